This is an optimization exercise on Yosys and OpenROAD, whose aim is small area and few clock cycles, not a production implementation.
RTL that was checked went through simulation tests only; none was proved equivalent to the original.
Order is by start time. A run may have started before the one above it ended, and the first run may already hold edits.
The series may have gaps, and a smaller design here may also do less where the tests do not look.
The RTL of runs 3 and 4 was laid out without a check of its function.
No activity file was given, so power comes from the tool's default toggle rates.

## config.mk

```make
export PLATFORM = sky130hd
export DESIGN_NAME = cpu_top
export DESIGN_NICKNAME = cpu_top
export VERILOG_FILES = /design/flow/design.v
export SDC_FILE = /design/flow/constraint.sdc
export NUM_CORES = 4
export LEC_CHECK = 0
export CAP_MARGIN = 20
export CORE_MARGIN = 2
export CORE_UTILIZATION = 40
export SLEW_MARGIN = 20
```

## constraint.sdc

```tcl
create_clock -name core_clock -period 10.0 [get_ports {clk}]
set_input_delay 2.0000 -clock core_clock [delete_from_list [all_inputs] [get_ports {clk}]]
set_output_delay 2.0000 -clock core_clock [all_outputs]
set_load 0.01 [all_outputs]
```

## design.v

```verilog
`default_nettype none
package cpu_pkg;
  localparam int data_w = 16;
  localparam int reg_addr_w = 4;
  localparam logic [3:0] op_add = 4'b0000;
  localparam logic [3:0] op_sub = 4'b0001;
  localparam logic [3:0] op_xor = 4'b0010;
  localparam logic [3:0] op_sll = 4'b0100;
  localparam logic [3:0] op_sra = 4'b0101;
  localparam logic [3:0] op_ror = 4'b0110;
  localparam logic [3:0] op_lw  = 4'b1000;
  localparam logic [3:0] op_sw  = 4'b1001;
  localparam logic [3:0] op_llb = 4'b1010;
  localparam logic [3:0] op_lhb = 4'b1011;
  localparam logic [3:0] op_b   = 4'b1100;
  localparam logic [3:0] op_br  = 4'b1101;
  localparam logic [3:0] op_pcs = 4'b1110;
  localparam logic [3:0] op_hlt = 4'b1111;
  localparam logic [2:0] cond_ne = 3'd0;
  localparam logic [2:0] cond_eq = 3'd1;
  localparam logic [2:0] cond_gt = 3'd2;
  localparam logic [2:0] cond_lt = 3'd3;
  localparam logic [2:0] cond_ge = 3'd4;
  localparam logic [2:0] cond_le = 3'd5;
  localparam logic [2:0] cond_ov = 3'd6;
  localparam logic [2:0] cond_al = 3'd7;
  localparam logic [1:0] fwd_none   = 2'd0;
  localparam logic [1:0] fwd_ex_mem = 2'd1;
  localparam logic [1:0] fwd_mem_wb = 2'd2;
  localparam logic [data_w-1:0] nop_inst = 16'hA000;
endpackage
`default_nettype wire
`default_nettype none
module pipe_reg #(
  parameter int         W      = 32,
  parameter logic [W-1:0] BUBBLE = '0
) (
  input  logic         clk,
  input  logic         rst_n,
  input  logic         hold,
  input  logic         clear,
  input  logic [W-1:0] d,
  output logic [W-1:0] q
);
  always_ff @(posedge clk or negedge rst_n) begin
    if (!rst_n) begin
      q <= BUBBLE;
    end else if (clear) begin
      q <= BUBBLE;
    end else if (!hold) begin
      q <= d;
    end
  end
endmodule
`default_nettype wire
`default_nettype none
module fetch_stage (
  input  logic        clk,
  input  logic        rst_n,
  input  logic [15:0] inst,
  input  logic        stall,
  input  logic        br_taken,
  input  logic [15:0] br_target,
  output logic [15:0] pc,
  output logic [15:0] if_inst,
  output logic [15:0] if_pc_plus2
);
  logic [15:0] pc_plus2;
  logic        fetch_hlt;
  logic [15:0] pc_next;
  assign pc_plus2 = pc + 16'd2;
  assign fetch_hlt = (inst[15:12] == cpu_pkg::op_hlt);
  always_comb begin
    if (stall) begin
      pc_next = pc;
    end else if (br_taken) begin
      pc_next = br_target;
    end else if (fetch_hlt) begin
      pc_next = pc;
    end else begin
      pc_next = pc_plus2;
    end
  end
  always_ff @(posedge clk or negedge rst_n) begin
    if (!rst_n) begin
      pc <= '0;
    end else begin
      pc <= pc_next;
    end
  end
  assign if_inst = inst;
  assign if_pc_plus2 = pc_plus2;
endmodule
`default_nettype wire
`default_nettype none
module decode_stage (
  input  logic        clk,
  input  logic        rst_n,
  input  logic [15:0] if_inst,
  input  logic [15:0] if_pc_plus2,
  input  logic        wb_en,
  input  logic [3:0]  wb_rd,
  input  logic [15:0] wb_data,
  input  logic [2:0]  flags,       
  output logic [3:0]  id_op,
  output logic [15:0] id_rs_val,
  output logic [15:0] id_rt_val,
  output logic [15:0] id_imm,
  output logic [3:0]  id_shamt,
  output logic [3:0]  id_rs,
  output logic [3:0]  id_rt,
  output logic [3:0]  id_rd,
  output logic [15:0] id_pc_plus2,
  output logic        id_reg_write,
  output logic        id_mem_read,
  output logic        id_mem_write,
  output logic        id_halt,
  output logic [3:0]  rs,
  output logic [3:0]  rt,
  output logic        uses_rt,
  output logic        is_branch,
  output logic        is_br_reg,
  output logic        br_taken,
  output logic [15:0] br_target
);
  logic [15:0] regs [16];
  logic [3:0]  op;
  logic [2:0]  cond;
  logic [3:0]  rd;
  logic        uses_rs;
  logic        src2_hi;
  logic [15:0] rs_val;
  logic [15:0] rt_val;
  logic        cond_met;
  logic        fz;
  logic        fv;
  logic        fn;
  assign fz = flags[2];
  assign fv = flags[1];
  assign fn = flags[0];
  assign op = if_inst[15:12];
  assign cond = if_inst[11:9];
  assign rd = if_inst[11:8];
  assign src2_hi = (op == cpu_pkg::op_sw) || (op == cpu_pkg::op_llb) || (op == cpu_pkg::op_lhb);
  assign uses_rt = (op == cpu_pkg::op_add) || (op == cpu_pkg::op_sub) || (op == cpu_pkg::op_xor)
                   || src2_hi;
  assign uses_rs = !op[3] || (op == cpu_pkg::op_lw) || (op == cpu_pkg::op_sw)
                   || (op == cpu_pkg::op_br);
  assign rs = uses_rs ? if_inst[7:4] : '0;
  assign rt = src2_hi ? if_inst[11:8] : if_inst[3:0];
  always_ff @(posedge clk or negedge rst_n) begin
    if (!rst_n) begin
      for (int i = 0; i < 16; i++) begin
        regs[i] <= '0;
      end
    end else if (wb_en && wb_rd != '0) begin
      regs[wb_rd] <= wb_data;
    end
  end
  assign rs_val = (rs == '0) ? '0 : (wb_en && wb_rd == rs) ? wb_data : regs[rs];
  assign rt_val = (rt == '0) ? '0 : (wb_en && wb_rd == rt) ? wb_data : regs[rt];
  always_comb begin
    case (cond)
      cpu_pkg::cond_ne: cond_met = !fz;
      cpu_pkg::cond_eq: cond_met = fz;
      cpu_pkg::cond_gt: cond_met = !fz && !fn;
      cpu_pkg::cond_lt: cond_met = fn;
      cpu_pkg::cond_ge: cond_met = fz || !fn;
      cpu_pkg::cond_le: cond_met = fn || fz;
      cpu_pkg::cond_ov: cond_met = fv;
      default:          cond_met = 1'b1;
    endcase
  end
  assign is_branch = (op == cpu_pkg::op_b) || (op == cpu_pkg::op_br);
  assign is_br_reg = (op == cpu_pkg::op_br);
  assign br_taken = is_branch && cond_met;
  assign br_target = is_br_reg ? rs_val
                   : if_pc_plus2 + {{6{if_inst[8]}}, if_inst[8:0], 1'b0};
  always_comb begin
    id_op = op;
    id_rs_val = rs_val;
    id_rt_val = rt_val;
    id_shamt = if_inst[3:0];
    id_rs = rs;
    id_rt = rt;
    id_rd = rd;
    id_pc_plus2 = if_pc_plus2;
    id_reg_write = (!op[3] || op == cpu_pkg::op_lw || op == cpu_pkg::op_llb
                    || op == cpu_pkg::op_lhb || op == cpu_pkg::op_pcs) && (rd != '0);
    id_mem_read = (op == cpu_pkg::op_lw);
    id_mem_write = (op == cpu_pkg::op_sw);
    id_halt = (op == cpu_pkg::op_hlt);
    case (op)
      cpu_pkg::op_llb: id_imm = {8'h00, if_inst[7:0]};
      cpu_pkg::op_lhb: id_imm = {if_inst[7:0], 8'h00};
      default:         id_imm = {{11{if_inst[3]}}, if_inst[3:0], 1'b0};
    endcase
  end
endmodule
`default_nettype wire
`default_nettype none
module hazard_unit (
  input  logic       ex_mem_reg_write,
  input  logic       ex_mem_mem_read,
  input  logic [3:0] ex_mem_rd,
  input  logic [3:0] id_ex_op,
  input  logic [3:0] id_ex_rs,
  input  logic [3:0] id_ex_rt,
  input  logic [3:0] id_ex_rd,
  input  logic       id_ex_reg_write,
  input  logic       id_ex_mem_read,
  input  logic       id_ex_mem_write,
  input  logic [3:0] mem_wb_rd,
  input  logic       mem_wb_en,
  input  logic [3:0] rs,
  input  logic [3:0] rt,
  input  logic       uses_rt,
  input  logic       is_branch,
  input  logic       is_br_reg,
  input  logic       br_taken,
  output logic       stall,
  output logic       flush,
  output logic [1:0] fwd_a,
  output logic [1:0] fwd_b,
  output logic [1:0] fwd_store
);
  logic       load_use;
  logic       flag_wait;
  logic       reg_wait;
  logic [1:0] sel_rs;
  logic [1:0] sel_rt;
  always_comb begin
    if (id_ex_rs != '0 && ex_mem_reg_write && !ex_mem_mem_read && ex_mem_rd == id_ex_rs) begin
      sel_rs = cpu_pkg::fwd_ex_mem;
    end else if (id_ex_rs != '0 && mem_wb_en && mem_wb_rd == id_ex_rs) begin
      sel_rs = cpu_pkg::fwd_mem_wb;
    end else begin
      sel_rs = cpu_pkg::fwd_none;
    end
    if (id_ex_rt != '0 && ex_mem_reg_write && !ex_mem_mem_read && ex_mem_rd == id_ex_rt) begin
      sel_rt = cpu_pkg::fwd_ex_mem;
    end else if (id_ex_rt != '0 && mem_wb_en && mem_wb_rd == id_ex_rt) begin
      sel_rt = cpu_pkg::fwd_mem_wb;
    end else begin
      sel_rt = cpu_pkg::fwd_none;
    end
  end
  assign load_use = id_ex_mem_read && id_ex_rd != '0
                    && (id_ex_rd == rs || (uses_rt && id_ex_rd == rt));
  assign flag_wait = is_branch && !id_ex_op[3];
  assign reg_wait = is_br_reg && rs != '0
                    && ((id_ex_reg_write && id_ex_rd == rs)
                        || (ex_mem_reg_write && ex_mem_rd == rs));
  assign stall = load_use || flag_wait || reg_wait;
  assign flush = br_taken && !stall;
  assign fwd_a = sel_rs;
  assign fwd_b = id_ex_mem_write ? cpu_pkg::fwd_none : sel_rt;
  assign fwd_store = id_ex_mem_write ? sel_rt : cpu_pkg::fwd_none;
endmodule
`default_nettype wire
`default_nettype none
module alu (
  input  logic [3:0]  op,
  input  logic [15:0] a,
  input  logic [15:0] b,
  input  logic [3:0]  shamt,
  output logic [15:0] result,
  output logic [2:0]  flags_out,   
  output logic [2:0]  flags_wen
);
  logic [15:0] sum;
  logic [15:0] diff;
  logic        add_ovf;
  logic        sub_ovf;
  logic [31:0] rot;
  assign sum = a + b;
  assign diff = a - b;
  assign add_ovf = (a[15] == b[15]) && (sum[15] != a[15]);
  assign sub_ovf = (a[15] != b[15]) && (diff[15] != a[15]);
  assign rot = {a, a} >> shamt;
  always_comb begin
    case (op)
      cpu_pkg::op_add: result = add_ovf ? (a[15] ? 16'h8000 : 16'h7FFF) : sum;
      cpu_pkg::op_sub: result = sub_ovf ? (a[15] ? 16'h8000 : 16'h7FFF) : diff;
      cpu_pkg::op_xor: result = a ^ b;
      cpu_pkg::op_sll: result = a << shamt;
      cpu_pkg::op_sra: result = $signed(a) >>> shamt;
      cpu_pkg::op_ror: result = rot[15:0];
      cpu_pkg::op_lw, cpu_pkg::op_sw: result = {a[15:1], 1'b0} + b;
      default: result = sum;
    endcase
  end
  assign flags_out[2] = (result == '0);
  assign flags_out[1] = (op == cpu_pkg::op_sub) ? sub_ovf : add_ovf;
  assign flags_out[0] = result[15];
  always_comb begin
    case (op)
      cpu_pkg::op_add, cpu_pkg::op_sub: flags_wen = 3'b111;
      cpu_pkg::op_xor, cpu_pkg::op_sll, cpu_pkg::op_sra, cpu_pkg::op_ror: flags_wen = 3'b100;
      default: flags_wen = 3'b000;
    endcase
  end
endmodule
`default_nettype wire
`default_nettype none
module execute_stage (
  input  logic        clk,
  input  logic        rst_n,
  input  logic [3:0]  id_op,
  input  logic [15:0] id_rs_val,
  input  logic [15:0] id_rt_val,
  input  logic [15:0] id_imm,
  input  logic [3:0]  id_shamt,
  input  logic [3:0]  id_rd,
  input  logic [15:0] id_pc_plus2,
  input  logic        id_reg_write,
  input  logic        id_mem_read,
  input  logic        id_mem_write,
  input  logic        id_halt,
  input  logic [1:0]  fwd_a,
  input  logic [1:0]  fwd_b,
  input  logic [1:0]  fwd_store,
  input  logic [15:0] wb_data,
  output logic        ex_mem_valid,
  output logic        ex_mem_reg_write,
  output logic        ex_mem_mem_read,
  output logic        ex_mem_mem_write,
  output logic [3:0]  ex_mem_rd,
  output logic [15:0] ex_mem_alu_out,
  output logic [15:0] ex_mem_store_data,
  output logic        ex_mem_halt,
  output logic [2:0]  flags        
);
  logic [15:0] op_a;
  logic [15:0] op_b;
  logic [15:0] store_val;
  logic [15:0] alu_b;
  logic [15:0] alu_res;
  logic [15:0] merged;
  logic [15:0] ex_res;
  logic [2:0]  alu_flags;
  logic [2:0]  alu_wen;
  always_comb begin
    case (fwd_a)
      cpu_pkg::fwd_ex_mem: op_a = ex_mem_alu_out;
      cpu_pkg::fwd_mem_wb: op_a = wb_data;
      default:             op_a = id_rs_val;
    endcase
    case (fwd_b)
      cpu_pkg::fwd_ex_mem: op_b = ex_mem_alu_out;
      cpu_pkg::fwd_mem_wb: op_b = wb_data;
      default:             op_b = id_rt_val;
    endcase
    case (fwd_store)
      cpu_pkg::fwd_ex_mem: store_val = ex_mem_alu_out;
      cpu_pkg::fwd_mem_wb: store_val = wb_data;
      default:             store_val = id_rt_val;
    endcase
  end
  assign alu_b = id_mem_read || id_mem_write ? id_imm : op_b;
  alu u_alu (
    .op        (id_op),
    .a         (op_a),
    .b         (alu_b),
    .shamt     (id_shamt),
    .result    (alu_res),
    .flags_out (alu_flags),
    .flags_wen (alu_wen)
  );
  assign merged = (id_op == cpu_pkg::op_lhb) ? ((op_b & 16'h00FF) | id_imm)
                                             : ((op_b & 16'hFF00) | id_imm);
  always_comb begin
    case (id_op)
      cpu_pkg::op_pcs:                  ex_res = id_pc_plus2;
      cpu_pkg::op_llb, cpu_pkg::op_lhb: ex_res = merged;
      default:                          ex_res = alu_res;
    endcase
  end
  always_ff @(posedge clk or negedge rst_n) begin
    if (!rst_n) begin
      flags <= '0;
    end else begin
      flags <= (alu_flags & alu_wen) | (flags & ~alu_wen);
    end
  end
  always_ff @(posedge clk or negedge rst_n) begin
    if (!rst_n) begin
      ex_mem_valid <= 1'b0;
      ex_mem_reg_write <= 1'b0;
      ex_mem_mem_read <= 1'b0;
      ex_mem_mem_write <= 1'b0;
      ex_mem_halt <= 1'b0;
    end else begin
      ex_mem_valid <= id_reg_write || id_mem_read || id_mem_write || id_halt;
      ex_mem_reg_write <= id_reg_write;
      ex_mem_mem_read <= id_mem_read;
      ex_mem_mem_write <= id_mem_write;
      ex_mem_halt <= id_halt;
    end
  end
  always_ff @(posedge clk) begin
    ex_mem_rd <= id_rd;
    ex_mem_alu_out <= ex_res;
    ex_mem_store_data <= store_val;
  end
endmodule
`default_nettype wire
`default_nettype none
module mem_wb_stage (
  input  logic        clk,
  input  logic        rst_n,
  input  logic        ex_mem_valid,
  input  logic        ex_mem_reg_write,
  input  logic        ex_mem_mem_read,
  input  logic        ex_mem_mem_write,
  input  logic [3:0]  ex_mem_rd,
  input  logic [15:0] ex_mem_alu_out,
  input  logic [15:0] ex_mem_store_data,
  input  logic        ex_mem_halt,
  output logic [15:0] dmem_addr,
  output logic [15:0] dmem_wdata,
  output logic        dmem_rd,
  output logic        dmem_wr,
  input  logic [15:0] dmem_rdata,
  output logic        wb_en,
  output logic [3:0]  wb_rd,
  output logic [15:0] wb_data,
  output logic        hlt
);
  logic        mem_wb_reg_write;
  logic        mem_wb_mem_to_reg;
  logic [3:0]  mem_wb_rd;
  logic [15:0] mem_wb_alu;
  logic [15:0] mem_wb_load_data;
  logic        mem_wb_halt;
  assign dmem_addr = ex_mem_alu_out;
  assign dmem_wdata = ex_mem_store_data;
  assign dmem_rd = ex_mem_valid && ex_mem_mem_read;
  assign dmem_wr = ex_mem_valid && ex_mem_mem_write;
  always_ff @(posedge clk or negedge rst_n) begin
    if (!rst_n) begin
      mem_wb_reg_write <= 1'b0;
      mem_wb_mem_to_reg <= 1'b0;
      mem_wb_rd <= '0;
      mem_wb_alu <= '0;
      mem_wb_load_data <= '0;
      mem_wb_halt <= 1'b0;
    end else begin
      mem_wb_reg_write <= ex_mem_reg_write;
      mem_wb_mem_to_reg <= ex_mem_mem_read;
      mem_wb_rd <= ex_mem_rd;
      mem_wb_alu <= ex_mem_alu_out;
      mem_wb_load_data <= dmem_rdata;
      mem_wb_halt <= mem_wb_halt || ex_mem_halt;
    end
  end
  assign wb_en = mem_wb_reg_write;
  assign wb_rd = mem_wb_rd;
  assign wb_data = mem_wb_mem_to_reg ? mem_wb_load_data : mem_wb_alu;
  assign hlt = mem_wb_halt;
endmodule
`default_nettype wire
`default_nettype none
module cpu_top (
  input  logic        clk,
  input  logic        rst_n,
  output logic [15:0] inst_addr,
  input  logic [15:0] inst,
  output logic [15:0] dmem_addr,
  output logic [15:0] dmem_wdata,
  output logic        dmem_rd,
  output logic        dmem_wr,
  input  logic [15:0] dmem_rdata,
  output logic [15:0] pc,
  output logic        hlt
);
  localparam int IdExW = 4 + 16 + 16 + 16 + 4 + 4 + 4 + 4 + 16 + 4;
  logic [15:0]      if_inst_d;
  logic [15:0]      if_pc_plus2_d;
  logic [31:0]      if_id_d;
  logic [31:0]      if_id_q;
  logic [IdExW-1:0] id_ex_d;
  logic [IdExW-1:0] id_ex_q;
  logic [3:0]  d_op;
  logic [15:0] d_rs_val;
  logic [15:0] d_rt_val;
  logic [15:0] d_imm;
  logic [3:0]  d_shamt;
  logic [3:0]  d_rs;
  logic [3:0]  d_rt;
  logic [3:0]  d_rd;
  logic [15:0] d_pc_plus2;
  logic        d_reg_write;
  logic        d_mem_read;
  logic        d_mem_write;
  logic        d_halt;
  logic [3:0]  x_op;
  logic [15:0] x_rs_val;
  logic [15:0] x_rt_val;
  logic [15:0] x_imm;
  logic [3:0]  x_shamt;
  logic [3:0]  x_rs;
  logic [3:0]  x_rt;
  logic [3:0]  x_rd;
  logic [15:0] x_pc_plus2;
  logic        x_reg_write;
  logic        x_mem_read;
  logic        x_mem_write;
  logic        x_halt;
  logic        stall;
  logic        flush;
  logic        br_taken;
  logic [15:0] br_target;
  logic [3:0]  rs;
  logic [3:0]  rt;
  logic        uses_rt;
  logic        is_branch;
  logic        is_br_reg;
  logic        wb_en;
  logic [3:0]  wb_rd;
  logic [15:0] wb_data;
  logic [2:0]  flags;
  logic [1:0]  fwd_a;
  logic [1:0]  fwd_b;
  logic [1:0]  fwd_store;
  logic        ex_mem_valid;
  logic        ex_mem_reg_write;
  logic        ex_mem_mem_read;
  logic        ex_mem_mem_write;
  logic [3:0]  ex_mem_rd;
  logic [15:0] ex_mem_alu_out;
  logic [15:0] ex_mem_store_data;
  logic        ex_mem_halt;
  assign inst_addr = pc;
  fetch_stage u_fetch (
    .clk(clk), .rst_n(rst_n), .inst(inst), .stall(stall), .br_taken(br_taken),
    .br_target(br_target), .pc(pc), .if_inst(if_inst_d), .if_pc_plus2(if_pc_plus2_d)
  );
  assign if_id_d = {if_inst_d, if_pc_plus2_d};
  pipe_reg #(.W(32), .BUBBLE({cpu_pkg::nop_inst, 16'h0000})) u_if_id (
    .clk(clk), .rst_n(rst_n), .hold(stall), .clear(flush),
    .d(if_id_d), .q(if_id_q)
  );
  decode_stage u_decode (
    .clk(clk), .rst_n(rst_n), .if_inst(if_id_q[31:16]), .if_pc_plus2(if_id_q[15:0]),
    .wb_en(wb_en), .wb_rd(wb_rd), .wb_data(wb_data), .flags(flags),
    .id_op(d_op), .id_rs_val(d_rs_val), .id_rt_val(d_rt_val), .id_imm(d_imm),
    .id_shamt(d_shamt), .id_rs(d_rs), .id_rt(d_rt), .id_rd(d_rd),
    .id_pc_plus2(d_pc_plus2), .id_reg_write(d_reg_write), .id_mem_read(d_mem_read),
    .id_mem_write(d_mem_write), .id_halt(d_halt),
    .rs(rs), .rt(rt), .uses_rt(uses_rt), .is_branch(is_branch), .is_br_reg(is_br_reg),
    .br_taken(br_taken), .br_target(br_target)
  );
  assign id_ex_d = {d_op, d_rs_val, d_rt_val, d_imm, d_shamt, d_rs, d_rt, d_rd, d_pc_plus2,
                    d_reg_write, d_mem_read, d_mem_write, d_halt};
  assign {x_op, x_rs_val, x_rt_val, x_imm, x_shamt, x_rs, x_rt, x_rd, x_pc_plus2,
          x_reg_write, x_mem_read, x_mem_write, x_halt} = id_ex_q;
  pipe_reg #(.W(IdExW), .BUBBLE({cpu_pkg::op_llb, {(IdExW-4){1'b0}}})) u_id_ex (
    .clk(clk), .rst_n(rst_n), .hold(1'b0), .clear(stall),
    .d(id_ex_d), .q(id_ex_q)
  );
  hazard_unit u_hazard (
    .ex_mem_reg_write(ex_mem_reg_write), .ex_mem_mem_read(ex_mem_mem_read),
    .ex_mem_rd(ex_mem_rd), .id_ex_op(x_op), .id_ex_rs(x_rs), .id_ex_rt(x_rt),
    .id_ex_rd(x_rd), .id_ex_reg_write(x_reg_write), .id_ex_mem_read(x_mem_read),
    .id_ex_mem_write(x_mem_write), .mem_wb_rd(wb_rd), .mem_wb_en(wb_en),
    .rs(rs), .rt(rt), .uses_rt(uses_rt), .is_branch(is_branch), .is_br_reg(is_br_reg),
    .br_taken(br_taken), .stall(stall), .flush(flush), .fwd_a(fwd_a), .fwd_b(fwd_b),
    .fwd_store(fwd_store)
  );
  execute_stage u_execute (
    .clk(clk), .rst_n(rst_n), .id_op(x_op), .id_rs_val(x_rs_val), .id_rt_val(x_rt_val),
    .id_imm(x_imm), .id_shamt(x_shamt), .id_rd(x_rd), .id_pc_plus2(x_pc_plus2),
    .id_reg_write(x_reg_write), .id_mem_read(x_mem_read), .id_mem_write(x_mem_write),
    .id_halt(x_halt), .fwd_a(fwd_a), .fwd_b(fwd_b), .fwd_store(fwd_store),
    .wb_data(wb_data), .ex_mem_valid(ex_mem_valid), .ex_mem_reg_write(ex_mem_reg_write),
    .ex_mem_mem_read(ex_mem_mem_read), .ex_mem_mem_write(ex_mem_mem_write),
    .ex_mem_rd(ex_mem_rd), .ex_mem_alu_out(ex_mem_alu_out),
    .ex_mem_store_data(ex_mem_store_data), .ex_mem_halt(ex_mem_halt), .flags(flags)
  );
  mem_wb_stage u_mem_wb (
    .clk(clk), .rst_n(rst_n), .ex_mem_valid(ex_mem_valid),
    .ex_mem_reg_write(ex_mem_reg_write), .ex_mem_mem_read(ex_mem_mem_read),
    .ex_mem_mem_write(ex_mem_mem_write), .ex_mem_rd(ex_mem_rd),
    .ex_mem_alu_out(ex_mem_alu_out), .ex_mem_store_data(ex_mem_store_data),
    .ex_mem_halt(ex_mem_halt), .dmem_addr(dmem_addr), .dmem_wdata(dmem_wdata),
    .dmem_rd(dmem_rd), .dmem_wr(dmem_wr), .dmem_rdata(dmem_rdata), .wb_en(wb_en),
    .wb_rd(wb_rd), .wb_data(wb_data), .hlt(hlt)
  );
endmodule
`default_nettype wire
```

## run.sh

```bash
#!/bin/bash
# synth_recipe.tcl (not shown) runs the flow's synth.tcl, then flattens the netlist and writes it again
# the make line also repeats each setting of config.mk as NAME=value (left out here)
make -C /OpenROAD-flow-scripts/flow DESIGN_CONFIG=/design/flow/config.mk WORK_HOME=/design/flow/orfs CLKGATE_MAP_FILE= SYNTH_SCRIPT=/design/flow/synth_recipe.tcl finish
```

==> results of run 1 <==
cells in the final DEF (no fill, tap or decap), types with 33 or more instances in the layout:
cell               n
inv_1             73
mux2i_1           46
clkdlybuf4s50_1   99
a21oi_1          319
nor3_1            33
ha_1              45
clkbuf_16         51
nand3_1           72
buf_4             98
dfrtp_1          418
nor2_1           406
o22ai_1           40
dfxtp_1           36
a221oi_1          54
a22oi_1          128
xnor2_1           53
nand2_1          298
o21ai_0          215
nand4_1           40
where the power goes:
part / leakage [nW] / internal [mW] / switching (mW)
logic: 6.35 / 2.63 / 4.94
registers: 5.38 / 2.70 / 0.951
clock network: 0.851 / 1.14 / 0.815
total: 12.6 / 6.46 / 6.71
metrics by stage:
stage	hold slack, ns	utilization, %	total power [mW]
2_1_floorplan	0.345	-	7.91
3_3_place_gp	0.378	43.3	10.9
3_5_place_dp	0.412	43.3	10.9
4_1_cts	0.427	45.9	12.9
5_1_grt	0.441	45.9	13.8
6_report	0.436	45.9	13.2
cells by family after synthesis:
logic type / after synthesis / synth area share [%]
AO/OA/AOI/OAI: 1053 / 25.4
AND/OR/NAND/NOR: 1042 / 17.1
flip-flops: 459 / 41.9
buffers and inverters: 348 / 5.23
multiplexers: 113 / 5.30
XOR/XNOR: 80 / 2.59
adder cells (fa/ha/maj): 50 / 2.46
layout make-up:
class,instances,area (um2)
Sequential cell,459,11300
Inverter,82,308
Antenna cell,2,5.00
Clock inverter,22,293
Fill cell,6528,36300
Tap cell,873,1090
Clock buffer,73,1440
Timing Repair Buffer,201,1790
Multi-Input combinational cell,2338,14500
how the worst max path moves through the flow:
stage	start	end	slack [ns]	cells past startpoint
final	u_execute.ex_mem_rd[3]	flop	1.40	25
after global routing	u_execute.ex_mem_rd[3]	flop	0.82	27
after CTS	u_execute.ex_mem_rd[3]	flop	1.59	27
after detailed placement	u_execute.ex_mem_rd[3]	flop	1.72	27
after global placement	u_execute.ex_mem_rd[3]	flop	1.89	27
after floorplan	u_mem_wb.mem_wb_rd[2]	flop	3.44	30
layer usage:
metal | routed length (um) | track usage, % | up-vias
met1 | 51700 | 48.8 | 13032
met3 | 14000 | 9.28 | 351
li1 | - | - | 11435
met4 | 5020 | 13.0 | 4
met5 | 26 | 0 | -
met2 | 50600 | 49.3 | 1727
critical path, cell delays in order, from the launching register on:
cell	delay, ns
dfxtp_1	0.51
xor2_1	0.16
nor4_4	0.82
and2_1	0.79
o31a_1	0.34
inv_1	0.26
ha_1	0.41
o21bai_1	0.09
a21oi_1	0.48
nand2b_1	0.24
a41oi_1	0.20
a221oi_1	0.46
o21bai_1	0.13
a21oi_1	0.26
o21bai_1	0.10
a21oi_1	0.21
fa_1	0.38
nor2_1	0.17
a221o_1	0.36
mux2i_1	0.22
o221ai_1	0.16
a221o_1	0.29
o32ai_1	0.62
nand3_1	0.15
a2111o_1	0.43
o32ai_2	0.22
==> load_flow_metrics.sql, run 1 <==
INSERT INTO impl_metrics (metric_group, metric, value, unit) VALUES
('status', 'outcome', 'timing/DRC/antenna clean', ''),
('power_and_ir_drop', 'peakVddDrop', '0.155', 'mV'),
('cts', 'clk_transition_reported_paths', '0.06', 'ns'),
('min_path', 'hold-path-cell-count', '1', ''),
('setup_path', 'rrSetupSlack', '1.40', 'ns'),
('cts', 'cts.hold.buffers_added', '0', ''),
('logic_synthesis', 'synth_edf_count', '0', ''),
('placement', 'finalWeightedCongestion', '1.02', ''),
('logic_synthesis', 'synth_top_cell_by_area', 'dfrtp_1', ''),
('drt', 'wire_per_inst', '30.0', 'um'),
('grt', 'wire_length_of_the_first_global_routing_pass', '177000', 'um'),
('timing', 'timing.final.crit_share', '86.0', '%'),
('timing', 'final.setup.worst_slack', '1.40', 'ns'),
('drt', 'route.vias.total', '26549', ''),
('cells_and_area', 'largest_registers', 'u_decode.regs x240, u_id_ex.q x88, u_if_id.q x32', ''),
('die', 'chipHeight', '264', 'um'),
('run', 'drv_cap', '0', ''),
('cts', 'tritoncts_num_sinks', '459', ''),
('cells_and_area', 'final_design_area_no_fill', '30800', 'um2'),
('die', 'floorplan.initialDensity', '40.3', '%'),
('cells_and_area', 'areaGrowthSynthToFinish', '14.0', '%'),
('setup_path', 'worst_ep_required_time', '10.48', 'ns'),
('cells_and_area', 'number_of_flip_flops_under_the_largest_register_name', '240', ''),
('die', 'die_area', '69600', 'um2'),
('timing', 'report.final.setup_viol', '0', ''),
('grt', 'grt_usage', '34.2', '%'),
('cts', 'htreeDepth', '2', ''),
('die', 'core_area', '67000', 'um2'),
('cts', 'worst_skew_pair.late_latency', '0.65', 'ns'),
('setup_path', 'crit-reg2reg-launch', 'u_execute.ex_mem_rd[3]', ''),
('logic_synthesis', 'synth-seq-area-share', '41.9', '%'),
('setup_path', 'critical_path_class', 'flop to flop', ''),
('drt', 'drc', '0', ''),
('timing', 'setup_repair_after_global_routing_missed_its_margin', 'false', ''),
('logic_synthesis', 'syn-instance-count', '3145', ''),
('grt', 'maximum_number_of_pins_on_one_net_before_global_route_repair', '169', ''),
('timing', 'finalHoldViolations', '0', ''),
('grt', 'grt.overflow.total', '0', ''),
('grt', 'initial_antenna_violation_count', '4', ''),
('setup_path', 'cp-end-kind', 'flop', ''),
('drt', 'routed_wirelength', '121000', 'um'),
('cells_and_area', 'finish.net_count', '3217', ''),
('cts', 'cts_post_setup_buffers_inserted', '0', ''),
('die', 'placementRows', '95', ''),
('die', 'design.portCount', '101', ''),
('logic_synthesis', 'dominant_cell_by_count_in_the_synthesized_netlist', 'nor2_1', ''),
('cts', 'cts.path.max_buffers', '3', ''),
('placement', 'port_buffers', '100', ''),
('timing', 'max_freq', '0.116', 'GHz'),
('cells_and_area', 'register_containing_the_most_flip_flops_in_the_final_layout', 'u_decode.regs', ''),
('setup_path', 'start_kind', 'flop', ''),
('drt', 'firstDrtPassIters', '8', ''),
('timing', 'timing_worst_slew_pin_value', '1.29', 'ns'),
('timing', 'worst_slew_margin_rel', '13.8', '%'),
('logic_synthesis', 'post_synth_main_area_contributors', 'dfrtp_1 (39%), nor2_1 (6.0%), a21oi_1 (5.9%), nand2_1 (4.1%), o21ai_0 (4.0%)', ''),
('logic_synthesis', 'ys_dominant_reg_cell', 'dfrtp_1', ''),
('cts', 'ctsResizeCount', '0', ''),
('timing', 'fin_skew', '0.0701', 'ns'),
('logic_synthesis', 'synth_area_per_cell', '8.59', 'um2'),
('placement', 'dpl.hpwl', '85100', 'um'),
('cts', 'cts_tree', 'done', ''),
('placement', 'post-place-cells', '3953', ''),
('drt', 'ant_nets', '0', ''),
('placement', 'preCtsSetupSlack', '1.72', 'ns'),
('die', 'die_width', '264', 'um'),
('cells_and_area', 'finish.cell_count_without_fillers', '4050', ''),
('logic_synthesis', 'mappedNetlistArea', '27000', 'um2'),
('logic_synthesis', 'synth-async-reset-ratio', '92.2', '%'),
('cells_and_area', 'drive_above_1_share', '10.3', '%'),
('drt', 'viasPerCell', '6.56', ''),
('min_path', 'hold_end', 'u_mem_wb.mem_wb_halt', '');
Testbench counts, summed over its fixed seeds: cycles 31,751.
==> run 2, diff against run 1 <==
==> design.v (replaced) <==
`default_nettype none
module cpu_top (
  input  logic        clk,
  input  logic        rst_n,
  output logic [15:0] inst_addr,
  input  logic [15:0] inst,
  output logic [15:0] dmem_addr,
  output logic [15:0] dmem_wdata,
  output logic        dmem_rd,
  output logic        dmem_wr,
  input  logic [15:0] dmem_rdata,
  output logic [15:0] pc,
  output logic        hlt
);
  logic [15:1]       pc_q;       
  logic [3:0]        ir_op;      
  logic [11:0]       ir_lo;
  logic [2:0]        flags_q;    
  logic              hlt_q;
  logic [15:1]       valid_q;    
  logic [15:1][15:0] regs;
  logic [3:0]  rd;
  logic [3:0]  rs;
  logic [3:0]  rt;
  logic [3:0]  rb;
  logic [15:0] a_val;
  logic [15:0] b_val;
  logic [15:1] sel_a;
  logic [15:1] sel_b;
  assign rd = ir_lo[11:8];
  assign rs = ir_lo[7:4];
  assign rt = ir_lo[3:0];
  assign rb = ir_op[3] ? rd : rt;
  always_comb begin
    for (int i = 1; i < 16; i++) begin
      sel_a[i] = valid_q[i] && (rs == 4'(i));
      sel_b[i] = valid_q[i] && (rb == 4'(i));
    end
    a_val = '0;
    b_val = '0;
    for (int i = 1; i < 16; i++) begin
      a_val = a_val | ({16{sel_a[i]}} & regs[i]);
      b_val = b_val | ({16{sel_b[i]}} & regs[i]);
    end
  end
  logic        is_sub;
  logic        is_mem;
  logic [15:0] add_x;
  logic [15:0] add_y;
  logic [15:0] sum;
  logic        ovf;
  logic [15:0] sat;
  assign is_sub = (ir_op == 4'b0001);
  assign is_mem = ir_op[3];
  assign add_x = is_mem ? {a_val[15:1], 1'b0} : a_val;
  assign add_y = is_mem ? {{11{rt[3]}}, rt, 1'b0} : (is_sub ? ~b_val : b_val);
  assign sum = add_x + add_y + {15'd0, is_sub};
  assign ovf = (add_x[15] == add_y[15]) && (sum[15] != add_x[15]);
  assign sat = ovf ? {a_val[15], {15{!a_val[15]}}} : sum;
  logic [3:0]  shamt;
  logic [3:0]  rot_amt;
  logic [15:0] rot;
  logic [15:0] shl_keep;
  logic [15:0] sra_keep;
  logic [15:0] shf;
  assign shamt = rt;
  assign rot_amt = (ir_op[1:0] == 2'b00) ? 4'(-shamt) : shamt;
  always_comb begin
    rot = a_val;
    if (rot_amt[0]) rot = {rot[0], rot[15:1]};
    if (rot_amt[1]) rot = {rot[1:0], rot[15:2]};
    if (rot_amt[2]) rot = {rot[3:0], rot[15:4]};
    if (rot_amt[3]) rot = {rot[7:0], rot[15:8]};
    for (int i = 0; i < 16; i++) begin
      shl_keep[i] = (i >= shamt);
      sra_keep[i] = (i + shamt < 16);
    end
  end
  always_comb begin
    case (ir_op[1:0])
      2'b00:   shf = rot & shl_keep;
      2'b01:   shf = (rot & sra_keep) | ({16{a_val[15]}} & ~sra_keep);
      default: shf = rot;
    endcase
  end
  logic [15:0] res;
  logic [15:0] wdata;
  logic        we;
  logic [2:0]  flags_d;
  always_comb begin
    case (ir_op)
      4'b0000, 4'b0001: res = sat;
      4'b0010:          res = a_val ^ b_val;
      4'b1010:          res = {b_val[15:8], ir_lo[7:0]};
      4'b1011:          res = {ir_lo[7:0], b_val[7:0]};
      4'b1110:          res = {pc_q, 1'b0};    
      default:          res = shf;
    endcase
  end
  assign wdata = (ir_op == 4'b1000) ? dmem_rdata : res;
  assign we = !ir_op[3] || ir_op == 4'b1000 || ir_op == 4'b1010 || ir_op == 4'b1011
              || ir_op == 4'b1110;
  always_comb begin
    flags_d = flags_q;
    if (!ir_op[3]) begin
      flags_d[2] = (res == '0);
      if (ir_op[2:1] == 2'b00) begin
        flags_d[1] = ovf;
        flags_d[0] = res[15];
      end
    end
  end
  function automatic logic cond_met(input logic [2:0] c, input logic [2:0] f);
    case (c)
      3'd0: cond_met = !f[2];
      3'd1: cond_met = f[2];
      3'd2: cond_met = !f[2] && !f[0];
      3'd3: cond_met = f[0];
      3'd4: cond_met = f[2] || !f[0];
      3'd5: cond_met = f[0] || f[2];
      3'd6: cond_met = f[1];
      default: cond_met = 1'b1;
    endcase
  endfunction
  logic br_taken;
  assign br_taken = (ir_op == 4'b1101) && cond_met(rd[3:1], flags_q);
  assign dmem_addr = sum;
  assign dmem_wdata = b_val;
  assign dmem_rd = (ir_op == 4'b1000);
  assign dmem_wr = (ir_op == 4'b1001);
  logic        f_b;
  logic        f_hlt;
  logic [15:1] pc_d;
  assign f_b = (inst[15:12] == 4'b1100) && cond_met(inst[11:9], flags_d);
  assign f_hlt = (inst[15:12] == 4'b1111);
  always_comb begin
    if (br_taken) pc_d = a_val[15:1];
    else if (f_b) pc_d = pc_q + {{6{inst[8]}}, inst[8:0]} + 15'd1;
    else if (f_hlt) pc_d = pc_q;
    else pc_d = pc_q + 15'd1;
  end
  assign inst_addr = {pc_q, 1'b0};
  assign pc = inst_addr;
  assign hlt = hlt_q;
  always_ff @(posedge clk or negedge rst_n) begin
    if (!rst_n) begin
      pc_q <= '0;
      ir_op <= 4'b1100;
      flags_q <= '0;
      hlt_q <= 1'b0;
      valid_q <= '0;
    end else begin
      pc_q <= pc_d;
      ir_op <= br_taken ? 4'b1100 : inst[15:12];
      flags_q <= flags_d;
      hlt_q <= hlt_q || (f_hlt && !br_taken);
      for (int i = 1; i < 16; i++) begin
        if (we && rd == 4'(i)) valid_q[i] <= 1'b1;
      end
    end
  end
  always_ff @(posedge clk) begin
    ir_lo <= inst[11:0];
  end
  for (genvar i = 1; i < 16; i++) begin : g_reg
    always_ff @(posedge clk) begin
      if (we && rd == 4'(i)) regs[i] <= wdata;
    end
  end
endmodule
`default_nettype wire
==> load_flow_metrics.sql, run 2 <==
INSERT INTO impl_metrics (metric_group, metric, value, unit) VALUES
('power_and_ir_drop', 'peakVddDrop', '0.120', 'mV'),
('setup_path', 'timing.critical_path.slowest_stage_cell', 'dfstp_2', ''),
('grt', 'grt_usage', '36.5', '%'),
('cells_and_area', 'final_util', '46.5', '%'),
('logic_synthesis', 'synth_simple_gate_area_share', '20.7', '%'),
('setup_path', 'cp_arrival', '6.92', 'ns'),
('cts', 'cts_post_setup_buffers_inserted', '0', ''),
('setup_path', 'critical_path_class', 'flop to primary output', ''),
('logic_synthesis', 'ys_types', '111', ''),
('status', 'outcome', 'timing/DRC/antenna clean', ''),
('timing', 'setup_repair_after_global_routing_missed_its_margin', 'false', ''),
('setup_path', 'reg2reg_to', 'pc_q[13]', ''),
('timing', 'slew_viol_final', '0', ''),
('die', 'floorplan.initialDensity', '40.5', '%'),
('grt', 'wire_length_of_the_first_global_routing_pass', '129000', 'um'),
('drt', 'routed_wirelength', '92800', 'um'),
('logic_synthesis', 'synth_top_cell_by_area', 'edfxtp_1', ''),
('grt', 'grt.overflow.total', '0', ''),
('setup_path', 'critPathMaxFanout', '28', ''),
('drt', 'viasPerCell', '7.09', ''),
('min_path', 'timing.hold.worst.class', 'flop to flop', ''),
('setup_path', 'critical_path.max_stage_delay', '0.86', 'ns'),
('drt', 'drc', '0', ''),
('cts', 'tritoncts_num_sinks', '290', ''),
('grt', 'initial_antenna_violation_count', '2', ''),
('die', 'die_width', '221', 'um'),
('die', 'chipHeight', '221', 'um'),
('placement', 'dpl.hpwl', '65900', 'um'),
('setup_path', 'crit-reg2reg-launch', 'ir_op[3]', ''),
('cts', 'worst_skew_pair.late_latency', '0.56', 'ns'),
('logic_synthesis', 'yosysTopAreaCellShare', '38.3', '%'),
('cells_and_area', 'final_cell_mix', 'edfxtp_1 (240), nand2_1 (153), nor2_1 (135)', ''),
('timing', 'finalWorstPathRequiredPeriod', '8.92', 'ns'),
('timing', 'worst_slew_margin_rel', '13.6', '%'),
('timing', 'timing_worst_slew_pin_value', '1.29', 'ns'),
('logic_synthesis', 'synth_edf_count', '240', ''),
('cts', 'ctsResizeCount', '0', ''),
('logic_synthesis', 'synth-seq-cells', '290', ''),
('logic_synthesis', 'syn-instance-count', '1919', ''),
('cts', 'cts_tree', 'done', ''),
('cts', 'cts_made_buffers', '35', ''),
('setup_path', 'rrSetupSlack', '1.90', 'ns'),
('logic_synthesis', 'yosys_warnings', '1', ''),
('drt', 'route.vias.total', '18561', ''),
('timing', 'fin_skew', '0.0258', 'ns'),
('timing', 'finalHoldViolations', '0', ''),
('logic_synthesis', 'synthesized_area_fraction_occupied_by_ao_oa_aoi_and_oai_cells', '22.9', '%'),
('cts', 'clock_tree.root_cell', 'clkbuf_16', ''),
('power_and_ir_drop', 'static-leakage-power', '7.84', 'nW'),
('cts', 'htreeDepth', '2', ''),
('die', 'die_area', '48800', 'um2'),
('logic_synthesis', 'synth-seq-area-share', '44.6', '%'),
('cts', 'cts.hold.buffers_added', '0', ''),
('logic_synthesis', 'synth_top_cells_by_count', 'edfxtp_1 (240), nand2_1 (153), nor2_1 (150)', ''),
('timing', 'final.setup.tns', '0', 'ns'),
('timing', 'timing.final.crit_share', '89.2', '%'),
('cells_and_area', 'finish.net_count', '2055', ''),
('logic_synthesis', 'combinational_family_with_the_most_area_after_synthesis', 'compound AO/OA/AOI/OAI gates', ''),
('cells_and_area', 'register_containing_the_most_flip_flops_in_the_final_layout', 'regs', ''),
('cells_and_area', 'number_of_flip_flops_under_the_largest_register_name', '240', ''),
('logic_synthesis', 'synth.mux.area_fraction', '1.77', '%'),
('run', 'drv_cap', '0', ''),
('cts', 'cts.path.max_buffers', '3', ''),
('cts', 'clk_transition_reported_paths', '0.06', 'ns'),
('power_and_ir_drop', 'power_density_over_cell_area', '202', 'nW/um2'),
('cells_and_area', 'mostFrequentLayoutCell', 'edfxtp_1', ''),
('die', 'core_area', '46500', 'um2'),
('cells_and_area', 'number_of_fill_cells', '4355', ''),
('die', 'placementRows', '79', ''),
('drt', 'firstDrtPassIters', '7', ''),
('min_path', 'hold-path-cell-count', '1', ''),
('drt', 'drt_first_iter_violations', '2980', ''),
('grt', 'maximum_number_of_pins_on_one_net_before_global_route_repair', '49', ''),
('drt', 'ant_nets', '0', ''),
('min_path', 'hold_path.startpoint', 'hlt_q', ''),
('cells_and_area', 'largest_registers', 'regs x240, pc_q x15, valid_q x15', ''),
('logic_synthesis', 'synth-async-reset-ratio', '13.1', '%'),
('timing', 'report.final.setup_viol', '0', ''),
('logic_synthesis', 'dominant_cell_by_count_in_the_synthesized_netlist', 'edfxtp_1', ''),
('setup_path', 'cp-end-kind', 'primary output', ''),
('placement', 'finalWeightedCongestion', '1.01', ''),
('min_path', 'hold_end', 'hlt_q', ''),
('grt', 'vias_in_the_first_global_route', '17354', ''),
('logic_synthesis', 'ys_dominant_reg_cell', 'edfxtp_1', ''),
('logic_synthesis', 'post_synth_main_area_contributors', 'edfxtp_1 (38%), dfrtp_1 (4.8%), a22oi_1 (3.9%), nand2_1 (3.1%), nor2_1 (3.0%)', ''),
('logic_synthesis', 'synth_area_per_cell', '9.81', 'um2'),
('logic_synthesis', 'synthXorXnorAreaFrac', '2.37', '%'),
('setup_path', 'worst_ep_required_time', '8.00', 'ns'),
('drt', 'wire_per_inst', '35.4', 'um'),
('cells_and_area', 'drive_above_1_share', '12.0', '%'),
('logic_synthesis', 'mappedNetlistArea', '18800', 'um2'),
('die', 'design.portCount', '101', ''),
('setup_path', 'rr_worst_depth', '24', ''),
('placement', 'port_buffers', '98', ''),
('logic_synthesis', 'adder_cell_share_of_the_synthesized_area', '2.45', '%'),
('setup_path', 'start_kind', 'flop', ''),
('setup_path', 'cp_cell_sequence', 'or3b_1 > o22ai_2 > and2_1 > a22oi_1 > nand3_1 > a211oi_1 > inv_1 > o22ai_1 > a21oi_1 > ha_1 > a21oi_1 > o22ai_1 > o211ai_1 > a32oi_1 > inv_1 > nor2_1 > nor2_1 > xor2_1 > clkdlybuf4s50_1', ''),
('power_and_ir_drop', 'total_power', '4.36', 'mW'),
('timing', 'max_freq', '0.112', 'GHz'),
('cells_and_area', 'areaGrowthSynthToFinish', '14.7', '%');
[run 2: changes by cell type in the layout (fill, tap and decap cells not counted), sizes merged, moves of 37 or more]
cell	before	now
dfrtp	419	36
nor2	430	151
edfxtp	0	240
a21oi	319	97
nand2	298	154
o21ai	225	95
and3	30	72
a221oi	54	16
mux2i	62	25
[run 2: per-layer routing]
layer	share of wire, %	global-route usage [%]	wire, um
met5	0	0	0
met4	7.9	23.6	7320
met3	11	8.41	10500
met1	37	46.5	34600
met2	43	55.9	40300
[run 2: power breakdown]
group	internal [mW]	switching [mW]
clock network	0.686	0.518
registers	1.44	0.170
logic	0.603	0.937
[run 2: final cells by class]
cell class | instances | area [um2] | area share [%]
Inverter | 54 | 203 | 0.939
Sequential cell | 290 | 8400 | 38.9
Antenna cell | 1 | 2.50 | 0.0116
Multi-Input combinational cell | 1430 | 9590 | 44.4
Clock buffer | 43 | 958 | 4.44
Clock inverter | 18 | 109 | 0.504
Timing Repair Buffer | 175 | 1560 | 7.23
Tap cell | 607 | 759 | 3.52
[run 2: worst max path at each step]
stage,start,endpoint,slack (ns),cells past startpoint
floorplan,ir_op[3],dmem_addr[14],3.70,21
global placement,ir_lo[4],dmem_addr[14],2.06,18
detailed placement,ir_op[3],dmem_addr[15],1.92,19
CTS,ir_op[3],dmem_addr[15],1.34,19
global route,ir_op[3],dmem_addr[15],0.96,19
finish,ir_op[3],dmem_addr[15],1.08,19
[run 2: critical path: cells and delay by family (launching register included)]
family          cells  cell delay, ns
compound gates      9            2.53
xor+xnor            1            0.17
fa+ha+maj           1            0.35
buf+inv             3            0.89
flops               1            0.86
simple gates        5            1.55
[run 2: logic make-up (layout without fill, tap and decap cells)]
group / Yosys count / in the layout
fa+ha+maj: 35 / 35
buf+inv: 200 / 290
flops: 290 / 290
mux: 32 / 32
simple gates: 724 / 724
other cells: 1 / 3
xor+xnor: 51 / 51
compound gates: 586 / 586
[run 2: through the flow]
step	setup slack, ns	std cells	hold WS (ns)	cell area [um2]
6_report	1.08	2618	0.475	21600
5_1_grt	0.961	2617	0.500	21600
4_1_cts	1.34	2617	0.473	21600
3_5_place_dp	1.92	2556	0.459	20500
3_3_place_gp	2.06	2554	0.450	20500
2_1_floorplan	3.70	1920	0.473	18800
Testbench counts for the RTL of run 2, summed over its fixed seeds: cycles 27,393.
==> run 3, diff against run 2 <==
--- a/design.v
+++ b/design.v
@@ -131,12 +131,31 @@
   logic        f_b;
   logic        f_hlt;
+  logic        f_jump;
+  logic [8:0]  f_off;
+  logic [15:1] pc_inc;
+  logic [15:1] pc_tgt;
   logic [15:1] pc_d;
   assign f_b = (inst[15:12] == 4'b1100) && cond_met(inst[11:9], flags_d);
   assign f_hlt = (inst[15:12] == 4'b1111);
+  assign f_off = f_hlt ? 9'h1ff : inst[8:0];
+  assign f_jump = f_b || f_hlt;
+  always_comb begin
+    logic ci;
+    logic ct;
+    logic y;
+    ci = 1'b1;
+    ct = 1'b1;
+    for (int i = 1; i < 16; i++) begin
+      y = f_off[(i > 9) ? 8 : i - 1];
+      pc_inc[i] = pc_q[i] ^ ci;
+      ci = pc_q[i] & ci;
+      pc_tgt[i] = pc_q[i] ^ y ^ ct;
+      ct = (pc_q[i] & y) | (pc_q[i] & ct) | (y & ct);
+    end
+  end
   always_comb begin
     if (br_taken) pc_d = a_val[15:1];
-    else if (f_b) pc_d = pc_q + {{6{inst[8]}}, inst[8:0]} + 15'd1;
-    else if (f_hlt) pc_d = pc_q;
-    else pc_d = pc_q + 15'd1;
+    else if (f_jump) pc_d = pc_tgt;
+    else pc_d = pc_inc;
   end
   assign inst_addr = {pc_q, 1'b0};
--- a/config.mk
+++ b/config.mk
@@ -9,3 +9,5 @@
 export CORE_MARGIN = 2
 export CORE_UTILIZATION = 40
+export CTS_BUF_LIST = sky130_fd_sc_hd__clkbuf_4 sky130_fd_sc_hd__clkbuf_8
+export CTS_CLUSTER_SIZE = 20
 export SLEW_MARGIN = 20
==> load_flow_metrics.sql, run 3 <==
INSERT INTO impl_metrics (metric_group, metric, value, unit) VALUES
('placement', 'preCtsSetupSlack', '0.966', 'ns'),
('setup_path', 'worst_ep_required_time', '8.00', 'ns'),
('setup_path', 'cp-end-kind', 'primary output', ''),
('power_and_ir_drop', 'power_density_over_cell_area', '193', 'nW/um2'),
('status', 'outcome', 'timing/DRC/antenna clean', ''),
('power_and_ir_drop', 'combinationalPowerShare', '33.1', '%'),
('power_and_ir_drop', 'peakVddDrop', '0.158', 'mV'),
('die', 'core_area', '45300', 'um2'),
('timing', 'timing.final.crit_share', '90.6', '%'),
('logic_synthesis', 'synth_top_cell_by_area', 'edfxtp_1', ''),
('placement', 'finalWeightedCongestion', '1.03', ''),
('drt', 'drt_first_iter_violations', '3287', ''),
('die', 'chipHeight', '218', 'um'),
('cts', 'cts_made_buffers', '50', ''),
('grt', 'grt_usage', '37.1', '%'),
('min_path', 'timing.hold.worst.class', 'flop to flop', ''),
('placement', 'placedInstanceArea', '20200', 'um2'),
('power_and_ir_drop', 'power.switching', '1.51', 'mW'),
('cells_and_area', 'final_cell_mix', 'edfxtp_1 (240), nand2_1 (139), and3_1 (112), a22oi_1 (109), nor2_1 (98)', ''),
('setup_path', 'cp_arrival', '7.06', 'ns'),
('setup_path', 'critPathCapture', 'dmem_addr[14]', ''),
('logic_synthesis', 'synth-async-reset-ratio', '13.1', '%'),
('logic_synthesis', 'synth-seq-cells', '290', ''),
('cells_and_area', 'finish.net_count', '1960', ''),
('cells_and_area', 'number_of_flip_flops_under_the_largest_register_name', '240', ''),
('logic_synthesis', 'dominant_cell_by_count_in_the_synthesized_netlist', 'edfxtp_1', ''),
('power_and_ir_drop', 'p_int', '2.59', 'mW'),
('power_and_ir_drop', 'static-leakage-power', '7.82', 'nW'),
('run', 'drv_cap', '0', ''),
('logic_synthesis', 'post_synth_main_area_contributors', 'edfxtp_1 (39%), dfrtp_1 (4.9%), a22oi_1 (4.5%), and3_1 (3.8%), nand2_1 (2.8%)', ''),
('timing', 'slew_viol_final', '0', ''),
('timing', 'setup_repair_after_global_routing_missed_its_margin', 'false', ''),
('die', 'placementRows', '78', ''),
('die', 'design.portCount', '101', ''),
('power_and_ir_drop', 'power.share.clock', '28.5', '%'),
('logic_synthesis', 'synth.mux.area_fraction', '1.17', '%'),
('timing', 'fin_skew', '0.0651', 'ns'),
('setup_path', 'start_kind', 'flop', ''),
('cells_and_area', 'areaGrowthSynthToFinish', '15.8', '%'),
('grt', 'initial_antenna_violation_count', '6', ''),
('cells_and_area', 'seq_area', '8400', 'um2'),
('setup_path', 'critPathMaxFanout', '36', ''),
('logic_synthesis', 'mappedNetlistArea', '18300', 'um2'),
('cells_and_area', 'number_of_fill_cells', '4265', ''),
('logic_synthesis', 'synth_area_per_cell', '10.3', 'um2'),
('cells_and_area', 'largest_registers', 'regs x240, pc_q x15, valid_q x15', ''),
('die', 'floorplan.initialDensity', '40.5', '%'),
('setup_path', 'critical_path_class', 'flop to primary output', ''),
('setup_path', 'crit-reg2reg-launch', 'ir_lo[6]', ''),
('drt', 'ant_nets', '0', ''),
('cells_and_area', 'final_design_area_no_fill', '21300', 'um2'),
('power_and_ir_drop', 'total_power', '4.11', 'mW'),
('cts', 'worst_skew_pair.late_latency', '0.68', 'ns'),
('setup_path', 'reg2reg_to', 'pc_q[15]', ''),
('timing', 'finalHoldViolations', '0', ''),
('logic_synthesis', 'ys_dominant_reg_cell', 'edfxtp_1', ''),
('logic_synthesis', 'ys_types', '116', ''),
('power_and_ir_drop', 'seqPwrFrac', '38.5', '%'),
('cts', 'cts.path.max_buffers', '3', ''),
('logic_synthesis', 'adder_cell_share_of_the_synthesized_area', '3.82', '%'),
('logic_synthesis', 'synth_top_cells_by_count', 'edfxtp_1 (240), nand2_1 (139), and3_1 (112)', ''),
('grt', 'vias_in_the_first_global_route', '16880', ''),
('die', 'die_width', '218', 'um'),
('timing', 'finalWorstPathRequiredPeriod', '9.06', 'ns'),
('cells_and_area', 'final_util', '46.9', '%'),
('drt', 'drc', '0', ''),
('logic_synthesis', 'synthesized_area_fraction_occupied_by_ao_oa_aoi_and_oai_cells', '23.5', '%'),
('logic_synthesis', 'synth_edf_count', '240', ''),
('cells_and_area', 'mostFrequentLayoutCell', 'edfxtp_1', ''),
('timing', 'final.setup.worst_slack', '0.940', 'ns'),
('grt', 'maximum_number_of_pins_on_one_net_before_global_route_repair', '39', ''),
('cts', 'cts_tree', 'done', ''),
('cts', 'clock_tree.root_cell', 'clkbuf_8', ''),
('placement', 'port_buffers', '98', ''),
('timing', 'final.setup.tns', '0', 'ns'),
('drt', 'firstDrtPassIters', '11', ''),
('cts', 'ctsResizeCount', '0', ''),
('placement', 'dpl.hpwl', '63600', 'um'),
('cts', 'cts_post_setup_buffers_inserted', '0', ''),
('cts', 'tritoncts_num_sinks', '290', ''),
('timing', 'worst_slew_margin_rel', '16.3', '%'),
('setup_path', 'rr_worst_depth', '20', ''),
('setup_path', 'rrSetupSlack', '1.58', 'ns'),
('cells_and_area', 'drive_above_1_share', '14.7', '%'),
('power_and_ir_drop', 'swShare', '36.9', '%'),
('cts', 'cts.hold.buffers_added', '0', ''),
('cells_and_area', 'multi_input_comb_area', '9230', 'um2'),
('logic_synthesis', 'syn-instance-count', '1782', ''),
('drt', 'routed_wirelength', '90000', 'um'),
('die', 'die_area', '47600', 'um2'),
('cts', 'htreeDepth', '2', ''),
('timing', 'report.final.setup_viol', '0', ''),
('setup_path', 'startpoint', 'ir_op[3]', ''),
('logic_synthesis', 'synth-seq-area-share', '45.8', '%'),
('logic_synthesis', 'synthXorXnorAreaFrac', '2.15', '%'),
('logic_synthesis', 'yosys_warnings', '1', ''),
('logic_synthesis', 'combinational_family_with_the_most_area_after_synthesis', 'compound AO/OA/AOI/OAI gates', ''),
('logic_synthesis', 'synth_simple_gate_area_share', '18.8', '%'),
('timing', 'timing_worst_slew_pin_value', '1.22', 'ns'),
('drt', 'wire_per_inst', '35.7', 'um'),
('cells_and_area', 'register_containing_the_most_flip_flops_in_the_final_layout', 'regs', ''),
('drt', 'viasPerCell', '7.12', ''),
('drt', 'route.vias.total', '17978', ''),
('grt', 'grt.overflow.total', '0', ''),
('grt', 'wire_length_of_the_first_global_routing_pass', '126000', 'um'),
('timing', 'max_freq', '0.110', 'GHz'),
('cts', 'clk_transition_reported_paths', '0.06', 'ns'),
('logic_synthesis', 'yosysTopAreaCellShare', '39.3', '%');
## run 3: cell count changes after synthesis, sizes merged, moves of 14 or more
cell and change:
nand3 -42, and3 +40, nor2 -36, a21oi -21, buf -19, o22ai -17, o31ai +17, mux2i -16
nand3b -16, nand2 -14
## run 3: kinds of logic after synthesis
family,Yosys count
mux,18
simple gates,629
buf+inv,190
other cells,1
xor+xnor,45
flops,290
fa+ha+maj,47
compound gates,562
## run 3: power by group through the flow
| stage | clock, mW | sequential, mW | combinational (mW) |
|---|---|---|---|
| floorplan | 0 | 1.53 | 0.742 |
| global placement | 0 | 1.60 | 1.31 |
| detailed placement | 0 | 1.60 | 1.31 |
| CTS | 1.18 | 1.57 | 1.32 |
| global route | 1.23 | 1.58 | 1.43 |
| finish | 1.17 | 1.58 | 1.36 |
## run 3: how the worst min path moves through the flow
stage	startpoint	to	slack, ns	cells past startpoint
after detailed placement	flags_q[1]	flags_q[1]	0.51	2
after floorplan	flags_q[1]	flags_q[1]	0.46	2
after CTS	hlt_q	hlt_q	0.53	1
after global placement	hlt_q	hlt_q	0.47	1
after global routing	hlt_q	hlt_q	0.53	1
final	flags_q[1]	flags_q[1]	0.52	2
## run 3: layout make-up
class / count / area share, %
multi-input combinational: 1303 / 43.4
sequential: 290 / 39.5
timing repair buffer: 184 / 7.63
clock buffer: 60 / 3.59
tap: 600 / 3.53
clock inverter: 33 / 1.39
inverter: 50 / 0.883
antenna: 4 / 0.0471
## run 3: through the flow
stage          hold slack (ns)  instances
6_report                 0.523       2524
5_1_grt                  0.533       2520
4_1_cts                  0.534       2520
3_5_place_dp             0.515       2427
3_3_place_gp             0.470       2426
2_1_floorplan            0.463       1783
## run 3: layer usage
layer  track usage (%)  vias to the layer above  part of all wire, %
li1                  -                     7259                    -
met5             0.625                        -                0.014
met1              48.3                     8659                   37
met4              21.1                        2                  6.8
met3              11.9                      395                   15
met2              54.3                     1663                   41
## run 3: critical path: stages (launching register included)
cell and delay, ns:
dfstp_2 0.78, buf_4 0.47, or3b_4 0.47, a221oi_2 0.25, buf_4 0.37, a22o_1 0.20, nor3_1 0.05, nand4_1 0.24
mux2_2 0.39, fa_1 0.42, fa_1 0.45, a211o_1 0.32, a21oi_1 0.24, o31ai_1 0.13, o41ai_1 0.44, o21bai_1 0.11
a21oi_1 0.19, xor2_1 0.32, inv_1 0.09, clkdlybuf4s50_1 0.49
==> run 4, diff against run 3 <==
--- a/config.mk
+++ b/config.mk
@@ -9,5 +9,5 @@
 export CORE_MARGIN = 2
 export CORE_UTILIZATION = 40
-export CTS_BUF_LIST = sky130_fd_sc_hd__clkbuf_4 sky130_fd_sc_hd__clkbuf_8
-export CTS_CLUSTER_SIZE = 20
+export CTS_BUF_LIST = sky130_fd_sc_hd__clkbuf_8
+export CTS_CLUSTER_SIZE = 30
 export SLEW_MARGIN = 20
==> load_flow_metrics.sql, run 4 <==
INSERT INTO impl_metrics (metric_group, metric, value, unit) VALUES
('die', 'placementRows', '78', ''),
('setup_path', 'cp-end-kind', 'primary output', ''),
('grt', 'vias_in_the_first_global_route', '16935', ''),
('timing', 'timing.final.crit_share', '91.0', '%'),
('grt', 'use_met1', '47.9', '%'),
('drt', 'drt_first_iter_violations', '3320', ''),
('cells_and_area', 'final_design_area_no_fill', '21200', 'um2'),
('cells_and_area', 'largest_registers', 'regs x240, pc_q x15, valid_q x15', ''),
('grt', 'gr-max-usage-layer', 'met2', ''),
('timing', 'worst_slew_margin_rel', '15.9', '%'),
('cells_and_area', 'drive_above_1_share', '14.2', '%'),
('grt', 'met3_usage', '12.3', '%'),
('die', 'die_width', '218', 'um'),
('min_path', 'timing.hold.worst.class', 'flop to flop', ''),
('cts', 'cts_made_buffers', '50', ''),
('timing', 'final.setup.tns', '0', 'ns'),
('cts', 'cts_tree', 'done', ''),
('grt', 'maximum_number_of_pins_on_one_net_before_global_route_repair', '39', ''),
('setup_path', 'critPathMaxFanout', '36', ''),
('timing', 'fin_skew', '0.0640', 'ns'),
('placement', 'preCtsSetupSlack', '0.966', 'ns'),
('timing', 'finalWorstPathRequiredPeriod', '9.10', 'ns'),
('logic_synthesis', 'ys_types', '116', ''),
('logic_synthesis', 'ys_dominant_reg_cell', 'edfxtp_1', ''),
('logic_synthesis', 'synth_area_per_cell', '10.3', 'um2'),
('die', 'design.portCount', '101', ''),
('status', 'outcome', 'timing/DRC/antenna clean', ''),
('cells_and_area', 'final_cell_mix', 'edfxtp_1 (240), nand2_1 (139), and3_1 (112), a22oi_1 (109), nor2_1 (98)', ''),
('placement', 'finalWeightedCongestion', '1.03', ''),
('power_and_ir_drop', 'power_density_over_cell_area', '192', 'nW/um2'),
('min_path', 'hold_path.startpoint', 'valid_q[9]', ''),
('setup_path', 'cp_arrival', '7.10', 'ns'),
('drt', 'firstDrtPassIters', '7', ''),
('cells_and_area', 'mostFrequentLayoutCell', 'edfxtp_1', ''),
('cts', 'htreeDepth', '2', ''),
('die', 'die_area', '47600', 'um2'),
('die', 'floorplan.initialDensity', '40.5', '%'),
('cells_and_area', 'areaGrowthSynthToFinish', '15.7', '%'),
('timing', 'timing_worst_slew_pin_value', '1.23', 'ns'),
('timing', 'setup_repair_after_global_routing_missed_its_margin', 'false', ''),
('cts', 'cts.path.max_buffers', '3', ''),
('cts', 'clock_tree.root_cell', 'clkbuf_8', ''),
('setup_path', 'start_kind', 'flop', ''),
('setup_path', 'worst_ep_required_time', '8.00', 'ns'),
('logic_synthesis', 'yosysTopAreaCellShare', '39.3', '%'),
('drt', 'drc', '0', ''),
('logic_synthesis', 'yosys_warnings', '1', ''),
('timing', 'finalHoldViolations', '0', ''),
('setup_path', 'crit-reg2reg-launch', 'ir_lo[6]', ''),
('run', 'drv_cap', '0', ''),
('setup_path', 'critical_path_class', 'flop to primary output', ''),
('grt', 'initial_antenna_violation_count', '5', ''),
('setup_path', 'startpoint', 'ir_op[3]', ''),
('cts', 'tritoncts_num_sinks', '290', ''),
('power_and_ir_drop', 'peakVddDrop', '0.159', 'mV'),
('timing', 'final.setup.worst_slack', '0.903', 'ns'),
('grt', 'groute.layer.met2.usage', '54.3', '%'),
('grt', 'wire_length_of_the_first_global_routing_pass', '126000', 'um'),
('cts', 'ctsResizeCount', '0', ''),
('die', 'chipHeight', '218', 'um'),
('logic_synthesis', 'synth-seq-area-share', '45.8', '%'),
('cells_and_area', 'number_of_flip_flops_under_the_largest_register_name', '240', ''),
('drt', 'routed_wirelength', '90100', 'um'),
('placement', 'dpl.hpwl', '63600', 'um'),
('cts', 'worst_skew_pair.late_latency', '0.68', 'ns'),
('cts', 'clk_transition_reported_paths', '0.06', 'ns'),
('logic_synthesis', 'syn-instance-count', '1782', ''),
('logic_synthesis', 'synth_top_cell_by_area', 'edfxtp_1', ''),
('logic_synthesis', 'synth-seq-cells', '290', ''),
('drt', 'route.vias.total', '17970', ''),
('cells_and_area', 'finish.net_count', '1960', ''),
('cts', 'cts.hold.buffers_added', '0', ''),
('placement', 'placedInstanceArea', '20200', 'um2'),
('drt', 'wire_per_inst', '35.7', 'um'),
('power_and_ir_drop', 'total_power', '4.07', 'mW'),
('logic_synthesis', 'dominant_cell_by_count_in_the_synthesized_netlist', 'edfxtp_1', ''),
('drt', 'ant_nets', '0', ''),
('die', 'core_area', '45300', 'um2'),
('logic_synthesis', 'synth_top_cells_by_count', 'edfxtp_1 (240), nand2_1 (139), and3_1 (112)', ''),
('logic_synthesis', 'synth-async-reset-ratio', '13.1', '%'),
('drt', 'viasPerCell', '7.11', ''),
('timing', 'slew_viol_final', '0', ''),
('timing', 'max_freq', '0.110', 'GHz'),
('grt', 'grt.overflow.total', '0', ''),
('logic_synthesis', 'post_synth_main_area_contributors', 'edfxtp_1 (39%), dfrtp_1 (4.9%), a22oi_1 (4.5%), and3_1 (3.8%), nand2_1 (2.8%)', ''),
('logic_synthesis', 'synth_edf_count', '240', ''),
('logic_synthesis', 'mappedNetlistArea', '18300', 'um2'),
('timing', 'report.final.setup_viol', '0', ''),
('power_and_ir_drop', 'static-leakage-power', '7.83', 'nW'),
('cts', 'cts_post_setup_buffers_inserted', '0', ''),
('grt', 'grt_usage', '37.1', '%'),
('placement', 'port_buffers', '98', ''),
('cells_and_area', 'register_containing_the_most_flip_flops_in_the_final_layout', 'regs', '');
## run 4: logic make-up after synthesis
family | after synthesis | share of synthesized area [%]
and+or+nand+nor | 629 | 18.8
xor gates and xnor gates | 45 | 2.15
DFF | 290 | 45.8
adders and majority gates | 47 | 3.82
buffers and inverters | 190 | 4.80
other | 1 | 0.0204
muxes | 18 | 1.17
AOI/OAI and AO/OA | 562 | 23.5
## run 4: area by class of cell
| type | count | area (um2) |
|---|---|---|
| antenna | 6 | 15.0 |
| clock buffer | 50 | 688 |
| clock inverter | 43 | 333 |
| fill | 4267 | 24100 |
| inverter | 50 | 188 |
| multi-input combinational | 1303 | 9230 |
| sequential | 290 | 8400 |
| tap | 600 | 751 |
| timing repair buffer | 184 | 1620 |
## run 4: per-stage QoR
step,cells,utilization (%),hold slack (ns)
6_report,2526,46.9,0.528
5_1_grt,2520,46.8,0.532
4_1_cts,2520,46.8,0.534
3_5_place_dp,2427,44.6,0.515
3_3_place_gp,2426,44.5,0.470
2_1_floorplan,1783,-,0.463
## run 4: worst max-delay path, cell delays in order, from the launching register on
cell,delay [ns]
dfstp_2,0.78
buf_4,0.47
or3b_4,0.47
a221oi_2,0.25
buf_4,0.37
a22o_1,0.21
nor3_1,0.05
nand4_1,0.25
mux2_2,0.39
fa_1,0.42
fa_1,0.45
a211o_1,0.32
a21oi_1,0.25
o31ai_1,0.13
o41ai_1,0.42
o21bai_1,0.11
a21oi_1,0.19
xor2_1,0.33
inv_1,0.09
clkdlybuf4s50_1,0.49
## run 4: worst paths after layout
kind	end	slack, ns	cells after the start
setup reg to reg	pc_q[15]	1.71	20
min in group asynchronous	pc_q[5]	1.54	1
setup / recovery	dmem_addr[14]	0.90	19
hold reg to reg	valid_q[9]	0.53	1
hold / removal	valid_q[9]	0.53	1
max in group asynchronous	valid_q[10]	7.83	1
## run 4: routing by layer
metal  part of all wire, %  up-vias
met5                     0        -
met4                   6.6        0
met3                    14      373
met2                    42     1636
met1                    37     8720
li1                      -     7241
## run 4: power breakdown
group	switching (mW)	internal, mW
Sequential	0.143	1.44
Clock	0.530	0.604
Combinational	0.843	0.515
==> run 5, diff against run 4 <==
--- a/design.v
+++ b/design.v
@@ -55,5 +55,28 @@
   assign add_x = is_mem ? {a_val[15:1], 1'b0} : a_val;
   assign add_y = is_mem ? {{11{rt[3]}}, rt, 1'b0} : (is_sub ? ~b_val : b_val);
-  assign sum = add_x + add_y + {15'd0, is_sub};
+  logic [15:0] add_p;
+  logic [15:0] add_g;
+  logic [15:0] grp_g;
+  logic [15:0] grp_p;
+  always_comb begin
+    add_p = add_x ^ add_y;
+    add_g = add_x & add_y;
+    add_g[0] = add_g[0] | (add_p[0] & is_sub);
+    grp_g = add_g;
+    grp_p = add_p;
+    for (int d = 1; d < 16; d = d * 2) begin
+      for (int i = 2 * d - 1; i < 16; i = i + 2 * d) begin
+        grp_g[i] = grp_g[i] | (grp_p[i] & grp_g[i - d]);
+        grp_p[i] = grp_p[i] & grp_p[i - d];
+      end
+    end
+    for (int d = 4; d >= 1; d = d / 2) begin
+      for (int i = 3 * d - 1; i < 16; i = i + 2 * d) begin
+        grp_g[i] = grp_g[i] | (grp_p[i] & grp_g[i - d]);
+        grp_p[i] = grp_p[i] & grp_p[i - d];
+      end
+    end
+  end
+  assign sum = add_p ^ {grp_g[14:0], is_sub};
   assign ovf = (add_x[15] == add_y[15]) && (sum[15] != add_x[15]);
   assign sat = ovf ? {a_val[15], {15{!a_val[15]}}} : sum;
@@ -91,5 +114,5 @@
     case (ir_op)
       4'b0000, 4'b0001: res = sat;
-      4'b0010:          res = a_val ^ b_val;
+      4'b0010:          res = add_p;
       4'b1010:          res = {b_val[15:8], ir_lo[7:0]};
       4'b1011:          res = {ir_lo[7:0], b_val[7:0]};
--- a/config.mk
+++ b/config.mk
@@ -9,5 +9,3 @@
 export CORE_MARGIN = 2
 export CORE_UTILIZATION = 40
-export CTS_BUF_LIST = sky130_fd_sc_hd__clkbuf_8
-export CTS_CLUSTER_SIZE = 30
 export SLEW_MARGIN = 20
==> load_flow_metrics.sql, run 5 <==
INSERT INTO impl_metrics (metric_group, metric, value, unit) VALUES
('cts', 'worst_skew_pair.late_latency', '0.58', 'ns'),
('timing', 'setup_repair_after_global_routing_missed_its_margin', 'false', ''),
('logic_synthesis', 'post_synth_main_area_contributors', 'edfxtp_1 (41%), a22oi_1 (5.1%), dfrtp_1 (5.1%), and3_1 (2.8%), nand2_1 (2.7%)', ''),
('drt', 'drt_first_iter_violations', '3329', ''),
('placement', 'port_buffers', '98', ''),
('setup_path', 'critPathMaxFanout', '15', ''),
('cells_and_area', 'num_antenna_cells', '0', ''),
('setup_path', 'crit_buf_inv', '5', ''),
('power_and_ir_drop', 'power_density_over_cell_area', '203', 'nW/um2'),
('logic_synthesis', 'mappedNetlistArea', '17700', 'um2'),
('cts', 'htreeDepth', '2', ''),
('timing', 'worst_hold_slack', '0.479', 'ns'),
('setup_path', 'critical_path.max_stage_delay', '0.63', 'ns'),
('min_path', 'timing.hold.worst.class', 'flop to flop', ''),
('logic_synthesis', 'synth_simple_gate_area_share', '17.3', '%'),
('drt', 'wl_met3', '12700', 'um'),
('timing', 'timing.final.crit_share', '96.6', '%'),
('timing', 'finalHoldViolations', '0', ''),
('power_and_ir_drop', 'total_power', '4.27', 'mW'),
('logic_synthesis', 'yosysTopAreaCellShare', '40.8', '%'),
('drt', 'wl_met2', '39700', 'um'),
('drt', 'routed_wirelength', '93200', 'um'),
('die', 'core_area', '43400', 'um2'),
('cells_and_area', 'final_util', '48.5', '%'),
('cells_and_area', 'mostFrequentLayoutCell', 'edfxtp_1', ''),
('drt', 'drc', '0', ''),
('die', 'floorplan.initialDensity', '40.7', '%'),
('placement', 'finalWeightedCongestion', '1.06', ''),
('cts', 'clock_tree.root_cell', 'clkbuf_16', ''),
('power_and_ir_drop', 'peakVddDrop', '0.164', 'mV'),
('drt', 'met1_length', '32800', 'um'),
('setup_path', 'cpMostUsedCell', 'a21oi_1', ''),
('setup_path', 'rrSetupSlack', '0.93', 'ns'),
('logic_synthesis', 'ys_types', '97', ''),
('cells_and_area', 'register_containing_the_most_flip_flops_in_the_final_layout', 'regs', ''),
('die', 'die_width', '214', 'um'),
('logic_synthesis', 'synth_edf_count', '240', ''),
('setup_path', 'critical_path_class', 'flop to primary output', ''),
('logic_synthesis', 'synth_top_cell_by_area', 'edfxtp_1', ''),
('logic_synthesis', 'synthesized_area_fraction_occupied_by_ao_oa_aoi_and_oai_cells', '23.2', '%'),
('drt', 'route.vias.total', '17678', ''),
('logic_synthesis', 'yosys_warnings', '1', ''),
('setup_path', 'timing.critical_path.slowest_stage_cell', 'dfxtp_1', ''),
('timing', 'finalWorstPathRequiredPeriod', '9.66', 'ns'),
('setup_path', 'start_kind', 'flop', ''),
('timing', 'max_freq', '0.104', 'GHz'),
('timing', 'fin_skew', '0.0360', 'ns'),
('cts', 'cts.path.max_buffers', '3', ''),
('timing', 'slew_viol_final', '0', ''),
('grt', 'grt.overflow.total', '0', ''),
('placement', 'post-place-cells', '2397', ''),
('grt', 'grt_usage', '39.6', '%'),
('logic_synthesis', 'syn-instance-count', '1724', ''),
('logic_synthesis', 'combinational_family_with_the_most_area_after_synthesis', 'compound AO/OA/AOI/OAI gates', ''),
('drt', 'viasPerCell', '7.18', ''),
('die', 'die_area', '45900', 'um2'),
('setup_path', 'worst_path_dominant_cell_family', 'simple AND/OR/NAND/NOR gates', ''),
('cells_and_area', 'final_design_area_no_fill', '21000', 'um2'),
('drt', 'wire_per_inst', '37.9', 'um'),
('cts', 'cts_tree', 'done', ''),
('cells_and_area', 'drive_above_1_share', '13.9', '%'),
('timing', 'final.setup.worst_slack', '0.344', 'ns'),
('logic_synthesis', 'ys_dominant_reg_cell', 'edfxtp_1', ''),
('placement', 'dpl.hpwl', '66900', 'um'),
('cells_and_area', 'largest_registers', 'regs x240, pc_q x15, valid_q x15', ''),
('logic_synthesis', 'synth-async-reset-ratio', '13.1', '%'),
('setup_path', 'worst_ep_required_time', '8.00', 'ns'),
('cts', 'clk_transition_reported_paths', '0.05', 'ns'),
('drt', 'ant_nets', '0', ''),
('cts', 'cts_made_buffers', '34', ''),
('power_and_ir_drop', 'static-leakage-power', '7.80', 'nW'),
('cells_and_area', 'finish.cell_count_without_fillers', '2462', ''),
('timing', 'report.final.setup_viol', '0', ''),
('cells_and_area', 'number_of_flip_flops_under_the_largest_register_name', '240', ''),
('status', 'outcome', 'timing/DRC/antenna clean', ''),
('setup_path', 'cp_arrival', '7.66', 'ns'),
('cts', 'tritoncts_num_sinks', '290', ''),
('logic_synthesis', 'synth_top_cells_by_count', 'edfxtp_1 (240), nand2_1 (126), a22oi_1 (120)', ''),
('drt', 'firstDrtPassIters', '11', ''),
('grt', 'maximum_number_of_pins_on_one_net_before_global_route_repair', '39', ''),
('logic_synthesis', 'dominant_cell_by_count_in_the_synthesized_netlist', 'edfxtp_1', ''),
('grt', 'vias_in_the_first_global_route', '16737', ''),
('logic_synthesis', 'synth-seq-cells', '290', ''),
('grt', 'initial_antenna_violation_count', '4', ''),
('cells_and_area', 'final_cell_mix', 'edfxtp_1 (240), nand2_1 (126), a22oi_1 (120), buf_4 (119), clkdlybuf4s50_1 (97)', ''),
('placement', 'placedInstanceArea', '19800', 'um2'),
('timing', 'worst_slew_margin_rel', '24.4', '%'),
('placement', 'preCtsSetupSlack', '0.913', 'ns'),
('timing', 'final.setup.tns', '0', 'ns'),
('logic_synthesis', 'synthXorXnorAreaFrac', '0.744', '%'),
('grt', 'wire_length_of_the_first_global_routing_pass', '129000', 'um'),
('timing', 'timing_worst_slew_pin_value', '1.13', 'ns'),
('cells_and_area', 'areaGrowthSynthToFinish', '19.0', '%'),
('logic_synthesis', 'synth.mux.area_fraction', '1.20', '%'),
('logic_synthesis', 'synth-seq-area-share', '47.6', '%'),
('logic_synthesis', 'synth_area_per_cell', '10.2', 'um2'),
('die', 'chipHeight', '214', 'um'),
('run', 'drv_cap', '0', ''),
('setup_path', 'cp-end-kind', 'primary output', ''),
('drt', 'highest_layer', 'met5', ''),
('logic_synthesis', 'adder_cell_share_of_the_synthesized_area', '4.94', '%'),
('cells_and_area', 'finish.net_count', '1940', ''),
('die', 'design.portCount', '101', ''),
('die', 'placementRows', '76', '');
[run 5: final cells by class]
class / count / area, um2
timing repair buffer: 218 / 1880
clock inverter: 26 / 259
clock buffer: 36 / 868
sequential: 290 / 8400
tap: 585 / 732
multi-input combinational: 1226 / 8570
fill: 4090 / 22300
inverter: 81 / 304
[run 5: where the power goes]
group | internal [mW] | switching [mW]
combinational | 0.535 | 0.886
sequential | 1.44 | 0.136
clock | 0.719 | 0.550
[run 5: worst register-to-register path: cells and delay by family, from the launching register on]
family	cells	cell delay [ns]
buf+inv	5	0.76
fa+ha+maj	3	1.24
compound gates	19	3.95
flops	1	0.63
mux	1	0.44
simple gates	7	1.99
[run 5: logic make-up after synthesis]
| group | Yosys count |
|---|---|
| AOI/OAI and AO/OA | 558 |
| xor gates and xnor gates | 15 |
| adders and majority gates | 57 |
| buffers and inverters | 209 |
| DFF | 290 |
| muxes | 17 |
| other | 1 |
| and+or+nand+nor | 577 |
[run 5: routing by layer]
metal  vias up  track usage (%)
met5         -                0
met4         2             27.7
met3       458             12.3
met2      1654             59.2
met1      8537             48.7
li1       7027                -
[run 5: repair_timing]
item,4_1_cts,5_1_grt
hold buffers,0,0
gates resized for setup,0,9
setup buffers,0,3
setup endpoints to repair,0,1
[run 5: final timing paths]
kind,from,depth (start not counted),endpoint
hold / removal,hlt_q,1,hlt_q
max in group asynchronous,rst_n,1,valid_q[8]
setup / recovery,ir_lo[5],29,dmem_addr[15]
setup reg to reg,ir_lo[5],35,pc_q[5]
hold reg to reg,hlt_q,1,hlt_q
min in group asynchronous,rst_n,1,pc_q[7]
Testbench counts for the RTL of run 5, summed over its fixed seeds: cycles 27,393.
==> run 6, diff against run 5 <==
==> flow/run.sh (new file) <==
#!/bin/bash
# Standard ORFS layout with smaller port buffers and a leaner clock tree.
set -euo pipefail
bash standard.sh \
  BUFFER_PORTS_ARGS="-buffer_cell sky130_fd_sc_hd__buf_1" \
  CTS_ARGS="-sink_clustering_enable -repair_clock_nets -dont_use_dummy_load -buf_list sky130_fd_sc_hd__clkbuf_16 -sink_clustering_size 25 -sink_clustering_max_diameter 80" \
  finish > make_finish.log 2>&1
==> standard.sh (new file) <==
#!/bin/bash
# synth_recipe.tcl (not shown) runs the flow's synth.tcl, then flattens the netlist and writes it again
# the make line also repeats each setting of config.mk as NAME=value (left out here)
make -C /OpenROAD-flow-scripts/flow DESIGN_CONFIG=/design/flow/config.mk WORK_HOME=/design/flow/orfs CLKGATE_MAP_FILE= SYNTH_SCRIPT=/design/flow/synth_recipe.tcl "${@:-finish}"
--- a/config.mk
+++ b/config.mk
@@ -8,4 +8,4 @@
 export CAP_MARGIN = 20
 export CORE_MARGIN = 2
-export CORE_UTILIZATION = 40
+export CORE_UTILIZATION = 55
 export SLEW_MARGIN = 20
removed: run.sh
==> load_flow_metrics.sql, run 6 <==
INSERT INTO impl_metrics (metric_group, metric, value, unit) VALUES
('logic_synthesis', 'post_synth_main_area_contributors', 'edfxtp_1 (41%), a22oi_1 (5.1%), dfrtp_1 (5.1%), and3_1 (2.8%), nand2_1 (2.7%)', ''),
('die', 'design.portCount', '101', ''),
('logic_synthesis', 'syn-instance-count', '1724', ''),
('setup_path', 'cp_arrival', '7.61', 'ns'),
('logic_synthesis', 'synth-async-reset-ratio', '13.1', '%'),
('cells_and_area', 'final_cell_mix', 'edfxtp_1 (240), nand2_1 (126), a22oi_1 (120), buf_1 (97), nor2_1 (90)', ''),
('grt', 'maximum_number_of_pins_on_one_net_before_global_route_repair', '39', ''),
('setup_path', 'cpMostUsedCell', 'a21oi_1', ''),
('cells_and_area', 'largest_registers', 'regs x240, pc_q x15, valid_q x15', ''),
('logic_synthesis', 'ys_types', '97', ''),
('grt', 'wire_length_of_the_first_global_routing_pass', '117000', 'um'),
('logic_synthesis', 'synth_top_cells_by_count', 'edfxtp_1 (240), nand2_1 (126), a22oi_1 (120)', ''),
('grt', 'vias_in_the_first_global_route', '16283', ''),
('setup_path', 'critical_path_class', 'flop to primary output', ''),
('timing', 'final.setup.tns', '0', 'ns'),
('timing', 'max_freq', '0.104', 'GHz'),
('setup_path', 'worst_ep_required_time', '8.00', 'ns'),
('power_and_ir_drop', 'static-leakage-power', '7.08', 'nW'),
('status', 'outcome', 'timing/DRC/antenna clean', ''),
('die', 'core_area', '31600', 'um2'),
('drt', 'routed_wirelength', '84000', 'um'),
('cts', 'cts_made_buffers', '20', ''),
('drt', 'firstDrtPassIters', '8', ''),
('setup_path', 'critical_path.max_stage_delay', '0.93', 'ns'),
('placement', 'finalWeightedCongestion', '1.10', ''),
('cells_and_area', 'register_containing_the_most_flip_flops_in_the_final_layout', 'regs', ''),
('power_and_ir_drop', 'peakVddDrop', '0.168', 'mV'),
('die', 'floorplan.initialDensity', '56.0', '%'),
('cts', 'worst_skew_pair.late_latency', '0.56', 'ns'),
('drt', 'wire_per_inst', '38.1', 'um'),
('cts', 'htreeDepth', '1', ''),
('cells_and_area', 'areaGrowthSynthToFinish', '9.16', '%'),
('logic_synthesis', 'synth_area_per_cell', '10.2', 'um2'),
('setup_path', 'start_kind', 'flop', ''),
('logic_synthesis', 'synth-seq-area-share', '47.6', '%'),
('cells_and_area', 'finish.cell_count_without_fillers', '2207', ''),
('placement', 'placedInstanceArea', '18800', 'um2'),
('logic_synthesis', 'synth_edf_count', '240', ''),
('power_and_ir_drop', 'total_power', '3.54', 'mW'),
('cells_and_area', 'finish.net_count', '1895', ''),
('timing', 'finalHoldViolations', '0', ''),
('timing', 'timing_worst_slew_pin_value', '1.13', 'ns'),
('cts', 'clk_transition_reported_paths', '0.10', 'ns'),
('drt', 'ant_nets', '0', ''),
('cts', 'cts_tree', 'done', ''),
('timing', 'finalWorstPathRequiredPeriod', '9.61', 'ns'),
('logic_synthesis', 'dominant_cell_by_count_in_the_synthesized_netlist', 'edfxtp_1', ''),
('logic_synthesis', 'mappedNetlistArea', '17700', 'um2'),
('cells_and_area', 'final_util', '61.1', '%'),
('cts', 'tritoncts_num_sinks', '290', ''),
('logic_synthesis', 'synth-seq-cells', '290', ''),
('die', 'die_width', '183', 'um'),
('die', 'placementRows', '65', ''),
('setup_path', 'timing.critical_path.slowest_stage_cell', 'a221oi_2', ''),
('cts', 'cts.path.max_buffers', '3', ''),
('timing', 'worst_hold_slack', '0.465', 'ns'),
('drt', 'viasPerCell', '8.07', ''),
('logic_synthesis', 'yosys_warnings', '1', ''),
('placement', 'preCtsSetupSlack', '0.980', 'ns'),
('cells_and_area', 'mostFrequentLayoutCell', 'edfxtp_1', ''),
('timing', 'report.final.setup_viol', '0', ''),
('timing', 'worst_slew_margin_rel', '24.8', '%'),
('logic_synthesis', 'synth_top_cell_by_area', 'edfxtp_1', ''),
('placement', 'dpl.hpwl', '58500', 'um'),
('timing', 'timing.final.crit_share', '96.1', '%'),
('timing', 'fin_skew', '0.0810', 'ns'),
('grt', 'initial_antenna_violation_count', '1', ''),
('timing', 'slew_viol_final', '0', ''),
('drt', 'route.vias.total', '17810', ''),
('setup_path', 'cp-end-kind', 'primary output', ''),
('cts', 'clock_tree.root_cell', 'clkbuf_16', ''),
('power_and_ir_drop', 'power_density_over_cell_area', '184', 'nW/um2'),
('cells_and_area', 'final_design_area_no_fill', '19300', 'um2'),
('cells_and_area', 'number_of_flip_flops_under_the_largest_register_name', '240', ''),
('timing', 'setup_repair_after_global_routing_missed_its_margin', 'false', ''),
('die', 'chipHeight', '183', 'um'),
('die', 'die_area', '33600', 'um2'),
('logic_synthesis', 'ys_dominant_reg_cell', 'edfxtp_1', ''),
('grt', 'grt_usage', '49.0', '%'),
('cells_and_area', 'drive_above_1_share', '10.6', '%'),
('min_path', 'timing.hold.worst.class', 'flop to flop', ''),
('cts', 'cts.hold.buffers_added', '0', ''),
('timing', 'final.setup.worst_slack', '0.390', 'ns'),
('setup_path', 'critPathMaxFanout', '29', ''),
('grt', 'grt.overflow.total', '0', ''),
('logic_synthesis', 'yosysTopAreaCellShare', '40.8', '%'),
('drt', 'drt_first_iter_violations', '3719', ''),
('drt', 'drc', '0', ''),
('placement', 'post-place-cells', '2186', ''),
('run', 'drv_cap', '0', ''),
('placement', 'port_buffers', '98', '');
run 6: logic make-up (layout without fill, tap and decap cells):
family	count (synthesis)	after routing	synth area share, %
AOI/OAI and AO/OA	558	558	23.2
xor gates and xnor gates	15	15	0.744
adders and majority gates	57	57	4.94
buffers and inverters	209	288	5.00
DFF	290	290	47.6
muxes	17	17	1.20
other	1	3	0.0212
and+or+nand+nor	577	577	17.3
run 6: worst paths after layout:
| kind | start | end | slack, ns | cells past startpoint |
|---|---|---|---|---|
| worst max-delay path | ir_op[3] | dmem_addr[15] | 0.39 | 30 |
| worst min-delay path | hlt_q | hlt_q | 0.46 | 1 |
| worst max register to register | ir_op[3] | pc_q[2] | 0.76 | 36 |
| worst min register to register | hlt_q | hlt_q | 0.46 | 1 |
| max in group asynchronous | rst_n | pc_q[2] | 7.79 | 1 |
| min in group asynchronous | rst_n | flags_q[2] | 1.58 | 1 |
run 6: metal layers:
layer | GRT usage, % | up-vias | wire (um) | share of wire, %
met1 | 61.7 | 8334 | 28300 | 34
met5 | 2.52 | - | 122 | 0.15
met2 | 71.6 | 2006 | 34600 | 41
met4 | 32.9 | 4 | 7520 | 9.0
li1 | - | 6911 | - | -
met3 | 16.6 | 555 | 13500 | 16
run 6: power by group:
part           internal (mW)  switching (mW)  total, mW
logic                  0.378           0.828       1.21
clock network          0.354           0.407      0.761
registers               1.44           0.136       1.58
run 6: critical path: cells and delay by family (launching register included):
kind,cells,cell delay [ns]
compound gates,15,3.34
simple gates,6,1.10
flops,1,0.85
buf+inv,5,0.80
fa+ha+maj,2,0.53
xor+xnor,2,0.40
run 6: timing repair:
| action | in CTS | in global routing |
|---|---|---|
| resized for setup | 0 | 1 |
| endpoints found under the setup margin | 0 | 1 |
| setup buffers | 0 | 0 |
run 6: cell type report:
type	count	area (um2)
sequential	290	8400
clock buffer	20	500
fill	2632	12300
timing repair buffer	187	1040
inverter	81	304
multi-input combinational	1226	8540
antenna	1	2.50
tap	402	503
==> run 7, diff against run 6 <==
==> flow/run.sh (replaced) <==
#!/bin/bash
# Standard ORFS layout with smaller port buffers and a leaner clock tree.
set -euo pipefail
bash standard.sh \
  BUFFER_PORTS_ARGS="-buffer_cell sky130_fd_sc_hd__buf_1" \
  CTS_ARGS="-sink_clustering_enable -repair_clock_nets -dont_use_dummy_load -buf_list sky130_fd_sc_hd__clkbuf_8 -sink_clustering_size 16 -sink_clustering_max_diameter 60" \
  finish > make_finish.log 2>&1
==> load_flow_metrics.sql, run 7 <==
INSERT INTO impl_metrics (metric_group, metric, value, unit) VALUES
('status', 'outcome', 'timing/DRC/antenna clean', ''),
('timing', 'max_freq', '0.105', 'GHz'),
('logic_synthesis', 'dominant_cell_by_count_in_the_synthesized_netlist', 'edfxtp_1', ''),
('cts', 'tritoncts_num_sinks', '290', ''),
('cts', 'cts_made_buffers', '28', ''),
('logic_synthesis', 'synth_simple_gate_area_share', '17.3', '%'),
('placement', 'preCtsSetupSlack', '0.980', 'ns'),
('logic_synthesis', 'mappedNetlistArea', '17700', 'um2'),
('logic_synthesis', 'adder_cell_share_of_the_synthesized_area', '4.94', '%'),
('power_and_ir_drop', 'total_power', '3.42', 'mW'),
('placement', 'port_buffers', '98', ''),
('logic_synthesis', 'synth-async-reset-ratio', '13.1', '%'),
('placement', 'finalWeightedCongestion', '1.10', ''),
('logic_synthesis', 'ys_dominant_reg_cell', 'edfxtp_1', ''),
('cells_and_area', 'mostFrequentLayoutCell', 'edfxtp_1', ''),
('cts', 'clock_tree.root_cell', 'clkbuf_8', ''),
('die', 'design.portCount', '101', ''),
('cells_and_area', 'largest_registers', 'regs x240, pc_q x15, valid_q x15', ''),
('setup_path', 'critical_path.max_stage_delay', '0.90', 'ns'),
('run', 'drv_cap', '0', ''),
('timing', 'worst_hold_slack', '0.462', 'ns'),
('setup_path', 'critical_path_class', 'flop to primary output', ''),
('setup_path', 'worst_path_dominant_cell_family', 'compound AO/OA/AOI/OAI gates', ''),
('timing', 'finalWorstPathRequiredPeriod', '9.56', 'ns'),
('setup_path', 'cpMostUsedCell', 'a21oi_1', ''),
('die', 'core_area', '31600', 'um2'),
('grt', 'wire_length_of_the_first_global_routing_pass', '116000', 'um'),
('die', 'die_area', '33600', 'um2'),
('logic_synthesis', 'synth-seq-area-share', '47.6', '%'),
('timing', 'setup_repair_after_global_routing_missed_its_margin', 'false', ''),
('power_and_ir_drop', 'static-leakage-power', '7.04', 'nW'),
('timing', 'timing_worst_slew_pin_value', '1.27', 'ns'),
('cts', 'clk_transition_reported_paths', '0.08', 'ns'),
('setup_path', 'critPathMaxFanout', '19', ''),
('drt', 'drc', '0', ''),
('drt', 'ant_nets', '0', ''),
('timing', 'final.setup.worst_slack', '0.440', 'ns'),
('cells_and_area', 'number_of_flip_flops_under_the_largest_register_name', '240', ''),
('power_and_ir_drop', 'power.switching', '1.35', 'mW'),
('min_path', 'timing.hold.worst.class', 'flop to flop', ''),
('drt', 'met1_length', '28300', 'um'),
('power_and_ir_drop', 'combinationalPowerShare', '35.2', '%'),
('cts', 'worst_skew_pair.late_latency', '0.67', 'ns'),
('setup_path', 'timing.critical_path.slowest_stage_cell', 'dfxtp_1', ''),
('cells_and_area', 'final_cell_mix', 'edfxtp_1 (240), nand2_1 (126), a22oi_1 (120), buf_1 (97), nor2_1 (90)', ''),
('setup_path', 'start_kind', 'flop', ''),
('placement', 'dpl.hpwl', '58500', 'um'),
('drt', 'firstDrtPassIters', '10', ''),
('power_and_ir_drop', 'seqPwrFrac', '46.1', '%'),
('setup_path', 'cp_arrival', '7.56', 'ns'),
('timing', 'slew_viol_final', '0', ''),
('die', 'die_width', '183', 'um'),
('timing', 'final.setup.tns', '0', 'ns'),
('logic_synthesis', 'synthXorXnorAreaFrac', '0.744', '%'),
('power_and_ir_drop', 'power.share.clock', '18.7', '%'),
('die', 'floorplan.initialDensity', '56.0', '%'),
('grt', 'grt_usage', '48.8', '%'),
('cts', 'cts_tree', 'done', ''),
('setup_path', 'cp-end-kind', 'primary output', ''),
('logic_synthesis', 'synth_top_cells_by_count', 'edfxtp_1 (240), nand2_1 (126), a22oi_1 (120)', ''),
('logic_synthesis', 'synth_edf_count', '240', ''),
('setup_path', 'worst_ep_required_time', '8.00', 'ns'),
('drt', 'route.vias.total', '17694', ''),
('logic_synthesis', 'synth_area_per_cell', '10.2', 'um2'),
('logic_synthesis', 'yosysTopAreaCellShare', '40.8', '%'),
('logic_synthesis', 'post_synth_main_area_contributors', 'edfxtp_1 (41%), a22oi_1 (5.1%), dfrtp_1 (5.1%), and3_1 (2.8%), nand2_1 (2.7%)', ''),
('drt', 'viasPerCell', '7.99', ''),
('drt', 'wl_met2', '34200', 'um'),
('drt', 'routed_wirelength', '83400', 'um'),
('drt', 'highest_layer', 'met5', ''),
('grt', 'vias_in_the_first_global_route', '16304', ''),
('power_and_ir_drop', 'power_density_over_cell_area', '178', 'nW/um2'),
('cells_and_area', 'register_containing_the_most_flip_flops_in_the_final_layout', 'regs', ''),
('drt', 'wire_per_inst', '37.6', 'um'),
('grt', 'grt.overflow.total', '0', ''),
('setup_path', 'crit_buf_inv', '6', ''),
('die', 'chipHeight', '183', 'um'),
('logic_synthesis', 'synth-seq-cells', '290', ''),
('power_and_ir_drop', 'swShare', '39.6', '%'),
('timing', 'fin_skew', '0.136', 'ns'),
('logic_synthesis', 'combinational_family_with_the_most_area_after_synthesis', 'compound AO/OA/AOI/OAI gates', ''),
('power_and_ir_drop', 'p_int', '2.07', 'mW'),
('timing', 'report.final.setup_viol', '0', ''),
('logic_synthesis', 'yosys_warnings', '1', ''),
('cts', 'htreeDepth', '1', ''),
('logic_synthesis', 'synth_top_cell_by_area', 'edfxtp_1', ''),
('cells_and_area', 'drive_above_1_share', '11.0', '%'),
('die', 'placementRows', '65', ''),
('drt', 'drt_first_iter_violations', '3602', ''),
('grt', 'initial_antenna_violation_count', '0', ''),
('logic_synthesis', 'ys_types', '97', ''),
('timing', 'finalHoldViolations', '0', ''),
('timing', 'worst_slew_margin_rel', '14.5', '%'),
('cts', 'cts_post_setup_buffers_inserted', '0', ''),
('cts', 'cts.path.max_buffers', '3', ''),
('logic_synthesis', 'synth.mux.area_fraction', '1.20', '%'),
('logic_synthesis', 'synthesized_area_fraction_occupied_by_ao_oa_aoi_and_oai_cells', '23.2', '%'),
('timing', 'timing.final.crit_share', '95.6', '%'),
('logic_synthesis', 'syn-instance-count', '1724', ''),
('cells_and_area', 'finish.net_count', '1903', ''),
('drt', 'wl_met3', '13300', 'um'),
('cells_and_area', 'areaGrowthSynthToFinish', '8.53', '%'),
('power_and_ir_drop', 'peakVddDrop', '0.135', 'mV'),
('cells_and_area', 'final_util', '60.8', '%'),
('grt', 'maximum_number_of_pins_on_one_net_before_global_route_repair', '39', '');
==> run 7: cell count changes in the layout (fill, tap and decap cells not counted), sizes merged <==
cell / change
clkbuf: +8
==> run 7: cell type report <==
class	count	area (um2)
well taps	402	503
inverters	81	304
clock buffers	28	385
flip-flops and latches	290	8400
diodes	1	2.50
multi-input cells	1226	8540
fillers	2663	12400
repair buffers	187	1040
==> run 7: final timing paths <==
kind	slack [ns]	start	depth (start not counted)	to
setup reg to reg	0.95	ir_op[3]	36	pc_q[2]
hold reg to reg	0.46	hlt_q	1	hlt_q
max in group asynchronous	7.89	rst_n	1	pc_q[2]
min in group asynchronous	1.49	rst_n	1	hlt_q
setup / recovery	0.44	ir_lo[7]	30	dmem_addr[15]
hold / removal	0.46	hlt_q	1	hlt_q
==> run 7: kinds of logic after synthesis <==
family	Yosys count
compound gates	558
other cells	1
simple gates	577
fa+ha+maj	57
xor+xnor	15
buf+inv	209
mux	17
flops	290
==> run 7: power by group through the flow <==
stage,combinational [mW],sequential (mW),clock [mW]
2_1_floorplan,0.708,1.54,0
3_3_place_gp,1.13,1.59,0
3_5_place_dp,1.14,1.59,0
4_1_cts,1.14,1.56,0.628
5_1_grt,1.27,1.57,0.671
6_report,1.20,1.58,0.639
==> run 7: worst register-to-register path: cells and delay by family, from the launching register on <==
family / cells / cell delay, ns
simple gates: 8 / 1.85
flops: 1 / 0.78
compound gates: 22 / 4.35
mux: 1 / 0.49
fa+ha+maj: 3 / 1.29
buf+inv: 2 / 0.17
==> run 7: stage by stage <==
| step | cells | cell area, um2 |
|---|---|---|
| 6_report | 2215 | 19200 |
| 5_1_grt | 2214 | 19200 |
| 4_1_cts | 2214 | 19200 |
| 2_1_floorplan | 1725 | 17700 |
| 3_5_place_dp | 2186 | 18800 |
| 3_3_place_gp | 2186 | 18800 |
==> run 7: per-layer routing <==
metal	up-vias	global-route usage (%)
met5	-	2.07
met4	2	32.4
met3	539	16.8
met2	1871	71.6
met1	8344	61.2
li1	6938	-
==> run 7: repair_timing <==
action / in CTS / in global routing
endpoints found under the setup margin: 0 / 1
gates resized for setup: 0 / 2
hold buffers: 0 / 0
==> run 8, diff against run 7 <==
--- a/design.v
+++ b/design.v
@@ -111,15 +111,22 @@
   logic        we;
   logic [2:0]  flags_d;
-  always_comb begin
-    case (ir_op)
-      4'b0000, 4'b0001: res = sat;
-      4'b0010:          res = add_p;
-      4'b1010:          res = {b_val[15:8], ir_lo[7:0]};
-      4'b1011:          res = {ir_lo[7:0], b_val[7:0]};
-      4'b1110:          res = {pc_q, 1'b0};    
-      default:          res = shf;
-    endcase
-  end
-  assign wdata = (ir_op == 4'b1000) ? dmem_rdata : res;
+  logic op_as;
+  logic op_x;
+  logic op_sh;
+  logic op_llb;
+  logic op_lhb;
+  logic op_pcs;
+  logic op_lw;
+  assign op_as = (ir_op[3:1] == 3'b000);
+  assign op_x = (ir_op == 4'b0010);
+  assign op_sh = !ir_op[3] && ir_op[2];
+  assign op_llb = (ir_op == 4'b1010);
+  assign op_lhb = (ir_op == 4'b1011);
+  assign op_pcs = (ir_op == 4'b1110);
+  assign op_lw = (ir_op == 4'b1000);
+  assign res = ({16{op_as}} & sat) | ({16{op_x}} & add_p) | ({16{op_sh}} & shf);
+  assign wdata = res | ({16{op_lw}} & dmem_rdata) | ({16{op_pcs}} & {pc_q, 1'b0})
+                 | ({16{op_llb}} & {b_val[15:8], ir_lo[7:0]})
+                 | ({16{op_lhb}} & {ir_lo[7:0], b_val[7:0]});
   assign we = !ir_op[3] || ir_op == 4'b1000 || ir_op == 4'b1010 || ir_op == 4'b1011
               || ir_op == 4'b1110;
==> flow/run.sh (replaced) <==
#!/bin/bash
# Standard ORFS layout with smaller port buffers and a leaner clock tree.
set -euo pipefail
bash standard.sh \
  BUFFER_PORTS_ARGS="-buffer_cell sky130_fd_sc_hd__buf_1" \
  CTS_ARGS="-sink_clustering_enable -repair_clock_nets -dont_use_dummy_load -buf_list sky130_fd_sc_hd__clkbuf_16 -sink_clustering_size 25 -sink_clustering_max_diameter 80" \
  finish > make_finish.log 2>&1
==> load_flow_metrics.sql, run 8 <==
INSERT INTO impl_metrics (metric_group, metric, value, unit) VALUES
('status', 'outcome', 'timing/DRC/antenna clean', ''),
('grt', 'initial_antenna_violation_count', '1', ''),
('cts', 'cts.path.max_buffers', '3', ''),
('cells_and_area', 'register_containing_the_most_flip_flops_in_the_final_layout', 'regs', ''),
('drt', 'route.vias.total', '16212', ''),
('die', 'die_area', '32900', 'um2'),
('logic_synthesis', 'synth_top_cell_by_area', 'edfxtp_1', ''),
('drt', 'routed_wirelength', '73800', 'um'),
('cells_and_area', 'finish.net_count', '1824', ''),
('run', 'drv_cap', '0', ''),
('logic_synthesis', 'synth_area_per_cell', '10.4', 'um2'),
('cts', 'clock_tree.root_cell', 'clkbuf_16', ''),
('cells_and_area', 'mostFrequentLayoutCell', 'edfxtp_1', ''),
('logic_synthesis', 'combinational_family_with_the_most_area_after_synthesis', 'compound AO/OA/AOI/OAI gates', ''),
('drt', 'ant_nets', '0', ''),
('drt', 'viasPerCell', '7.61', ''),
('placement', 'post-place-cells', '2109', ''),
('logic_synthesis', 'dominant_cell_by_count_in_the_synthesized_netlist', 'edfxtp_1', ''),
('timing', 'report.final.setup_viol', '0', ''),
('logic_synthesis', 'synthXorXnorAreaFrac', '1.42', '%'),
('timing', 'setup_repair_after_global_routing_missed_its_margin', 'false', ''),
('cells_and_area', 'largest_registers', 'regs x240, pc_q x15, valid_q x15', ''),
('setup_path', 'critPathMaxFanout', '24', ''),
('grt', 'grt_usage', '44.1', '%'),
('logic_synthesis', 'ys_types', '100', ''),
('timing', 'fin_skew', '0.103', 'ns'),
('setup_path', 'crit-reg2reg-launch', 'ir_lo[0]', ''),
('drt', 'firstDrtPassIters', '9', ''),
('setup_path', 'worst_ep_required_time', '8.00', 'ns'),
('timing', 'finalHoldViolations', '0', ''),
('logic_synthesis', 'ys_dominant_reg_cell', 'edfxtp_1', ''),
('timing', 'max_freq', '0.106', 'GHz'),
('logic_synthesis', 'synth-seq-cells', '290', ''),
('drt', 'drt_first_iter_violations', '3621', ''),
('logic_synthesis', 'synth_edf_count', '240', ''),
('cts', 'cts_made_buffers', '18', ''),
('setup_path', 'critical_path_class', 'flop to primary output', ''),
('die', 'design.portCount', '101', ''),
('logic_synthesis', 'adder_cell_share_of_the_synthesized_area', '4.92', '%'),
('cts', 'ctsResizeCount', '0', ''),
('logic_synthesis', 'synth_top_cells_by_count', 'edfxtp_1 (240), a22oi_1 (122), nor2_1 (120)', ''),
('power_and_ir_drop', 'static-leakage-power', '7.00', 'nW'),
('logic_synthesis', 'syn-instance-count', '1657', ''),
('timing', 'slew_viol_final', '0', ''),
('grt', 'grt.overflow.total', '0', ''),
('die', 'floorplan.initialDensity', '56.2', '%'),
('cells_and_area', 'number_of_fill_cells', '2669', ''),
('setup_path', 'cp_arrival', '7.41', 'ns'),
('logic_synthesis', 'yosysTopAreaCellShare', '41.7', '%'),
('cells_and_area', 'num_antenna_cells', '0', ''),
('cells_and_area', 'areaGrowthSynthToFinish', '8.75', '%'),
('placement', 'finalWeightedCongestion', '1.01', ''),
('power_and_ir_drop', 'total_power', '3.39', 'mW'),
('placement', 'dpl.hpwl', '51300', 'um'),
('min_path', 'timing.hold.worst.class', 'flop to flop', ''),
('setup_path', 'cpMostUsedCell', 'a21oi_1', ''),
('die', 'die_width', '181', 'um'),
('cts', 'worst_skew_pair.late_latency', '0.55', 'ns'),
('power_and_ir_drop', 'power_density_over_cell_area', '180', 'nW/um2'),
('timing', 'finalWorstPathRequiredPeriod', '9.41', 'ns'),
('cts', 'clk_transition_reported_paths', '0.08', 'ns'),
('cts', 'cts_post_setup_buffers_inserted', '0', ''),
('timing', 'worst_slew_margin_rel', '29.2', '%'),
('cells_and_area', 'finish.cell_count_without_fillers', '2130', ''),
('drt', 'wire_per_inst', '34.7', 'um'),
('timing', 'final.setup.tns', '0', 'ns'),
('cts', 'tritoncts_num_sinks', '290', ''),
('cells_and_area', 'number_of_flip_flops_under_the_largest_register_name', '240', ''),
('grt', 'wire_length_of_the_first_global_routing_pass', '105000', 'um'),
('setup_path', 'start_kind', 'flop', ''),
('die', 'core_area', '30700', 'um2'),
('setup_path', 'startpoint', 'ir_lo[6]', ''),
('drt', 'drc', '0', ''),
('logic_synthesis', 'synth_simple_gate_area_share', '18.1', '%'),
('logic_synthesis', 'synth.mux.area_fraction', '1.34', '%'),
('cells_and_area', 'drive_above_1_share', '11.6', '%'),
('cts', 'htreeDepth', '1', ''),
('timing', 'timing_worst_slew_pin_value', '1.06', 'ns'),
('logic_synthesis', 'mappedNetlistArea', '17300', 'um2'),
('grt', 'vias_in_the_first_global_route', '15087', ''),
('grt', 'maximum_number_of_pins_on_one_net_before_global_route_repair', '39', ''),
('die', 'chipHeight', '181', 'um'),
('logic_synthesis', 'post_synth_main_area_contributors', 'edfxtp_1 (42%), a22oi_1 (5.3%), dfrtp_1 (5.2%), nor2_1 (2.6%), fa_1 (2.5%)', ''),
('timing', 'worst_hold_slack', '0.482', 'ns'),
('setup_path', 'cp-end-kind', 'primary output', ''),
('min_path', 'hold_path.startpoint', 'hlt_q', ''),
('cts', 'cts_tree', 'done', ''),
('logic_synthesis', 'synth-async-reset-ratio', '13.1', '%'),
('logic_synthesis', 'synthesized_area_fraction_occupied_by_ao_oa_aoi_and_oai_cells', '20.1', '%'),
('timing', 'timing.final.crit_share', '94.1', '%'),
('placement', 'port_buffers', '98', ''),
('setup_path', 'critical_path.max_stage_delay', '1.03', 'ns'),
('setup_path', 'timing.critical_path.slowest_stage_cell', 'dfxtp_1', ''),
('die', 'placementRows', '64', ''),
('cts', 'cts.hold.buffers_added', '0', ''),
('logic_synthesis', 'synth-seq-area-share', '48.6', '%'),
('power_and_ir_drop', 'peakVddDrop', '0.195', 'mV'),
('logic_synthesis', 'yosys_warnings', '1', ''),
('cells_and_area', 'final_cell_mix', 'edfxtp_1 (240), a22oi_1 (122), nor2_1 (111), nand2_1 (98), buf_1 (97)', '');
-- run 8: cell types whose count changed after synthesis, moves of 15 or more --
cell and change:
o211ai_1 +23, or2_2 +20, nand2_1 -28, nor3_1 +21, o21ai_0 -35, nor2_1 +15
-- run 8: logic make-up (layout without fill, tap and decap cells) --
logic type / Yosys count / after routing
adders and majority gates: 55 / 55
other: 1 / 2
and+or+nand+nor: 586 / 586
buffers and inverters: 217 / 293
DFF: 290 / 290
AOI/OAI and AO/OA: 463 / 463
muxes: 17 / 17
xor gates and xnor gates: 28 / 28
-- run 8: critical path: cells and delay by family, from the launching register on --
family | cells | cell delay (ns)
adder cells (fa/ha/maj) | 3 | 1.39
XOR/XNOR | 2 | 0.40
buffers and inverters | 3 | 0.33
AND/OR/NAND/NOR | 5 | 1.96
flip-flops | 1 | 1.03
AO/OA/AOI/OAI | 13 | 1.77
-- run 8: final cells by class --
| cell class | count | area [um2] | area share (%) |
|---|---|---|---|
| Inverter | 80 | 300 | 1.60 |
| Multi-Input combinational cell | 1151 | 8060 | 42.8 |
| Sequential cell | 290 | 8400 | 44.7 |
| Timing Repair Buffer | 195 | 1100 | 5.84 |
| Clock buffer | 18 | 450 | 2.40 |
| Tap cell | 396 | 495 | 2.64 |
-- run 8: worst paths after layout --
check	depth (start not counted)	end	slack, ns
max	26	dmem_addr[15]	0.59
min	1	hlt_q	0.48
max reg2reg	38	pc_q[6]	0.79
min reg2reg	1	hlt_q	0.48
max in group asynchronous	1	flags_q[0]	7.76
min in group asynchronous	1	hlt_q	1.62
-- run 8: stage by stage --
stage | area (um2) | setup slack [ns] | util (%)
after floorplan | 17300 | 1.51 | -
after global placement | 18300 | 1.14 | 59.6
after detailed placement | 18300 | 1.03 | 59.6
after CTS | 18800 | 0.800 | 61.1
after global routing | 18800 | 0.361 | 61.1
final | 18800 | 0.589 | 61.1
-- run 8: where the power goes --
| group | switching [mW] | internal (mW) | total, mW |
|---|---|---|---|
| clock network | 0.380 | 0.320 | 0.700 |
| logic | 0.758 | 0.368 | 1.13 |
| registers | 0.118 | 1.45 | 1.56 |
| total | 1.26 | 2.13 | 3.39 |
-- run 8: routing by layer --
metal  wire length [um]  GRT usage, %
met3              10700          12.6
met4               5920          28.0
met2              31000          64.9
met5                  0             0
met1              26100          57.6
Testbench counts for the RTL of run 8, summed over its fixed seeds: cycles 27,393.
==> run 9, diff against run 8 <==
==> flow/run.sh (replaced) <==
#!/bin/bash
# Standard ORFS layout with smaller port buffers and a leaner clock tree.
set -euo pipefail
bash standard.sh \
  BUFFER_PORTS_ARGS="-buffer_cell sky130_fd_sc_hd__buf_1" \
  CTS_ARGS="-sink_clustering_enable -repair_clock_nets -dont_use_dummy_load -buf_list sky130_fd_sc_hd__clkbuf_8 -sink_clustering_size 16 -sink_clustering_max_diameter 60" \
  finish > make_finish.log 2>&1
--- a/config.mk
+++ b/config.mk
@@ -8,4 +8,5 @@
 export CAP_MARGIN = 20
 export CORE_MARGIN = 2
-export CORE_UTILIZATION = 55
+export CORE_UTILIZATION = 65
+export PLACE_DENSITY = 0.72
 export SLEW_MARGIN = 20
==> load_flow_metrics.sql, run 9 <==
INSERT INTO impl_metrics (metric_group, metric, value, unit) VALUES
('drt', 'route.vias.total', '16741', ''),
('min_path', 'timing.hold.worst.class', 'flop to flop', ''),
('logic_synthesis', 'synth_top_cells_by_count', 'edfxtp_1 (240), a22oi_1 (122), nor2_1 (120)', ''),
('logic_synthesis', 'synth-seq-cells', '290', ''),
('grt', 'maximum_number_of_pins_on_one_net_before_global_route_repair', '53', ''),
('cells_and_area', 'areaGrowthSynthToFinish', '7.60', '%'),
('logic_synthesis', 'post_synth_main_area_contributors', 'edfxtp_1 (42%), a22oi_1 (5.3%), dfrtp_1 (5.2%), nor2_1 (2.6%), fa_1 (2.5%)', ''),
('die', 'design.portCount', '101', ''),
('drt', 'drc', '0', ''),
('drt', 'drt_first_iter_violations', '4008', ''),
('min_path', 'hold_path.startpoint', 'hlt_q', ''),
('timing', 'timing_worst_slew_pin_value', '1.11', 'ns'),
('logic_synthesis', 'mappedNetlistArea', '17300', 'um2'),
('cells_and_area', 'mostFrequentLayoutCell', 'edfxtp_1', ''),
('logic_synthesis', 'yosys_warnings', '1', ''),
('power_and_ir_drop', 'total_power', '3.29', 'mW'),
('setup_path', 'start_kind', 'flop', ''),
('grt', 'use_met1', '61.7', '%'),
('cts', 'cts_tree', 'done', ''),
('power_and_ir_drop', 'static-leakage-power', '6.95', 'nW'),
('setup_path', 'critical_path.max_stage_delay', '1.13', 'ns'),
('timing', 'max_freq', '0.107', 'GHz'),
('logic_synthesis', 'ys_types', '100', ''),
('timing', 'final.setup.tns', '0', 'ns'),
('drt', 'wire_per_inst', '34.7', 'um'),
('cells_and_area', 'final_util', '71.4', '%'),
('grt', 'vias_in_the_first_global_route', '16007', ''),
('cts', 'clock_tree.root_cell', 'clkbuf_8', ''),
('placement', 'post-place-cells', '2041', ''),
('setup_path', 'rr_worst_depth', '36', ''),
('run', 'drv_cap', '0', ''),
('die', 'floorplan.initialDensity', '66.3', '%'),
('cts', 'worst_skew_pair.late_latency', '0.63', 'ns'),
('die', 'placementRows', '59', ''),
('setup_path', 'critPathMaxFanout', '52', ''),
('cts', 'tritoncts_num_sinks', '290', ''),
('cells_and_area', 'drive_above_1_share', '11.8', '%'),
('timing', 'slew_viol_final', '0', ''),
('power_and_ir_drop', 'power_density_over_cell_area', '177', 'nW/um2'),
('setup_path', 'critical_path_class', 'flop to primary output', ''),
('timing', 'timing.final.crit_share', '93.5', '%'),
('drt', 'firstDrtPassIters', '15', ''),
('cells_and_area', 'number_of_fill_cells', '1933', ''),
('placement', 'placedInstanceArea', '18200', 'um2'),
('logic_synthesis', 'synth-async-reset-ratio', '13.1', '%'),
('cells_and_area', 'num_antenna_cells', '0', ''),
('logic_synthesis', 'syn-instance-count', '1657', ''),
('logic_synthesis', 'dominant_cell_by_count_in_the_synthesized_netlist', 'edfxtp_1', ''),
('die', 'core_area', '26100', 'um2'),
('cells_and_area', 'final_design_area_no_fill', '18600', 'um2'),
('logic_synthesis', 'synth_area_per_cell', '10.4', 'um2'),
('cts', 'clk_transition_reported_paths', '0.09', 'ns'),
('cts', 'cts.path.max_buffers', '3', ''),
('cts', 'ctsResizeCount', '0', ''),
('cts', 'htreeDepth', '1', ''),
('drt', 'viasPerCell', '8.07', ''),
('setup_path', 'crit-reg2reg-launch', 'ir_op[3]', ''),
('die', 'chipHeight', '167', 'um'),
('grt', 'met3_usage', '21.9', '%'),
('setup_path', 'rrSetupSlack', '0.72', 'ns'),
('grt', 'groute.layer.met2.usage', '71.8', '%'),
('setup_path', 'worst_ep_required_time', '8.00', 'ns'),
('cells_and_area', 'finish.cell_count_without_fillers', '2074', ''),
('logic_synthesis', 'synth-seq-area-share', '48.6', '%'),
('cts', 'cts_made_buffers', '25', ''),
('grt', 'gr-max-usage-layer', 'met2', ''),
('cells_and_area', 'finish.net_count', '1829', ''),
('grt', 'wire_length_of_the_first_global_routing_pass', '104000', 'um'),
('cells_and_area', 'register_containing_the_most_flip_flops_in_the_final_layout', 'regs', ''),
('timing', 'fin_skew', '0.111', 'ns'),
('cts', 'cts_post_setup_buffers_inserted', '0', ''),
('logic_synthesis', 'ys_dominant_reg_cell', 'edfxtp_1', ''),
('logic_synthesis', 'yosysTopAreaCellShare', '41.7', '%'),
('cells_and_area', 'final_cell_mix', 'edfxtp_1 (240), a22oi_1 (122), nor2_1 (111), nand2_1 (98), buf_1 (97)', ''),
('setup_path', 'cpMostUsedCell', 'a21oi_1', ''),
('logic_synthesis', 'synth_top_cell_by_area', 'edfxtp_1', ''),
('power_and_ir_drop', 'peakVddDrop', '0.172', 'mV'),
('setup_path', 'timing.critical_path.slowest_stage_cell', 'dfstp_2', ''),
('grt', 'grt_usage', '50.7', '%'),
('placement', 'port_buffers', '98', ''),
('drt', 'routed_wirelength', '72000', 'um'),
('placement', 'dpl.hpwl', '50000', 'um'),
('die', 'die_width', '167', 'um'),
('cells_and_area', 'largest_registers', 'regs x240, pc_q x15, valid_q x15', ''),
('timing', 'setup_repair_after_global_routing_missed_its_margin', 'false', ''),
('status', 'outcome', 'timing/DRC/antenna clean', ''),
('placement', 'finalWeightedCongestion', '1.10', ''),
('min_path', 'hold_end', 'hlt_q', ''),
('timing', 'finalHoldViolations', '0', ''),
('min_path', 'hold-path-cell-count', '1', ''),
('grt', 'grt.overflow.total', '0', ''),
('logic_synthesis', 'synth_edf_count', '240', ''),
('timing', 'worst_slew_margin_rel', '26.1', '%'),
('drt', 'ant_nets', '0', ''),
('grt', 'initial_antenna_violation_count', '0', ''),
('timing', 'finalWorstPathRequiredPeriod', '9.35', 'ns'),
('cts', 'cts.hold.buffers_added', '0', ''),
('setup_path', 'reg2reg_to', 'pc_q[6]', ''),
('die', 'die_area', '27900', 'um2'),
('setup_path', 'cp_arrival', '7.35', 'ns'),
('cells_and_area', 'number_of_flip_flops_under_the_largest_register_name', '240', ''),
('setup_path', 'cp-end-kind', 'primary output', ''),
('timing', 'report.final.setup_viol', '0', '');
run 9: cell counts after synthesis:
Identical to the previous run, type by type.
run 9: critical path: cells and delay by family (launching register included):
kind	cells	cell delay [ns]
AOI/OAI and AO/OA	14	2.24
adders and majority gates	3	1.22
and+or+nand+nor	5	1.18
DFF	1	1.13
xor gates and xnor gates	3	0.53
buffers and inverters	3	0.44
run 9: layer usage:
metal | part of all wire, % | vias up
li1 | - | 6533
met1 | 32 | 7683
met2 | 40 | 1883
met3 | 18 | 642
met4 | 11 | 0
met5 | 0 | -
run 9: final cells by class:
type	count	area, um2	area share, %
sequential	290	8400	45.2
multi-input combinational	1151	8040	43.2
timing repair buffer	193	1100	5.91
tap	335	419	2.25
clock buffer	25	344	1.85
inverter	80	300	1.61
run 9: metrics by stage:
step | hold WS, ns | setup WS, ns
2_1_floorplan | 0.445 | 1.51
3_3_place_gp | 0.460 | 1.10
3_5_place_dp | 0.467 | 0.980
4_1_cts | 0.490 | 0.920
5_1_grt | 0.528 | 0.286
6_report | 0.490 | 0.648
run 9: worst max path at each step:
stage | start | endpoint | slack [ns] | depth (start not counted)
after global routing | ir_op[3] | pc_q[6] | 0.29 | 37
after floorplan | inst[15] | pc_q[15] | 1.51 | 21
after global placement | inst[12] | pc_q[15] | 1.10 | 22
final | ir_op[3] | dmem_addr[15] | 0.65 | 28
after detailed placement | inst[13] | pc_q[15] | 0.98 | 22
after CTS | ir_op[3] | dmem_addr[15] | 0.92 | 27
run 9: cell families (layout without fill, tap and decap cells):
kind of cell	Yosys count	after routing	synth area share, %
xor+xnor	28	28	1.42
flops	290	290	48.6
compound gates	463	463	20.1
fa+ha+maj	55	55	4.92
buf+inv	217	298	5.49
mux	17	17	1.34
simple gates	586	586	18.1
other cells	1	2	0.0217
run 9: power breakdown:
part	switching [mW]	total, mW	internal, mW	leakage (nW)
Sequential	0.126	1.57	1.45	2.72
Combinational	0.753	1.12	0.369	4.05
Clock	0.378	0.600	0.222	0.180
==> run 10, diff against run 9 <==
--- a/config.mk
+++ b/config.mk
@@ -8,5 +8,4 @@
 export CAP_MARGIN = 20
 export CORE_MARGIN = 2
-export CORE_UTILIZATION = 65
-export PLACE_DENSITY = 0.72
+export CORE_UTILIZATION = 55
 export SLEW_MARGIN = 20
==> load_flow_metrics.sql, run 10 <==
INSERT INTO impl_metrics (metric_group, metric, value, unit) VALUES
('placement', 'finalWeightedCongestion', '1.01', ''),
('cts', 'cts.path.max_buffers', '3', ''),
('timing', 'final.setup.worst_slack', '0.564', 'ns'),
('grt', 'grt_usage', '44.1', '%'),
('grt', 'maximum_number_of_pins_on_one_net_before_global_route_repair', '39', ''),
('drt', 'ant_nets', '0', ''),
('run', 'drv_cap', '0', ''),
('placement', 'post-place-cells', '2109', ''),
('drt', 'route.vias.total', '16347', ''),
('setup_path', 'worst_ep_required_time', '8.00', 'ns'),
('timing', 'final.setup.tns', '0', 'ns'),
('timing', 'max_freq', '0.106', 'GHz'),
('cts', 'ctsResizeCount', '0', ''),
('drt', 'viasPerCell', '7.64', ''),
('drt', 'drt_first_iter_violations', '3571', ''),
('cts', 'cts_tree', 'done', ''),
('timing', 'slew_viol_final', '0', ''),
('logic_synthesis', 'post_synth_main_area_contributors', 'edfxtp_1 (42%), a22oi_1 (5.3%), dfrtp_1 (5.2%), nor2_1 (2.6%), fa_1 (2.5%)', ''),
('die', 'placementRows', '64', ''),
('logic_synthesis', 'mappedNetlistArea', '17300', 'um2'),
('cells_and_area', 'final_cell_mix', 'edfxtp_1 (240), a22oi_1 (122), nor2_1 (111), nand2_1 (98), buf_1 (97)', ''),
('timing', 'setup_repair_after_global_routing_missed_its_margin', 'false', ''),
('logic_synthesis', 'synth-seq-cells', '290', ''),
('timing', 'timing.final.crit_share', '94.4', '%'),
('power_and_ir_drop', 'p_int', '2.04', 'mW'),
('setup_path', 'start_kind', 'flop', ''),
('cts', 'htreeDepth', '1', ''),
('grt', 'wire_length_of_the_first_global_routing_pass', '105000', 'um'),
('logic_synthesis', 'yosysTopAreaCellShare', '41.7', '%'),
('cells_and_area', 'final_util', '60.8', '%'),
('min_path', 'timing.hold.worst.class', 'flop to flop', ''),
('power_and_ir_drop', 'power_density_over_cell_area', '175', 'nW/um2'),
('setup_path', 'critPathMaxFanout', '24', ''),
('cts', 'worst_skew_pair.late_latency', '0.63', 'ns'),
('cells_and_area', 'register_containing_the_most_flip_flops_in_the_final_layout', 'regs', ''),
('cts', 'clk_transition_reported_paths', '0.10', 'ns'),
('timing', 'fin_skew', '0.119', 'ns'),
('placement', 'port_buffers', '98', ''),
('status', 'outcome', 'timing/DRC/antenna clean', ''),
('cells_and_area', 'areaGrowthSynthToFinish', '8.16', '%'),
('setup_path', 'rrSetupSlack', '0.83', 'ns'),
('power_and_ir_drop', 'peakVddDrop', '0.154', 'mV'),
('cells_and_area', 'final_design_area_no_fill', '18700', 'um2'),
('power_and_ir_drop', 'seqPwrFrac', '47.7', '%'),
('timing', 'report.final.setup_viol', '0', ''),
('logic_synthesis', 'ys_dominant_reg_cell', 'edfxtp_1', ''),
('power_and_ir_drop', 'power.switching', '1.24', 'mW'),
('drt', 'routed_wirelength', '73800', 'um'),
('power_and_ir_drop', 'power.share.clock', '18.0', '%'),
('placement', 'preCtsSetupSlack', '1.03', 'ns'),
('cells_and_area', 'largest_registers', 'regs x240, pc_q x15, valid_q x15', ''),
('cts', 'cts_made_buffers', '25', ''),
('die', 'die_width', '181', 'um'),
('die', 'core_area', '30700', 'um2'),
('setup_path', 'critical_path_class', 'flop to primary output', ''),
('cts', 'clock_tree.root_cell', 'clkbuf_8', ''),
('drt', 'wire_per_inst', '34.5', 'um'),
('cells_and_area', 'finish.cell_count_without_fillers', '2139', ''),
('timing', 'worst_slew_margin_rel', '24.0', '%'),
('logic_synthesis', 'dominant_cell_by_count_in_the_synthesized_netlist', 'edfxtp_1', ''),
('power_and_ir_drop', 'swShare', '37.9', '%'),
('die', 'design.portCount', '101', ''),
('die', 'chipHeight', '181', 'um'),
('setup_path', 'critical_path.max_stage_delay', '1.01', 'ns'),
('timing', 'worst_hold_slack', '0.483', 'ns'),
('power_and_ir_drop', 'static-leakage-power', '6.96', 'nW'),
('cells_and_area', 'drive_above_1_share', '12.0', '%'),
('logic_synthesis', 'synth_top_cells_by_count', 'edfxtp_1 (240), a22oi_1 (122), nor2_1 (120)', ''),
('grt', 'vias_in_the_first_global_route', '15125', ''),
('power_and_ir_drop', 'combinationalPowerShare', '34.3', '%'),
('cts', 'tritoncts_num_sinks', '290', ''),
('cts', 'cts_post_setup_buffers_inserted', '0', ''),
('cells_and_area', 'number_of_flip_flops_under_the_largest_register_name', '240', ''),
('placement', 'dpl.hpwl', '51300', 'um'),
('drt', 'drc', '0', ''),
('grt', 'initial_antenna_violation_count', '0', ''),
('cells_and_area', 'mostFrequentLayoutCell', 'edfxtp_1', ''),
('cts', 'cts.hold.buffers_added', '0', ''),
('logic_synthesis', 'ys_types', '100', ''),
('timing', 'timing_worst_slew_pin_value', '1.14', 'ns'),
('logic_synthesis', 'yosys_warnings', '1', ''),
('placement', 'placedInstanceArea', '18300', 'um2'),
('cells_and_area', 'finish.net_count', '1831', ''),
('timing', 'finalWorstPathRequiredPeriod', '9.44', 'ns'),
('setup_path', 'worst_path_dominant_cell_family', 'simple AND/OR/NAND/NOR gates', ''),
('setup_path', 'cp-end-kind', 'primary output', ''),
('logic_synthesis', 'synth-async-reset-ratio', '13.1', '%'),
('die', 'die_area', '32900', 'um2'),
('logic_synthesis', 'synth_top_cell_by_area', 'edfxtp_1', ''),
('setup_path', 'timing.critical_path.slowest_stage_cell', 'dfxtp_1', ''),
('logic_synthesis', 'synth-seq-area-share', '48.6', '%'),
('logic_synthesis', 'syn-instance-count', '1657', ''),
('setup_path', 'cp_arrival', '7.44', 'ns'),
('cells_and_area', 'number_of_fill_cells', '2705', ''),
('timing', 'finalHoldViolations', '0', ''),
('setup_path', 'cpMostUsedCell', 'a21oi_1', ''),
('grt', 'grt.overflow.total', '0', ''),
('logic_synthesis', 'synth_area_per_cell', '10.4', 'um2'),
('power_and_ir_drop', 'total_power', '3.28', 'mW'),
('die', 'floorplan.initialDensity', '56.2', '%'),
('setup_path', 'crit_buf_inv', '3', ''),
('drt', 'firstDrtPassIters', '9', ''),
('logic_synthesis', 'synth_edf_count', '240', '');
[run 10: power by group through the flow]
stage / Sequential, mW / Combinational [mW] / Clock, mW
after floorplan: 1.54 / 0.677 / 0
after global placement: 1.58 / 1.07 / 0
after detailed placement: 1.58 / 1.07 / 0
after CTS: 1.56 / 1.08 / 0.591
after global routing: 1.57 / 1.19 / 0.637
final: 1.56 / 1.12 / 0.591
[run 10: cell type report]
class / count / area [um2] / share of cell area, %
antenna: 2 / 5.00 / 0.0268
clock buffer: 25 / 344 / 1.84
tap: 396 / 495 / 2.65
multi-input combinational: 1151 / 8060 / 43.1
timing repair buffer: 195 / 1100 / 5.87
sequential: 290 / 8400 / 44.9
inverter: 80 / 300 / 1.61
[run 10: layer usage]
metal / share of wire (%) / vias up / GRT usage (%) / wire length (um)
met5: 0 / - / 0 / 0
met3: 15 / 426 / 11.9 / 10800
met2: 42 / 1654 / 64.3 / 30700
met1: 35 / 7727 / 57.9 / 26000
li1: - / 6540 / - / -
met4: 8.4 / 0 / 29.2 / 6230
[run 10: final timing paths]
check,start,end,cells past startpoint
max,ir_lo[6],dmem_addr[15],26
min,hlt_q,hlt_q,1
max reg2reg,ir_lo[0],pc_q[7],38
min reg2reg,hlt_q,hlt_q,1
max in group asynchronous,rst_n,valid_q[14],1
min in group asynchronous,rst_n,ir_op[0],1
[run 10: logic make-up (layout without fill, tap and decap cells)]
family	Yosys count	in the layout	synth area share (%)
AO/OA/AOI/OAI	463	463	20.1
XOR/XNOR	28	28	1.42
adder cells (fa/ha/maj)	55	55	4.92
buffers and inverters	217	300	5.49
flip-flops	290	290	48.6
multiplexers	17	17	1.34
other	1	4	0.0217
AND/OR/NAND/NOR	586	586	18.1

separate check: timing with driven ports:
How much do the figures lean on ideal ports? The routed layouts below were timed once more, with nothing changed but the port constraints.
Step 1: set_driving_cell puts a clkbuf_16 on clk and a buf_2 on each other input, an assumption about the parent block.
Step 2 also shifts input and output timing later by t, the mid clock arrival at the registers, as if the neighbouring blocks saw the same clock.
Three values: ideal, step 1, step 2; two values: the first two.
| run | shift t [ns] | setup WS [ns] | hold WS [ns] | worst register clock-pin slew, ns | worst data-port slew with drivers (ns) |
|---|---|---|---|---|---|
| run 1 | 0.677 | 1.400 / 1.400 / 1.400 | 0.436 / 0.436 / 0.436 | 0.07 / 0.07 | 0.05 |
| run 2 | 0.596 | 1.076 / 1.023 / 1.619 | 0.475 / 0.475 / 0.475 | 0.06 / 0.06 | 0.06 |
| run 3 | 0.696 | 0.940 / 0.889 / 0.870 | 0.523 / 0.523 / 0.523 | 0.07 / 0.07 | 0.04 |
| run 4 | 0.696 | 0.903 / 0.853 / 0.853 | 0.528 / 0.528 / 0.528 | 0.07 / 0.07 | 0.04 |
| run 5 | 0.615 | 0.344 / 0.287 / 0.902 | 0.479 / 0.479 / 0.479 | 0.06 / 0.06 | 0.07 |
| run 6 | 0.581 | 0.390 / 0.332 / 0.757 | 0.465 / 0.465 / 0.465 | 0.10 / 0.10 | 0.04 |
| run 7 | 0.655 | 0.440 / 0.387 / 0.950 | 0.462 / 0.462 / 0.462 | 0.10 / 0.10 | 0.04 |
| run 8 | 0.556 | 0.589 / 0.533 / 0.787 | 0.482 / 0.482 / 0.482 | 0.10 / 0.10 | 0.08 |
| run 9 | 0.623 | 0.648 / 0.599 / 0.724 | 0.490 / 0.490 / 0.490 | 0.10 / 0.10 | 0.06 |
| run 10 | 0.625 | 0.564 / 0.511 / 0.826 | 0.483 / 0.483 / 0.483 | 0.10 / 0.10 | 0.07 |
After both steps every run listed still meets setup and hold. For run 3, which loses most, drivers alone change the setup slack by -0.051 ns; drivers and shift together by -0.070 ns.
